Context: an optimization exercise on an open-source flow, tuned for a short achievable clock period and few clock cycles. The choices shown serve that exercise and are no tape-out recipe.
RTL that was checked went through simulation tests only; none was proved equivalent to the original.
Order is by start time. A run may have started before the one above it ended, and the first run may already hold edits.
Some runs may be left out. An edit can pass the tests and still lose a function that they never use.
Function not checked in runs 6 and 9: the RTL went through the layout flow alone.
Power figures rest on the tool's default switching activity, not on a simulated workload.

==> flow/design.v <==
package decode_pkg;
  localparam int CW_W            = 12;
  localparam int CW_ALU_BSEL     = 0;
  localparam int CW_IMM_SEL      = 1;
  localparam int CW_ALU_MODSEL   = 2;
  localparam int CW_JMP          = 3;
  localparam int CW_BRH          = 4;
  localparam int CW_PC_SEL_LO    = 5;
  localparam int CW_PC_SEL_HI    = 6;
  localparam int CW_MEM_WE       = 7;
  localparam int CW_MEM_REQ      = 8;
  localparam int CW_REG_WE       = 9;
  localparam int CW_REG_INSEL_LO = 10;
  localparam int CW_REG_INSEL_HI = 11;
  typedef logic [CW_W-1:0] ctrl_word_t;
  localparam logic [1:0] INSEL_ALU       = 2'd0;
  localparam logic [1:0] INSEL_UPPER_IMM = 2'd1;
  localparam logic [1:0] INSEL_MEM       = 2'd2;
  localparam logic [1:0] INSEL_PC4       = 2'd3;
  localparam logic [2:0] OP_ALU_RR = 3'd0;
  localparam logic [2:0] OP_ALU_RI = 3'd1;
  localparam logic [2:0] OP_LUI    = 3'd2;
  localparam logic [2:0] OP_LOAD   = 3'd3;
  localparam logic [2:0] OP_STORE  = 3'd4;
  localparam logic [2:0] OP_BRANCH = 3'd5;
  localparam logic [2:0] OP_JAL    = 3'd6;
  localparam logic [2:0] OP_JALR   = 3'd7;
  function automatic ctrl_word_t decode_opcode(input logic [2:0] op);
    ctrl_word_t cw;
    cw = '0;
    case (op)
      OP_ALU_RR: begin
        cw[CW_REG_WE] = 1'b1;
        cw[CW_REG_INSEL_HI:CW_REG_INSEL_LO] = INSEL_ALU;
      end
      OP_ALU_RI: begin
        cw[CW_ALU_BSEL] = 1'b1;
        cw[CW_IMM_SEL]  = 1'b1;
        cw[CW_REG_WE]   = 1'b1;
        cw[CW_REG_INSEL_HI:CW_REG_INSEL_LO] = INSEL_ALU;
      end
      OP_LUI: begin
        cw[CW_IMM_SEL] = 1'b1;
        cw[CW_REG_WE]  = 1'b1;
        cw[CW_REG_INSEL_HI:CW_REG_INSEL_LO] = INSEL_UPPER_IMM;
      end
      OP_LOAD: begin
        cw[CW_ALU_BSEL] = 1'b1;
        cw[CW_IMM_SEL]  = 1'b1;
        cw[CW_MEM_REQ]  = 1'b1;
        cw[CW_REG_WE]   = 1'b1;
        cw[CW_REG_INSEL_HI:CW_REG_INSEL_LO] = INSEL_MEM;
      end
      OP_STORE: begin
        cw[CW_ALU_BSEL] = 1'b1;
        cw[CW_IMM_SEL]  = 1'b1;
        cw[CW_MEM_WE]   = 1'b1;
        cw[CW_MEM_REQ]  = 1'b1;
      end
      OP_BRANCH: begin
        cw[CW_ALU_MODSEL] = 1'b1;
        cw[CW_BRH]        = 1'b1;
        cw[CW_PC_SEL_HI:CW_PC_SEL_LO] = 2'd1;
      end
      OP_JAL: begin
        cw[CW_JMP]    = 1'b1;
        cw[CW_PC_SEL_HI:CW_PC_SEL_LO] = 2'd2;
        cw[CW_REG_WE] = 1'b1;
        cw[CW_REG_INSEL_HI:CW_REG_INSEL_LO] = INSEL_PC4;
      end
      OP_JALR: begin
        cw[CW_ALU_BSEL] = 1'b1;
        cw[CW_IMM_SEL]  = 1'b1;
        cw[CW_JMP]      = 1'b1;
        cw[CW_PC_SEL_HI:CW_PC_SEL_LO] = 2'd3;
        cw[CW_REG_WE]   = 1'b1;
        cw[CW_REG_INSEL_HI:CW_REG_INSEL_LO] = INSEL_PC4;
      end
      default: cw = '0;
    endcase
    decode_opcode = cw;
  endfunction
  function automatic logic is_load(input ctrl_word_t cw);
    is_load = cw[CW_REG_WE] &&
           (cw[CW_REG_INSEL_HI:CW_REG_INSEL_LO] == INSEL_MEM);
  endfunction
  function automatic logic addr_live(input logic [4:0] a, input int nregs);
    addr_live = (a != 5'd0) && ({27'd0, a} < nregs);
  endfunction
endpackage
module reg_scoreboard
#(
  parameter int NREGS = 32
) (
  input  logic       clk,
  input  logic       rst,
  input  logic       clk_en,
  input  logic       set_en,
  input  logic [4:0] set_addr,
  input  logic       clr_en,
  input  logic [4:0] clr_addr,
  input  logic [4:0] rs1_addr,
  input  logic [4:0] rs2_addr,
  output logic       rs1_busy,
  output logic       rs2_busy
);
  logic [31:0] busy;
  logic [31:0] busy_nxt;
  always_comb begin
    busy_nxt = busy;
    if (clr_en) begin
      busy_nxt[clr_addr] = 1'b0;
    end
    if (set_en && decode_pkg::addr_live(set_addr, NREGS)) begin
      busy_nxt[set_addr] = 1'b1;
    end
  end
  always_ff @(posedge clk or posedge rst) begin
    if (rst) begin
      busy <= '0;
    end else if (clk_en) begin
      busy <= busy_nxt;
    end
  end
  assign rs1_busy = busy[rs1_addr];
  assign rs2_busy = busy[rs2_addr];
endmodule
module decode_stage_pipe
#(
  parameter int XLEN  = 32,
  parameter int IP_W  = 30,
  parameter int NREGS = 32
) (
  input  logic                clk,
  input  logic                rst,
  input  logic                clk_en,
  input  logic                in_valid,
  output logic                in_ready,
  input  logic [31:0]         inst_in,
  input  logic [IP_W-1:0]     ip_in,
  input  logic                invalid,
  input  logic                flush,
  input  logic                reg_we,
  input  logic [4:0]          rd_addr,
  input  logic [XLEN-1:0]     reg_din,
  output logic                out_valid,
  input  logic                out_ready,
  output logic [11:0]         control_word,
  output logic [31:0]         inst_out,
  output logic [IP_W-1:0]     ip_out,
  output logic [XLEN-1:0]     rs1_out,
  output logic [XLEN-1:0]     rs2_out
);
  logic [2:0] op;
  logic [4:0] rs1;
  logic [4:0] rs2;
  logic [4:0] held_rd;
  assign op      = inst_in[28:26];
  assign rs1     = inst_in[25:21];
  assign rs2     = inst_in[11:7];
  logic            out_valid_q;
  decode_pkg::ctrl_word_t      cw_q;
  logic [31:0]     inst_q;
  logic [IP_W-1:0] ip_q;
  logic [XLEN-1:0] rs1_q;
  logic [XLEN-1:0] rs2_q;
  assign held_rd = inst_q[20:16];
  decode_pkg::ctrl_word_t dec_cw;
  assign dec_cw = invalid ? '0 : decode_pkg::decode_opcode(op);
  logic [XLEN-1:0] regs [32];
  logic            wb_live;
  assign wb_live = reg_we && decode_pkg::addr_live(rd_addr, NREGS);
  always_ff @(posedge clk or posedge rst) begin
    if (rst) begin
      for (int i = 0; i < 32; i++) begin
        regs[i] <= '0;
      end
    end else if (clk_en && wb_live) begin
      regs[rd_addr] <= reg_din;
    end
  end
  logic wb_hit_rs1;
  logic wb_hit_rs2;
  assign wb_hit_rs1 = wb_live && (rd_addr == rs1);
  assign wb_hit_rs2 = wb_live && (rd_addr == rs2);
  logic [XLEN-1:0] rs1_val;
  logic [XLEN-1:0] rs2_val;
  always_comb begin
    rs1_val = decode_pkg::addr_live(rs1, NREGS) ? regs[rs1] : '0;
    rs2_val = decode_pkg::addr_live(rs2, NREGS) ? regs[rs2] : '0;
  end
  logic busy_rs1;
  logic busy_rs2;
  logic held_load;
  logic held_hit;
  logic wb_stall;
  logic hazard;
  assign held_load = out_valid_q && decode_pkg::is_load(cw_q);
  assign held_hit  = held_load && decode_pkg::addr_live(held_rd, NREGS) &&
                     ((held_rd == rs1) || (held_rd == rs2));
  assign wb_stall = wb_hit_rs1 || wb_hit_rs2;
  assign hazard = in_valid && !invalid &&
                  (busy_rs1 || busy_rs2 || held_hit || wb_stall);
  logic xfer_in;
  logic xfer_out;
  assign in_ready = (!out_valid_q || out_ready) && !hazard && !flush;
  assign xfer_in      = in_valid && in_ready && clk_en;
  assign xfer_out     = out_valid_q && out_ready && !flush && clk_en;
  always_ff @(posedge clk or posedge rst) begin
    if (rst) begin
      out_valid_q <= 1'b0;
      cw_q        <= '0;
      inst_q      <= '0;
      ip_q        <= '0;
      rs1_q       <= '0;
      rs2_q       <= '0;
    end else if (clk_en) begin
      if (flush) begin
        out_valid_q <= 1'b0;
      end else if (xfer_in) begin
        out_valid_q <= 1'b1;
        cw_q        <= dec_cw;
        inst_q      <= inst_in;
        ip_q        <= ip_in;
        rs1_q       <= rs1_val;
        rs2_q       <= rs2_val;
      end else if (xfer_out) begin
        out_valid_q <= 1'b0;
      end
    end
  end
  assign out_valid    = out_valid_q;
  assign control_word = cw_q;
  assign inst_out     = inst_q;
  assign ip_out       = ip_q;
  assign rs1_out      = rs1_q;
  assign rs2_out      = rs2_q;
  reg_scoreboard #(
    .NREGS (NREGS)
  ) u_scoreboard (
    .clk      (clk),
    .rst      (rst),
    .clk_en   (clk_en),
    .set_en   (xfer_out && held_load),
    .set_addr (held_rd),
    .clr_en   (reg_we),
    .clr_addr (rd_addr),
    .rs1_addr (rs1),
    .rs2_addr (rs2),
    .rs1_busy (busy_rs1),
    .rs2_busy (busy_rs2)
  );
endmodule
==> flow/run.sh <==
#!/bin/bash
# synth_recipe.tcl (not shown) runs the flow's synth.tcl, then flattens the netlist and writes it again
# the make line also repeats each setting of config.mk as NAME=value (left out here)
make -C /OpenROAD-flow-scripts/flow DESIGN_CONFIG=/design/flow/config.mk WORK_HOME=/design/flow/orfs CLKGATE_MAP_FILE= SYNTH_SCRIPT=/design/flow/synth_recipe.tcl finish
==> flow/config.mk <==
export PLATFORM = sky130hd
export DESIGN_NAME = decode_stage_pipe
export DESIGN_NICKNAME = decode_stage_pipe
export VERILOG_FILES = /design/flow/design.v
export SDC_FILE = /design/flow/constraint.sdc
export NUM_CORES = 4
export LEC_CHECK = 0
export CAP_MARGIN = 20
export CORE_MARGIN = 2
export CORE_UTILIZATION = 40
export PLACE_DENSITY = 0.6
export SLEW_MARGIN = 20
==> flow/constraint.sdc <==
create_clock -name core_clock -period 5.0 [get_ports {clk}]
set_input_delay 1.0000 -clock core_clock [delete_from_list [all_inputs] [get_ports {clk}]]
set_output_delay 1.0000 -clock core_clock [all_outputs]
set_load 0.01 [all_outputs]
==> results by group, run 1 <==
Run status
  – Outcome: finished clean

Die
  – Die Y: 393 um
  – Io pins: 247
  – Initial Util: 40.4%
  – Die Span X: 393 um
  – Floorplan core area: 150,000 um^2
  – Row count: 142
  – Die area: 155,000 um^2

Place
  – Port Buffer Count: 246
  – Final Wtd Congestion: 0.980
  – HPWL Detailed: 181,000 um
  – Post-Place Cells: 7,524

Synthesis
  – Ranking of synthesized cells by area: dfrtp_1, mux2_2, and3_1, a22oi_1, clkbuf_1
  – Yosys warns: 3
  – Main flop type after synthesis: dfrtp_1
  – Synth unique cells: 54
  – Synth Instances: 5,510
  – Synth top area share: 47.9%
  – Synth Cell Area: 60,600 um^2
  – Mapped Nets: 5,632
  – Syn_area_per_cell: 11.0 um^2
  – Dominant cell type by area after synthesis: dfrtp_1
  – Asr flop ratio synth: 100%
  – Post-synth EDFFs: 0
  – Synth Register Bits: 1,161
  – Sequential share of the synthesized area: 47.9%

Setup path
  – Worst-path maximum fanout: 6
  – CP max stage delay: 720 ps
  – Worst endpoint data arrival time: 3810 ps
  – WP data required: 4000 ps
  – CP Cell Sequence: clkdlybuf4s50_1 > mux4_2 > mux2i_1 > o22ai_1 > nor4_4 > a31oi_1 > a211oi_1 > clkdlybuf4s50_1
  – Crit end category: output pin
  – CP dominant cell by count: clkdlybuf4s50_1
  – CP max-delay cell: clkdlybuf4s50_1
  – CP Launch Type: primary input
  – Setup CP Type: primary input to output pin

Finish
  – Layout Nets: 5,767
  – Fin cells: 7,803
  – Area growth, synth to finish: 18.5%
  – Most frequent cells in the layout: dfrtp_1, mux2_2, and3_1
  – Leading cell type in the layout, fill and taps excluded: dfrtp_1
  – Final core utilization: 47.8%
  – Fraction of layout cells with a size suffix above 1: 29.5%

Power and ir drop
  – Pwr/cell area: 379 nW/um^2
  – Static Leak: 34.1 nW
  – Seq pwr share: 44.6%
  – Clock power frac: 38.8%
  – Power Total: 27.2 mW
  – Sw power: 8.05 mW
  – Comb pwr share: 16.7%
  – Sw Ratio: 29.6%
  – VDD IR-drop max: 0.429 mV
  – Internal power: 19.1 mW

Run
  – Max Cap Viol: 0

Clock tree
  – Clock-pin slew on the worst setup and hold paths: 60 ps
  – Htree depth: 4
  – Num CTS Buffers: 135
  – Clock root buffer: clkbuf_16
  – CTS Sinks: 1,161
  – TritonCTS clock tree: built
  – Hold-fix buffers, CTS: 0
  – Worst-Skew Late Latency: 830 ps
  – Clock buffer depth: 3

STA
  – RSZ-0062 raised after global routing: false
  – Tmin final: 4810 ps
  – FMAX: 208 MHz
  – Max-slew headroom: 9.85%
  – Hold Violations, Final: 0
  – Slew Viols, Final: 0
  – Setup Total Neg Slack: 0 ps
  – Setup violations, final: 0
  – Fin crit share: 96.2%
  – Final hold slack: 519 ps
  – Clock Skew: 37.3 ps
  – Slew @ Worst Pin: 1350 ps

Routing
  – Via count: 57,100
  – Vias per cell: 7.32
  – Iter 0 DRT Violations: 10,400
  – Post-route ant nets: 0
  – WL final: 309,000 um
  – First-pass iteration count of the detailed router: 7
  – Remaining DRCs: 0
  – Drt wl/cell: 39.6 um

Global routing
  – Initial antenna violation count: 48
  – Vias in the first global route: 53,400
  – Global-route wire length before repair: 425,000 um
  – Overall Global Routing Usage: 39.0%
  – Gr ovfl total: 0
  – Largest net degree at the start of global routing: 154

Worst hold path
  – Hold WC Path Type: flop to flop
-- metal layers --
metal	global-route usage, %	up-vias	wire length, um
met3	16.4	1575	47800
met4	24.8	28	24600
met2	53.6	5453	122000
li1	-	21500	-
met5	0.128	-	188
met1	50.2	28600	114000
-- kinds of logic (layout without fill, tap and decap cells) --
logic type | count (synthesis) | after routing | share of synthesized area, %
AO/OA/AOI/OAI | 1051 | 1051 | 13.2
AND/OR/NAND/NOR | 1634 | 1634 | 15.2
multiplexers | 1023 | 1023 | 19.1
flip-flops | 1161 | 1161 | 47.9
buffers and inverters | 599 | 845 | 3.82
other | 0 | 31 | 0
XOR/XNOR | 27 | 27 | 0.390
adder cells (fa/ha/maj) | 15 | 15 | 0.310
-- Yosys cell counts (102+ instances only) --
master / n
a22oi_1: 513
nor2_1: 148
nand4_1: 110
o21ai_0: 132
nand3_1: 193
mux2_2: 994
and3_1: 679
a221oi_1: 102
nand2_1: 214
a2111oi_0: 194
dfrtp_1: 1161
clkbuf_1: 460
-- per-stage QoR --
step / instance area, um^2 / setup slack [ps]
floorplan: 60600 / -12030
global placement: 67100 / 135
detailed placement: 67100 / 159
CTS: 71800 / 99.0
global route: 71800 / 6.75
finish: 71800 / 188
-- final cells by class --
cell class	count	area, um^2
inverter	16	63.8
multi-input combinational	3750	29900
timing repair buffer	581	5590
clock inverter	52	739
fill	13600	78300
antenna	31	77.6
tap	2016	2520
sequential	1161	29100
clock buffer	196	3910
-- timing repair --
item / in CTS / in global routing
gates cloned: 0 / 0
resized for setup: 2 / 3
endpoints found under the setup margin: 1 / 1
setup buffers: 0 / 0
pin swaps: 0 / 0
-- registers in the layout, summed over array words and instances (netlist names) --
signal             cells
regs                 992
inst_q                32
rs1_q                 32
rs2_q                 32
u_scoreboard.busy     32
ip_q                  30
cw_q                  10
out_valid_q            1
-- power groups by stage --
stage / clock network, mW / logic [mW] / registers, mW
2_1_floorplan: 0 / 2.38 / 11.9
3_3_place_gp: 0 / 4.34 / 12.1
3_5_place_dp: 0 / 4.44 / 12.2
4_1_cts: 10.6 / 4.46 / 12.0
5_1_grt: 11.0 / 4.79 / 12.2
6_report: 10.5 / 4.54 / 12.1
-- worst max-delay path: cells and delay by family --
family | cells | cell delay [ps]
compound gates | 3 | 590
buf+inv | 2 | 1300
mux | 2 | 560
simple gates | 1 | 350
-- worst paths after layout --
kind                       slack [ps]                      from                       end  cells past startpoint
max in group asynchronous        2970                       rst   regs[30][8]$_DFFE_PP0P_                      5
hold / removal                    520  regs[18][27]$_DFFE_PP0P_  regs[18][27]$_DFFE_PP0P_                      1
setup reg to reg                 1620    inst_q[17]$_DFFE_PP0P_     inst_q[4]$_DFFE_PP0P_                     11
min in group asynchronous         660                       rst  regs[12][22]$_DFFE_PP0P_                      2
hold reg to reg                   520  regs[18][27]$_DFFE_PP0P_  regs[18][27]$_DFFE_PP0P_                      1
setup / recovery                  190               inst_in[10]                  in_ready                      8
Testbench counts, summed over its fixed seeds: cycles 11,540.
==> inputs of run 2 (changes only) <==
--- a/flow/design.v
+++ b/flow/design.v
@@ -91,18 +91,12 @@
 module reg_scoreboard
-#(
-  parameter int NREGS = 32
-) (
-  input  logic       clk,
-  input  logic       rst,
-  input  logic       clk_en,
-  input  logic       set_en,
-  input  logic [4:0] set_addr,
-  input  logic       clr_en,
-  input  logic [4:0] clr_addr,
-  input  logic [4:0] rs1_addr,
-  input  logic [4:0] rs2_addr,
-  output logic       rs1_busy,
-  output logic       rs2_busy
+(
+  input  logic        clk,
+  input  logic        rst,
+  input  logic        clk_en,
+  input  logic        set_en,
+  input  logic [31:0] set_mask,
+  input  logic        clr_en,
+  input  logic [4:0]  clr_addr,
+  output logic [31:0] busy
 );
-  logic [31:0] busy;
   logic [31:0] busy_nxt;
@@ -113,5 +107,6 @@
     end
-    if (set_en && decode_pkg::addr_live(set_addr, NREGS)) begin
-      busy_nxt[set_addr] = 1'b1;
-    end
+    if (set_en) begin
+      busy_nxt = busy_nxt | set_mask;
+    end
+    busy_nxt[0] = 1'b0;
   end
@@ -124,4 +119,2 @@
   end
-  assign rs1_busy = busy[rs1_addr];
-  assign rs2_busy = busy[rs2_addr];
 endmodule
@@ -156,8 +149,9 @@
   logic [4:0] rs2;
-  logic [4:0] held_rd;
-  assign op      = inst_in[28:26];
-  assign rs1     = inst_in[25:21];
-  assign rs2     = inst_in[11:7];
+  logic [4:0] rd;
+  assign op  = inst_in[28:26];
+  assign rs1 = inst_in[25:21];
+  assign rs2 = inst_in[11:7];
+  assign rd  = inst_in[20:16];
   logic            out_valid_q;
-  decode_pkg::ctrl_word_t      cw_q;
+  decode_pkg::ctrl_word_t cw_q;
   logic [31:0]     inst_q;
@@ -166,6 +160,5 @@
   logic [XLEN-1:0] rs2_q;
-  assign held_rd = inst_q[20:16];
   decode_pkg::ctrl_word_t dec_cw;
   assign dec_cw = invalid ? '0 : decode_pkg::decode_opcode(op);
-  logic [XLEN-1:0] regs [32];
+  logic [XLEN-1:0] regs [1:31];
   logic            wb_live;
@@ -174,3 +167,3 @@
     if (rst) begin
-      for (int i = 0; i < 32; i++) begin
+      for (int i = 1; i < 32; i++) begin
         regs[i] <= '0;
@@ -183,27 +176,46 @@
   logic wb_hit_rs2;
-  assign wb_hit_rs1 = wb_live && (rd_addr == rs1);
-  assign wb_hit_rs2 = wb_live && (rd_addr == rs2);
+  assign wb_hit_rs1 = reg_we && (rd_addr == rs1);
+  assign wb_hit_rs2 = reg_we && (rd_addr == rs2);
   logic [XLEN-1:0] rs1_val;
   logic [XLEN-1:0] rs2_val;
-  always_comb begin
-    rs1_val = decode_pkg::addr_live(rs1, NREGS) ? regs[rs1] : '0;
-    rs2_val = decode_pkg::addr_live(rs2, NREGS) ? regs[rs2] : '0;
-  end
-  logic busy_rs1;
-  logic busy_rs2;
-  logic held_load;
-  logic held_hit;
-  logic wb_stall;
-  logic hazard;
-  assign held_load = out_valid_q && decode_pkg::is_load(cw_q);
-  assign held_hit  = held_load && decode_pkg::addr_live(held_rd, NREGS) &&
-                     ((held_rd == rs1) || (held_rd == rs2));
-  assign wb_stall = wb_hit_rs1 || wb_hit_rs2;
-  assign hazard = in_valid && !invalid &&
-                  (busy_rs1 || busy_rs2 || held_hit || wb_stall);
+  logic [XLEN-1:0] rf_rd [32];
+  always_comb begin
+    rf_rd[0] = '0;
+    for (int i = 1; i < 32; i++) begin
+      rf_rd[i] = regs[i];
+    end
+  end
+  always_comb begin
+    rs1_val = rf_rd[rs1];
+    rs2_val = rf_rd[rs2];
+    if (wb_hit_rs1 && rs1 != 5'd0) begin
+      rs1_val = reg_din;
+    end
+    if (wb_hit_rs2 && rs2 != 5'd0) begin
+      rs2_val = reg_din;
+    end
+  end
+  logic [31:0] held_ld;
+  logic [31:0] busy;
+  logic [31:0] ld_mask;
+  logic        hz_rs1;
+  logic        hz_rs2;
+  logic        hazard;
+  always_comb begin
+    ld_mask = '0;
+    if (!invalid && op == decode_pkg::OP_LOAD) begin
+      ld_mask[rd] = 1'b1;
+    end
+    ld_mask[0] = 1'b0;
+  end
+  assign hz_rs1 = held_ld[rs1] || (busy[rs1] && !wb_hit_rs1);
+  assign hz_rs2 = held_ld[rs2] || (busy[rs2] && !wb_hit_rs2);
+  assign hazard = !invalid && (hz_rs1 || hz_rs2);
+  logic open_q;      
   logic xfer_in;
   logic xfer_out;
-  assign in_ready = (!out_valid_q || out_ready) && !hazard && !flush;
-  assign xfer_in      = in_valid && in_ready && clk_en;
-  assign xfer_out     = out_valid_q && out_ready && !flush && clk_en;
+  assign open_q   = !out_valid_q || out_ready;
+  assign in_ready = open_q && !hazard && !flush;
+  assign xfer_in  = in_valid && in_ready && clk_en;
+  assign xfer_out = out_valid_q && out_ready && !flush && clk_en;
   always_ff @(posedge clk or posedge rst) begin
@@ -211,7 +223,3 @@
       out_valid_q <= 1'b0;
-      cw_q        <= '0;
-      inst_q      <= '0;
-      ip_q        <= '0;
-      rs1_q       <= '0;
-      rs2_q       <= '0;
+      held_ld     <= '0;
     end else if (clk_en) begin
@@ -219,12 +227,19 @@
         out_valid_q <= 1'b0;
-      end else if (xfer_in) begin
+        held_ld     <= '0;
+      end else if (in_valid && in_ready) begin
         out_valid_q <= 1'b1;
-        cw_q        <= dec_cw;
-        inst_q      <= inst_in;
-        ip_q        <= ip_in;
-        rs1_q       <= rs1_val;
-        rs2_q       <= rs2_val;
-      end else if (xfer_out) begin
+        held_ld     <= ld_mask;
+      end else if (out_ready) begin
         out_valid_q <= 1'b0;
-      end
+        held_ld     <= '0;
+      end
+    end
+  end
+  always_ff @(posedge clk) begin
+    if (clk_en && open_q) begin
+      cw_q   <= dec_cw;
+      inst_q <= inst_in;
+      ip_q   <= ip_in;
+      rs1_q  <= rs1_val;
+      rs2_q  <= rs2_val;
     end
@@ -237,5 +252,3 @@
   assign rs2_out      = rs2_q;
-  reg_scoreboard #(
-    .NREGS (NREGS)
-  ) u_scoreboard (
+  reg_scoreboard u_scoreboard (
     .clk      (clk),
@@ -243,10 +256,7 @@
     .clk_en   (clk_en),
-    .set_en   (xfer_out && held_load),
-    .set_addr (held_rd),
+    .set_en   (xfer_out),
+    .set_mask (held_ld),
     .clr_en   (reg_we),
     .clr_addr (rd_addr),
-    .rs1_addr (rs1),
-    .rs2_addr (rs2),
-    .rs1_busy (busy_rs1),
-    .rs2_busy (busy_rs2)
+    .busy     (busy)
   );
==> run 2 against run 1 <==
Register-to-register slack better by 520 ps. Die area is 5.6% lower. Critical path depth is 2 higher. Sequential power hardly changed. Flip-flop and latch count is 30 higher. Clock power is 5% lower. First-iteration DRC count is 12% lower. Core utilization is 0.16 points higher. Cell count is 12% lower. Combinational power is about 40% lower.
==> results by group, run 2 <==
Run status
  – Outcome: finished clean (unchanged)

Routing
  – Remaining DRCs: 0 (unchanged)
  – Iter 0 DRT Violations: 9,128 (was 10,400)
  – Via count: 48,400 (was 57,100)
  – WL final: 265,000 um (was 309,000 um)
  – Drt wl/cell: 38.7 um (was 39.6 um)
  – First-pass iteration count of the detailed router: 9 (was 7)
  – Vias per cell: 7.07 (was 7.32)
  – Post-route ant nets: 0 (unchanged)

Die
  – Die area: 146,000 um^2 (was 155,000 um^2)
  – Row count: 138 (was 142)
  – Initial Util: 40.3% (was 40.4%)
  – Io pins: 247 (unchanged)
  – Die Span X: 382 um (was 393 um)
  – Floorplan core area: 142,000 um^2 (was 150,000 um^2)
  – Die Y: 382 um (was 393 um)

Power and ir drop
  – Comb pwr share: 11.0% (was 16.7%)
  – VDD IR-drop max: 0.350 mV (was 0.429 mV)
  – Static Leak: 30.8 nW (was 34.1 nW)
  – Power Total: 24.8 mW (was 27.2 mW)
  – Clock power frac: 40.4% (was 38.8%)
  – Pwr/cell area: 364 nW/um^2 (was 379 nW/um^2)
  – Seq pwr share: 48.6% (was 44.6%)
  – Internal power: 18.1 mW (was 19.1 mW)
  – Sw Ratio: 27.1% (was 29.6%)
  – Sw power: 6.71 mW (was 8.05 mW)

Synthesis
  – Top-count cell post-synth: dfrtp_1 (unchanged)
  – Synth top area share: 46.2% (was 47.9%)
  – Post-synth EDFFs: 136 (was 0)
  – Synth Register Bits: 1,191 (was 1,161)
  – Synth top cells by count: dfrtp_1, mux2_2, a22oi_1 (was dfrtp_1, mux2_2, and3_1)
  – Sequential share of the synthesized area: 53.3% (was 47.9%)
  – Dominant cell type by area after synthesis: dfrtp_1 (unchanged)
  – Synth Cell Area: 57,200 um^2 (was 60,600 um^2)
  – Syn_area_per_cell: 12.4 um^2 (was 11.0 um^2)
  – Main flop type after synthesis: dfrtp_1 (unchanged)
  – Asr flop ratio synth: 88.6% (was 100%)
  – Mapped Nets: 4,748 (was 5,632)
  – Synth unique cells: 65 (was 54)
  – Yosys warns: 4 (was 3)
  – Ranking of synthesized cells by area: dfrtp_1, mux2_2, a22oi_1, edfxtp_1, nand2_1 (was dfrtp_1, mux2_2, and3_1, a22oi_1, clkbuf_1)
  – Synth Instances: 4,628 (was 5,510)

Worst hold path
  – Worst hold start: regs[21][10]$_DFFE_PP0P_ (was regs[18][27]$_DFFE_PP0P_)
  – Hold WC Path Type: flop to flop (unchanged)

Finish
  – Most frequent cells in the layout: dfrtp_1, mux2_2, a22oi_1 (was dfrtp_1, mux2_2, and3_1)
  – Layout Nets: 4,960 (was 5,767)
  – Fraction of layout cells with a size suffix above 1: 33.3% (was 29.5%)
  – Final instance area: 68,000 um^2 (was 71,800 um^2)
  – Most flop-heavy register: regs (unchanged)
  – Leading cell type in the layout, fill and taps excluded: dfrtp_1 (unchanged)
  – Max reg flops: 992 (unchanged)
  – Final core utilization: 48.0% (was 47.8%)
  – Area growth, synth to finish: 19.0% (was 18.5%)

Setup path
  – Critical Path Source: inst_in[23] (was inst_in[10])
  – WP data required: 4000 ps (about the same)
  – Worst endpoint data arrival time: 3840 ps (was 3810 ps)
  – Crit end category: output pin (unchanged)
  – Setup CP Type: primary input to output pin (unchanged)
  – Reg2reg start: u_scoreboard.busy[12]$_DFFE_PP0P_ (was inst_q[17]$_DFFE_PP0P_)
  – Worst-path maximum fanout: 14 (was 6)
  – CP Launch Type: primary input (unchanged)

Place
  – Port Buffer Count: 246 (unchanged)
  – HPWL Detailed: 154,000 um (was 181,000 um)
  – Final Wtd Congestion: 0.960 (was 0.980)
  – Placed inst area: 63,700 um^2 (was 67,100 um^2)
  – Place WS: 89.1 ps (was 159 ps)

Run
  – Max Cap Viol: 0 (unchanged)

Global routing
  – Overall Global Routing Usage: 35.6% (was 39.0%)
  – Initial antenna violation count: 9 (was 48)
  – Largest net degree at the start of global routing: 138 (was 154)
  – Vias in the first global route: 47,100 (was 53,400)
  – Global-route wire length before repair: 368,000 um (was 425,000 um)
  – Gr ovfl total: 0 (unchanged)

Clock tree
  – TritonCTS clock tree: built (unchanged)
  – Clock-pin slew on the worst setup and hold paths: 60 ps (about the same)
  – Worst-Skew Late Latency: 800 ps (was 830 ps)
  – Clock root buffer: clkbuf_16 (unchanged)
  – Htree depth: 4 (unchanged)
  – Hold-fix buffers, CTS: 0 (unchanged)
  – CTS Sinks: 1,191 (was 1,161)
  – Clock buffer depth: 3 (unchanged)
  – Num CTS Buffers: 132 (was 135)

STA
  – Fin crit share: 96.8% (was 96.2%)
  – RSZ-0062 raised after global routing: false (unchanged)
  – Setup Total Neg Slack: 0 ps (unchanged)
  – Setup violations, final: 0 (unchanged)
  – Hold Violations, Final: 0 (unchanged)
  – Slew @ Worst Pin: 1270 ps (was 1350 ps)
  – Clock Skew: 35.4 ps (was 37.3 ps)
  – Slew Viols, Final: 0 (unchanged)
  – Post-route setup slack: 162 ps (was 188 ps)
  – FMAX: 207 MHz (was 208 MHz)
  – Tmin final: 4840 ps (was 4810 ps)
  – Max-slew headroom: 15.2% (was 9.85%)
-- run 2: changes by cell type after synthesis, moves of 98 or more --
cell / delta
a2111oi_0: -194
nand2_1: +98
nor2_1: -109
edfxtp_1: +136
clkbuf_1: -154
a22oi_1: +220
dfrtp_1: -106
a22o_1: +123
and3_1: -671
-- run 2: cells by family (layout without fill, tap and decap cells) --
| family | after synthesis | after routing | share of synthesized area [%] |
|---|---|---|---|
| adders and majority gates | 13 | 13 | 0.284 |
| DFF | 1191 | 1191 | 53.3 |
| other | 0 | 6 | 0 |
| xor gates and xnor gates | 16 | 16 | 0.245 |
| muxes | 1036 | 1036 | 21.0 |
| and+or+nand+nor | 774 | 774 | 6.65 |
| AOI/OAI and AO/OA | 1136 | 1136 | 15.2 |
| buffers and inverters | 462 | 779 | 3.32 |
-- run 2: worst paths after layout --
kind | to | slack [ps] | depth (start not counted)
max in group asynchronous | regs[31][2]$_DFFE_PP0P_ | 2940 | 3
worst min register to register | regs[21][10]$_DFFE_PP0P_ | 530 | 1
worst min-delay path | regs[21][10]$_DFFE_PP0P_ | 530 | 1
min in group asynchronous | regs[28][28]$_DFFE_PP0P_ | 780 | 2
worst max register to register | held_ld[17]$_DFFE_PP0P_ | 2140 | 6
worst max-delay path | in_ready | 160 | 10
-- run 2: timing repair --
item / CTS / global route
setup endpoints to repair: 0 / 1
setup buffers: 0 / 0
gates resized for setup: 0 / 1
-- run 2: stage by stage --
step | std cells | hold slack [ps]
after floorplan | 4628 | 470
after global placement | 6589 | 503
after detailed placement | 6592 | 505
after CTS | 6831 | 521
after global routing | 6836 | 543
final | 6841 | 528
-- run 2: worst max-delay path, cell delays in order --
cell and delay (ps):
clkdlybuf4s50_1 540, buf_4 250, nand2b_1 310, o22ai_1 190, a311oi_1 70, a211oi_1 440, o22a_2 230, nor2_1 50
nor3b_1 180, clkdlybuf4s50_1 570
-- run 2: power by group through the flow --
stage | combinational (mW) | sequential [mW] | clock, mW
after global placement | 2.61 | 12.1 | 0
after CTS | 2.68 | 12.0 | 10.1
after global routing | 2.88 | 12.1 | 10.5
after floorplan | 1.63 | 11.9 | 0
final | 2.72 | 12.0 | 10.0
after detailed placement | 2.67 | 12.1 | 0
-- run 2: layout make-up --
class                           count  area (um^2)
Multi-Input combinational cell   2975        25300
Sequential cell                  1191        30500
Timing Repair Buffer              530         5460
Tap cell                         1890         2360
Fill cell                       12400        73700
Clock inverter                     47          566
Clock buffer                      192         3820
Antenna cell                        6         15.0
Inverter                           10         41.3
-- run 2: layer usage --
metal	vias to the layer above	global-route usage (%)	share of wire, %
met5	-	0.827	0.051
met4	12	20.7	7.5
met3	1262	14.3	15
met2	4269	50.8	42
met1	24500	45.2	36
li1	18300	-	-
Testbench counts for the RTL of run 2, summed over its fixed seeds: cycles 10,083.
==> inputs of run 3 (changes only) <==
--- a/flow/config.mk
+++ b/flow/config.mk
@@ -7,2 +7,3 @@
 export LEC_CHECK = 0
+export ABC_CLOCK_PERIOD_IN_PS = 2500
 export CAP_MARGIN = 20
@@ -11,2 +12,3 @@
 export PLACE_DENSITY = 0.6
+export SETUP_SLACK_MARGIN = 2.5
 export SLEW_MARGIN = 20
==> run 3 against run 2 <==
Still clean on timing, DRC and antenna. First-iteration DRC count grew 14%. Hold slack worse by 110 ps. Die area did not move. Core utilization increased by 6.0 points. Maximum frequency is 20% higher. Critical path type is now flop to output pin. Largest cell class unchanged.
==> results by group, run 3 <==
STA
  – Hold Violations, Final: 0 (unchanged)
  – Setup Total Neg Slack: 0 ps (unchanged)
  – Tmin final: 4020 ps (was 4840 ps)
  – Slew Viols, Final: 0 (unchanged)
  – Final hold slack: 419 ps (was 528 ps)
  – Max-slew headroom: 26.0% (was 15.2%)
  – Fin crit share: 80.3% (was 96.8%)
  – RSZ-0062 raised after global routing: true (was false)
  – Slew @ Worst Pin: 1110 ps (was 1270 ps)
  – Post-route setup slack: 985 ps (was 162 ps)
  – Setup violations, final: 0 (unchanged)
  – FMAX: 249 MHz (was 207 MHz)
  – Clock Skew: 46.9 ps (was 35.4 ps)

Routing
  – WL final: 294,000 um (was 265,000 um)
  – Via count: 52,400 (was 48,400)
  – Remaining DRCs: 0 (unchanged)
  – First-pass iteration count of the detailed router: 13 (was 9)
  – Iter 0 DRT Violations: 10,400 (was 9,128)
  – Vias per cell: 7.20 (was 7.07)
  – Post-route ant nets: 0 (unchanged)
  – Drt wl/cell: 40.4 um (was 38.7 um)

Die
  – Floorplan core area: 142,000 um^2 (unchanged)
  – Initial Util: 40.3% (unchanged)
  – Io pins: 247 (unchanged)
  – Die area: 146,000 um^2 (unchanged)
  – Die Span X: 382 um (unchanged)
  – Row count: 138 (unchanged)
  – Die Y: 382 um (unchanged)

Power and ir drop
  – Seq pwr share: 47.8% (was 48.6%)
  – Clock power frac: 39.8% (was 40.4%)
  – Pwr/cell area: 332 nW/um^2 (was 364 nW/um^2)
  – VDD IR-drop max: 0.375 mV (was 0.350 mV)
  – Internal power: 18.3 mW (was 18.1 mW)
  – Comb pwr share: 12.4% (was 11.0%)
  – Static Leak: 34.7 nW (was 30.8 nW)
  – Sw Ratio: 27.7% (was 27.1%)
  – Sw power: 7.04 mW (was 6.71 mW)

Finish
  – Max reg flops: 992 (unchanged)
  – Area growth, synth to finish: 33.8% (was 19.0%)
  – Most flop-heavy register: regs (unchanged)
  – Fin cells: 7,274 (was 6,841)
  – Layout Nets: 5,386 (was 4,960)
  – Leading cell type in the layout, fill and taps excluded: dfrtp_1 (unchanged)
  – Fraction of layout cells with a size suffix above 1: 45.0% (was 33.3%)
  – Most frequent cells in the layout: dfrtp_1, mux2_2, a22oi_1 (unchanged)

Setup path
  – Crit end category: output pin (unchanged)
  – CP Launch Type: flop (was primary input)
  – Reg2reg end: held_ld[25]$_DFFE_PP0P_ (was held_ld[17]$_DFFE_PP0P_)
  – Worst-path maximum fanout: 3 (was 14)
  – Reg2reg start: u_scoreboard.busy[12]$_DFFE_PP0P_ (unchanged)
  – Worst endpoint data arrival time: 3020 ps (was 3840 ps)
  – Critical Path Source: u_scoreboard.busy[12]$_DFFE_PP0P_ (was inst_in[23])
  – WP data required: 4000 ps (about the same)
  – Setup CP Type: flop to output pin (was primary input to output pin)
  – Reg2reg setup slack: 2170 ps (was 2140 ps)
  – Reg2Reg Depth: 10 (was 6)

Synthesis
  – Synth Cell Area: 57,200 um^2 (unchanged)
  – Synth Register Bits: 1,191 (unchanged)
  – Syn_area_per_cell: 12.4 um^2 (unchanged)
  – Synth top area share: 46.2% (unchanged)
  – Post-synth EDFFs: 136 (unchanged)
  – Synth unique cells: 65 (unchanged)
  – Yosys warns: 4 (unchanged)
  – Sequential share of the synthesized area: 53.3% (unchanged)
  – Top-count cell post-synth: dfrtp_1 (unchanged)
  – Asr flop ratio synth: 88.6% (unchanged)
  – Synth top cells by count: dfrtp_1, mux2_2, a22oi_1 (unchanged)
  – Dominant cell type by area after synthesis: dfrtp_1 (unchanged)
  – Synth Instances: 4,628 (unchanged)
  – Main flop type after synthesis: dfrtp_1 (unchanged)
  – Ranking of synthesized cells by area: dfrtp_1, mux2_2, a22oi_1, edfxtp_1, nand2_1 (unchanged)
  – Mapped Nets: 4,748 (unchanged)

Place
  – Final Wtd Congestion: 0.950 (was 0.960)
  – Port Buffer Count: 246 (unchanged)
  – HPWL Detailed: 151,000 um (was 154,000 um)
  – Post-Place Cells: 6,578 (was 6,592)
  – Place WS: 103 ps (was 89.1 ps)

Worst hold path
  – Worst hold start: inst_in[24] (was regs[21][10]$_DFFE_PP0P_)
  – Worst Hold Path Cells: 1 (unchanged)
  – Hold WC Path Type: primary input to flop (was flop to flop)
  – Hold path endpoint: inst_q[24]$_DFFE_PP_ (was regs[21][10]$_DFFE_PP0P_)

Clock tree
  – Hold-fix buffers, CTS: 0 (unchanged)
  – TritonCTS clock tree: built (unchanged)
  – Clock-pin slew on the worst setup and hold paths: 60 ps (about the same)
  – Htree depth: 4 (unchanged)
  – Worst-Skew Late Latency: 830 ps (was 800 ps)
  – Clock root buffer: clkbuf_16 (unchanged)
  – Num CTS Buffers: 133 (was 132)
  – Clock buffer depth: 3 (unchanged)
  – CTS Sinks: 1,191 (unchanged)

Global routing
  – Gr ovfl total: 0 (unchanged)
  – Largest net degree at the start of global routing: 137 (was 138)
  – Global-route wire length before repair: 388,000 um (was 368,000 um)
  – Overall Global Routing Usage: 37.6% (was 35.6%)
  – Vias in the first global route: 49,300 (was 47,100)
  – Initial antenna violation count: 19 (was 9)

Run
  – Max Cap Viol: 0 (unchanged)

Run status
  – Outcome: finished clean (unchanged)
run 3: worst max-delay path by stage:
stage               cells past startpoint                      end  slack (ps)
floorplan                               1  held_ld[10]$_DFFE_PP0P_      -10550
global placement                       11                 in_ready          -6
detailed placement                     11                 in_ready         100
CTS                                     7                 in_ready         930
global route                           11                 in_ready         870
finish                                  7                 in_ready         980
run 3: worst max-delay path, cell delays in order, from the launching register on:
cell,delay (ps)
dfrtp_1,430
mux4_2,480
a2111o_1,400
a311oi_2,330
o22a_2,230
nor2_2,50
nor3b_2,150
buf_2,140
run 3: final cells by class:
cell class,instances,area (um^2)
well taps,1890,2360
repair buffers,948,11400
inverters,10,43.8
multi-input cells,2982,27800
clock buffers,191,3810
flip-flops and latches,1191,30500
fillers,11600,65200
clock inverters,46,544
diodes,16,40.0
run 3: cell families after synthesis:
group,after synthesis,synth area share [%]
fa+ha+maj,13,0.284
xor+xnor,16,0.245
compound gates,1136,15.2
buf+inv,462,3.32
simple gates,774,6.65
flops,1191,53.3
mux,1036,21.0
run 3: power by group through the flow:
stage                     Sequential (mW)  Clock (mW)  Combinational (mW)
after global placement               12.1           0                2.60
after global routing                 12.2        10.5                3.29
final                                12.1        10.1                3.15
after CTS                            12.0        10.1                2.90
after floorplan                      11.9           0                1.64
after detailed placement             12.1           0                2.66
run 3: through the flow:
step	area [um^2]	total power, mW	utilization (%)
final	76500	25.4	54.0
after global routing	76500	26.0	54.0
after CTS	72800	25.0	51.3
after detailed placement	63400	14.8	44.7
after global placement	63400	14.7	44.7
after floorplan	57200	13.5	-
run 3: repair_timing:
item	in CTS	in global routing
resized for setup	705	407
pin swaps	145	265
endpoints found under the setup margin	1256	774
setup buffers	241	146
gates cloned	30	26
run 3: routing by layer:
| metal | GRT usage, % | up-vias | share of wire, % |
|---|---|---|---|
| li1 | - | 19200 | - |
| met1 | 45.5 | 26100 | 34 |
| met2 | 52.3 | 5221 | 40 |
| met3 | 16.4 | 1888 | 16 |
| met4 | 28.3 | 26 | 9.7 |
| met5 | 1.06 | - | 0.16 |
==> inputs of run 4 (changes only) <==
--- a/flow/config.mk
+++ b/flow/config.mk
@@ -12,3 +12,3 @@
 export PLACE_DENSITY = 0.6
-export SETUP_SLACK_MARGIN = 2.5
+export SETUP_SLACK_MARGIN = 1.8
 export SLEW_MARGIN = 20
==> run 4 against run 3 <==
Still clean. Sequential share of layout area increased by 4.2 points. Combinational power decreased by 11%. Synthesized cell count unchanged. Die area unchanged. Area after synthesis unchanged. Clock-buffer cell count decreased by 11. Flip-flop and latch count unchanged. Non-clock buffer count decreased by 370. Core utilization decreased by 5.1 points. Design area decreased by 9.5%. Critical endpoint unchanged. Largest cell class unchanged.
==> results by group, run 4 <==
Setup path
  – Worst-path maximum fanout: 11 (was 3)
  – CP Launch Type: primary input (was flop)
  – Crit end category: output pin (unchanged)
  – Reg2reg setup slack: 2180 ps (was 2170 ps)
  – WP data required: 4000 ps (about the same)
  – Setup CP Type: primary input to output pin (was flop to output pin)
  – Worst endpoint data arrival time: 3040 ps (was 3020 ps)
  – CP max stage delay: 350 ps (was 480 ps)
  – CP dominant cell by count: buf_2
  – CP Cell Sequence: buf_2 > buf_12 > xor2_1 > nor4_2 > buf_4 > nand3_4 > a311oi_4 > o22a_2 > nor2_2 > nor3b_2 > buf_2 (was mux4_2 > a2111o_1 > a311oi_2 > o22a_2 > nor2_2 > nor3b_2 > buf_2)
  – Reg2reg start: u_scoreboard.busy[12]$_DFFE_PP0P_ (unchanged)
  – CP max-delay cell: a311oi_4 (was mux4_2)
  – Reg2Reg Depth: 8 (was 10)
  – Reg2reg end: held_ld[3]$_DFFE_PP0P_ (was held_ld[25]$_DFFE_PP0P_)

Power and ir drop
  – Static Leak: 31.2 nW (was 34.7 nW)
  – VDD IR-drop max: 0.394 mV (was 0.375 mV)
  – Pwr/cell area: 359 nW/um^2 (was 332 nW/um^2)
  – Power Total: 24.9 mW (was 25.4 mW)

STA
  – FMAX: 248 MHz (was 249 MHz)
  – Setup Total Neg Slack: 0 ps (unchanged)
  – Max-slew headroom: 22.4% (was 26.0%)
  – Tmin final: 4040 ps (was 4020 ps)
  – Slew Viols, Final: 0 (unchanged)
  – Setup violations, final: 0 (unchanged)
  – Post-route setup slack: 963 ps (was 985 ps)
  – Clock Skew: 46.8 ps (was 46.9 ps)
  – RSZ-0062 raised after global routing: true (unchanged)
  – Slew @ Worst Pin: 1160 ps (was 1110 ps)
  – Hold Violations, Final: 0 (unchanged)
  – Fin crit share: 80.7% (was 80.3%)

Synthesis
  – Dominant cell type by area after synthesis: dfrtp_1 (unchanged)
  – Yosys warns: 4 (unchanged)
  – Asr flop ratio synth: 88.6% (unchanged)
  – Synth unique cells: 65 (unchanged)
  – Synth Instances: 4,628 (unchanged)
  – Mapped Nets: 4,748 (unchanged)
  – Sequential share of the synthesized area: 53.3% (unchanged)
  – Ranking of synthesized cells by area: dfrtp_1, mux2_2, a22oi_1, edfxtp_1, nand2_1 (unchanged)
  – Syn_area_per_cell: 12.4 um^2 (unchanged)
  – Synth Cell Area: 57,200 um^2 (unchanged)
  – Top-count cell post-synth: dfrtp_1 (unchanged)
  – Synth Register Bits: 1,191 (unchanged)
  – Post-synth EDFFs: 136 (unchanged)
  – Synth top cells by count: dfrtp_1, mux2_2, a22oi_1 (unchanged)
  – Synth top area share: 46.2% (unchanged)
  – Main flop type after synthesis: dfrtp_1 (unchanged)

Global routing
  – Gr ovfl total: 0 (unchanged)
  – Vias in the first global route: 47,100 (was 49,300)
  – Global-route wire length before repair: 368,000 um (was 388,000 um)
  – Largest net degree at the start of global routing: 160 (was 137)
  – Overall Global Routing Usage: 35.6% (was 37.6%)
  – Initial antenna violation count: 5 (was 19)

Clock tree
  – Worst-Skew Late Latency: 810 ps (was 830 ps)
  – Clock root buffer: clkbuf_16 (unchanged)
  – Num CTS Buffers: 131 (was 133)
  – TritonCTS clock tree: built (unchanged)
  – CTS Sinks: 1,191 (unchanged)
  – Hold-fix buffers, CTS: 0 (unchanged)
  – Htree depth: 4 (unchanged)
  – Clock buffer depth: 3 (unchanged)
  – Clock-pin slew on the worst setup and hold paths: 60 ps (about the same)

Finish
  – # fillers: 12,400 (was 11,600)
  – Most flop-heavy register: regs (unchanged)
  – Fraction of layout cells with a size suffix above 1: 35.3% (was 45.0%)
  – Final instance area: 69,200 um^2 (was 76,500 um^2)
  – Max reg flops: 992 (unchanged)
  – Fin cells: 6,890 (was 7,274)
  – Register area: 30,500 um^2 (unchanged)
  – Most frequent cells in the layout: dfrtp_1, mux2_2, a22oi_1 (unchanged)
  – Leading cell type in the layout, fill and taps excluded: dfrtp_1 (unchanged)
  – Area growth, synth to finish: 21.1% (was 33.8%)
  – Area of the multi-input gates: 25,800 um^2 (was 27,800 um^2)
  – Layout Nets: 5,008 (was 5,386)

Routing
  – First-pass iteration count of the detailed router: 13 (unchanged)
  – Drt wl/cell: 38.8 um (was 40.4 um)
  – Vias per cell: 7.08 (was 7.20)
  – Iter 0 DRT Violations: 9,780 (was 10,400)
  – Remaining DRCs: 0 (unchanged)
  – Post-route ant nets: 0 (unchanged)
  – Via count: 48,800 (was 52,400)
  – WL final: 267,000 um (was 294,000 um)

Run status
  – Outcome: finished clean (unchanged)

Die
  – Io pins: 247 (unchanged)
  – Floorplan core area: 142,000 um^2 (unchanged)
  – Die area: 146,000 um^2 (unchanged)
  – Initial Util: 40.3% (unchanged)
  – Die Span X: 382 um (unchanged)
  – Row count: 138 (unchanged)
  – Die Y: 382 um (unchanged)

Place
  – Post-Place Cells: 6,568 (was 6,578)
  – Final Wtd Congestion: 0.949 (was 0.950)
  – Place WS: 64.7 ps (was 103 ps)
  – Port Buffer Count: 246 (unchanged)
  – Placed inst area: 63,400 um^2 (about the same)
  – HPWL Detailed: 152,000 um (was 151,000 um)

Run
  – Max Cap Viol: 0 (unchanged)

Worst hold path
  – Hold WC Path Type: flop to flop (was primary input to flop)
  – Worst Hold Path Cells: 1 (unchanged)
  – Hold path endpoint: regs[4][25]$_DFFE_PP0P_ (was inst_q[24]$_DFFE_PP_)
  – Worst hold start: regs[4][25]$_DFFE_PP0P_ (was inst_in[24])
## run 4: cell counts after synthesis
Identical to the previous run, type by type.
## run 4: how the worst max path moves through the flow
stage                                           start                      end  slack [ps]
global route                              inst_in[10]                 in_ready         920
finish                                    inst_in[10]                 in_ready         960
detailed placement                         inst_in[7]                 in_ready          60
global placement                           inst_in[7]                 in_ready          50
floorplan                                         rst  held_ld[10]$_DFFE_PP0P_      -10550
CTS                 u_scoreboard.busy[12]$_DFFE_PP0P_                 in_ready         910
## run 4: layout make-up
cell class | instances | share of cell area [%]
flip-flops and latches | 1191 | 44.0
multi-input cells | 2976 | 37.3
repair buffers | 578 | 8.84
clock buffers | 180 | 5.29
well taps | 1890 | 3.42
clock inverters | 60 | 1.07
inverters | 10 | 0.0596
diodes | 5 | 0.0181
## run 4: kinds of logic (layout without fill, tap and decap cells)
| logic type | Yosys count | in the layout | share of synthesized area [%] |
|---|---|---|---|
| flops | 1191 | 1191 | 53.3 |
| simple gates | 774 | 775 | 6.65 |
| mux | 1036 | 1036 | 21.0 |
| fa+ha+maj | 13 | 13 | 0.284 |
| buf+inv | 462 | 828 | 3.32 |
| xor+xnor | 16 | 16 | 0.245 |
| other cells | 0 | 5 | 0 |
| compound gates | 1136 | 1136 | 15.2 |
## run 4: timing repair
action	4_1_cts	5_1_grt
setup buffers	48	17
setup endpoints to repair	886	741
resized for setup	130	53
endpoints found under the hold margin	0	0
pin swaps	20	16
cloned	10	2
## run 4: metal layers
| metal | wire length, um | vias up | GRT usage [%] | part of all wire, % |
|---|---|---|---|---|
| met5 | 120 | - | 0.728 | 0.045 |
| met4 | 22400 | 12 | 23.4 | 8.4 |
| met3 | 38000 | 1455 | 13.5 | 14 |
| met2 | 110000 | 4394 | 50.3 | 41 |
| met1 | 96700 | 24500 | 45.4 | 36 |
| li1 | - | 18400 | - | - |
## run 4: worst max-delay path: cells and delay by family
kind                      cells  cell delay [ps]
AOI/OAI and AO/OA             2              570
xor gates and xnor gates      1              150
buffers and inverters         4              650
and+or+nand+nor               4              660
## run 4: metrics by stage
step	hold WS [ps]	util [%]
floorplan	470	-
CTS	485	48.7
global placement	508	44.7
finish	536	48.8
global route	521	48.8
detailed placement	519	44.7
## run 4: report_power, final
part	internal (mW)	switching (mW)
Sequential	11.0	1.06
Combinational	1.37	1.42
Clock	5.75	4.28
Total	18.1	6.76
==> inputs of run 5 (changes only) <==
--- a/flow/config.mk
+++ b/flow/config.mk
@@ -7,3 +7,3 @@
 export LEC_CHECK = 0
-export ABC_CLOCK_PERIOD_IN_PS = 2500
+export ABC_AREA = 1
 export CAP_MARGIN = 20
@@ -12,3 +12,3 @@
 export PLACE_DENSITY = 0.6
-export SETUP_SLACK_MARGIN = 1.8
+export SETUP_SLACK_MARGIN = 2.5
 export SLEW_MARGIN = 20
==> run 5 against run 4 <==
Power up 3.9%. Core utilization up 3.7 points. Synthesized cell count up 55%. Clock-buffer cell count up 28. Via count up 29%. Critical path depth up 4. Design area up 8.9%. Maximum frequency up 17%. Sequential power about the same. Hold slack worse by 100 ps. Clock power up 6%. Cell count up 41%.
==> results by group, run 5 <==
Clock tree
  – Htree depth: 4 (unchanged)
  – CTS Sinks: 1,191 (unchanged)
  – Clock buffer depth: 3 (unchanged)
  – Clock root buffer: clkbuf_16 (unchanged)
  – Hold-fix buffers, CTS: 0 (unchanged)
  – Num CTS Buffers: 140 (was 131)
  – Clock-pin slew on the worst setup and hold paths: 60 ps (about the same)
  – Worst-Skew Late Latency: 810 ps (about the same)
  – TritonCTS clock tree: built (unchanged)

Power and ir drop
  – Sw power: 7.54 mW (was 6.76 mW)
  – Sw Ratio: 29.1% (was 27.2%)
  – Internal power: 18.3 mW (was 18.1 mW)
  – VDD IR-drop max: 0.315 mV (was 0.394 mV)
  – Pwr/cell area: 343 nW/um^2 (was 359 nW/um^2)
  – Static Leak: 33.1 nW (was 31.2 nW)
  – Clock power frac: 41.0% (was 40.3%)
  – Seq pwr share: 46.0% (was 48.5%)
  – Comb pwr share: 13.1% (was 11.2%)

Die
  – Die area: 148,000 um^2 (was 146,000 um^2)
  – Die Span X: 384 um (was 382 um)
  – Row count: 139 (was 138)
  – Initial Util: 40.3% (about the same)
  – Floorplan core area: 143,000 um^2 (was 142,000 um^2)
  – Io pins: 247 (unchanged)
  – Die Y: 384 um (was 382 um)

Routing
  – Post-route ant nets: 0 (unchanged)
  – First-pass iteration count of the detailed router: 12 (was 13)
  – Iter 0 DRT Violations: 12,700 (was 9,780)
  – Drt wl/cell: 33.6 um (was 38.8 um)
  – WL final: 327,000 um (was 267,000 um)
  – Via count: 63,000 (was 48,800)
  – Remaining DRCs: 0 (unchanged)
  – Vias per cell: 6.49 (was 7.08)

Global routing
  – Gr ovfl total: 0 (unchanged)
  – Global-route wire length before repair: 418,000 um (was 368,000 um)
  – Vias in the first global route: 55,200 (was 47,100)
  – Largest net degree at the start of global routing: 110 (was 160)
  – Overall Global Routing Usage: 40.1% (was 35.6%)
  – Initial antenna violation count: 28 (was 5)

STA
  – Tmin final: 3470 ps (was 4040 ps)
  – Slew @ Worst Pin: 1200 ps (was 1160 ps)
  – Slew Viols, Final: 0 (unchanged)
  – Clock Skew: 40.6 ps (was 46.8 ps)
  – RSZ-0062 raised after global routing: true (unchanged)
  – Setup violations, final: 0 (unchanged)
  – Max-slew headroom: 20.0% (was 22.4%)
  – Hold Violations, Final: 0 (unchanged)
  – Setup Total Neg Slack: 0 ps (unchanged)
  – Fin crit share: 69.3% (was 80.7%)
  – FMAX: 289 MHz (was 248 MHz)

Synthesis
  – Post-synth EDFFs: 136 (unchanged)
  – Sequential share of the synthesized area: 52.7% (was 53.3%)
  – Main flop type after synthesis: dfrtp_1 (unchanged)
  – Dominant cell type by area after synthesis: dfrtp_1 (unchanged)
  – Synth unique cells: 47 (was 65)
  – Syn_area_per_cell: 8.08 um^2 (was 12.4 um^2)
  – Synth Instances: 7,154 (was 4,628)
  – Synth Register Bits: 1,191 (unchanged)
  – Top-count cell post-synth: nand2_1 (was dfrtp_1)
  – Asr flop ratio synth: 88.6% (unchanged)
  – Synth top area share: 45.7% (was 46.2%)
  – Mapped Nets: 7,274 (was 4,748)
  – Yosys warns: 4 (unchanged)
  – Ranking of synthesized cells by area: dfrtp_1, nand2_1, o21ai_0, edfxtp_1, inv_1 (was dfrtp_1, mux2_2, a22oi_1, edfxtp_1, nand2_1)
  – Synth Cell Area: 57,800 um^2 (was 57,200 um^2)
  – Synth top cells by count: nand2_1, o21ai_0, dfrtp_1 (was dfrtp_1, mux2_2, a22oi_1)

Setup path
  – Worst endpoint data arrival time: 2470 ps (was 3040 ps)
  – Crit end category: output pin (unchanged)
  – Worst-path maximum fanout: 7 (was 11)
  – WP data required: 4000 ps (about the same)
  – Setup CP Type: primary input to output pin (unchanged)
  – CP Launch Type: primary input (unchanged)

Place
  – Post-Place Cells: 9,149 (was 6,568)
  – Final Wtd Congestion: 1.05 (was 0.949)
  – Port Buffer Count: 246 (unchanged)
  – HPWL Detailed: 187,000 um (was 152,000 um)
  – Placed inst area: 64,000 um^2 (was 63,400 um^2)

Finish
  – Final instance area: 75,400 um^2 (was 69,200 um^2)
  – Most flop-heavy register: regs (unchanged)
  – Most frequent cells in the layout: nand2_1, o21ai_0, dfrtp_1 (was dfrtp_1, mux2_2, a22oi_1)
  – Final core utilization: 52.6% (was 48.8%)
  – Fraction of layout cells with a size suffix above 1: 16.8% (was 35.3%)
  – Leading cell type in the layout, fill and taps excluded: nand2_1 (was dfrtp_1)
  – # fillers: 13,400 (was 12,400)
  – Fin cells: 9,720 (was 6,890)
  – Layout Nets: 7,781 (was 5,008)
  – Area growth, synth to finish: 30.4% (was 21.1%)
  – Max reg flops: 992 (unchanged)

Worst hold path
  – Hold WC Path Type: primary input to flop (was flop to flop)

Run status
  – Outcome: finished clean (unchanged)

Run
  – Max Cap Viol: 0 (unchanged)
-- run 5: cell types whose count changed after synthesis, moves of 87 or more --
cell,delta
inv_1,+581
a22oi_1,-713
a22o_1,-87
o22ai_1,+285
nand2_1,+2041
buf_1,-103
o21ai_0,+1158
nand4_1,+115
nor2_1,+117
mux2_2,-996
-- run 5: critical path: stages --
cell	delay, ps
buf_12	130
buf_4	150
buf_16	130
nand2_1	60
nand2_1	70
nand2_1	90
nand2_1	80
nand2_1	60
nand2_1	50
o21ai_1	130
nand2_1	80
nand2_2	100
nand2_4	70
a21boi_4	150
buf_6	120
-- run 5: timing repair --
action	CTS	global route
gates resized for setup	828	420
cloned	20	53
endpoints found under the setup margin	1258	767
pin swaps	85	120
setup buffers	111	87
-- run 5: power groups by stage --
stage	logic [mW]	registers [mW]	clock network, mW
6_report	3.38	11.9	10.6
5_1_grt	3.65	12.0	10.9
4_1_cts	3.10	11.8	10.5
3_5_place_dp	2.97	12.0	0
3_3_place_gp	2.90	11.9	0
2_1_floorplan	1.69	11.8	0
-- run 5: final timing paths --
| path | slack, ps | end | startpoint | cells after the start |
|---|---|---|---|---|
| setup / recovery | 1530 | in_ready | inst_in[21] | 15 |
| hold / removal | 430 | inst_q[9]$_DFFE_PP_ | inst_in[9] | 1 |
| setup reg to reg | 2780 | held_ld[15]$_DFFE_PP0P_ | held_ld[7]$_DFFE_PP0P_ | 19 |
| hold reg to reg | 470 | held_ld[19]$_DFFE_PP0P_ | held_ld[19]$_DFFE_PP0P_ | 2 |
| max in group asynchronous | 3020 | regs[18][29]$_DFFE_PP0P_ | rst | 4 |
| min in group asynchronous | 780 | regs[3][10]$_DFFE_PP0P_ | rst | 2 |
-- run 5: stage by stage --
stage	hold slack [ps]	setup WS, ps	power [mW]
after detailed placement	459	321	14.9
after global routing	422	1480	26.6
final	434	1530	25.9
after CTS	404	1580	25.5
after floorplan	442	-10550	13.5
after global placement	457	-91.3	14.8
-- run 5: final cells by class --
| cell class | instances | area, um^2 | share of cell area [%] |
|---|---|---|---|
| sequential | 1191 | 30500 | 40.4 |
| multi-input combinational | 4843 | 25000 | 33.1 |
| timing repair buffer | 857 | 10200 | 13.5 |
| clock buffer | 208 | 4150 | 5.50 |
| inverter | 625 | 2640 | 3.50 |
| tap | 1903 | 2380 | 3.16 |
| clock inverter | 48 | 504 | 0.669 |
| antenna | 42 | 105 | 0.139 |
| timing repair inverter | 3 | 22.5 | 0.0299 |
-- run 5: routing by layer --
metal	track usage [%]	up-vias	part of all wire, %
li1	-	25100	-
met1	50.7	30000	34
met2	55.1	6110	39
met3	15.8	1755	17
met4	29.3	27	9.9
met5	0	-	0.19
-- run 5: kinds of logic (layout without fill, tap and decap cells) --
family / Yosys count / after routing / synth area share [%]
adder cells (fa/ha/maj): 13 / 13 / 0.281
AO/OA/AOI/OAI: 1853 / 1853 / 18.3
flip-flops: 1191 / 1191 / 52.7
AND/OR/NAND/NOR: 2971 / 2973 / 20.9
XOR/XNOR: 4 / 4 / 0.0606
buffers and inverters: 1122 / 1741 / 7.70
other: 0 / 42 / 0
==> inputs of run 6 (changes only) <==
--- a/flow/design.v
+++ b/flow/design.v
@@ -91,3 +91,5 @@
 module reg_scoreboard
-(
+#(
+  parameter int NE = 2
+) (
   input  logic        clk,
@@ -96,7 +98,10 @@
   input  logic        set_en,
-  input  logic [31:0] set_mask,
+  input  logic [4:0]  set_addr,
   input  logic        clr_en,
   input  logic [4:0]  clr_addr,
-  output logic [31:0] busy
+  output logic [NE-1:0] e_v,
+  output logic [NE-1:0][4:0] e_a,
+  output logic        ovf
 );
+  logic [31:0] busy;
   logic [31:0] busy_nxt;
@@ -108,5 +113,37 @@
     if (set_en) begin
-      busy_nxt = busy_nxt | set_mask;
+      busy_nxt[set_addr] = 1'b1;
     end
     busy_nxt[0] = 1'b0;
+  end
+  logic [NE-1:0] clr_k;
+  logic [NE-1:0] hit_k;
+  logic [NE-1:0] free_k;
+  logic [NE-1:0] take_k;
+  logic          hit;
+  logic [NE-1:0] e_v_nxt;
+  logic [NE-1:0][4:0] e_a_nxt;
+  logic          ovf_nxt;
+  always_comb begin
+    for (int k = 0; k < NE; k++) begin
+      clr_k[k]  = clr_en && (clr_addr == e_a[k]);
+      hit_k[k]  = e_v[k] && (set_addr == e_a[k]);
+      free_k[k] = !e_v[k] || clr_k[k];
+      e_v_nxt[k] = e_v[k] && !clr_k[k];
+      e_a_nxt[k] = e_a[k];
+    end
+    hit = |hit_k;
+    take_k = free_k & ~(free_k - NE'(1));
+    ovf_nxt = ovf && (busy_nxt != '0);
+    if (set_en) begin
+      if (hit) begin
+        e_v_nxt = e_v_nxt | hit_k;
+      end else if (|free_k) begin
+        e_v_nxt = e_v_nxt | take_k;
+        for (int k = 0; k < NE; k++) begin
+          if (take_k[k]) e_a_nxt[k] = set_addr;
+        end
+      end else begin
+        ovf_nxt = 1'b1;
+      end
+    end
   end
@@ -115,4 +152,10 @@
       busy <= '0;
+      e_v  <= '0;
+      e_a  <= '0;
+      ovf  <= 1'b0;
     end else if (clk_en) begin
       busy <= busy_nxt;
+      e_v  <= e_v_nxt;
+      e_a  <= e_a_nxt;
+      ovf  <= ovf_nxt;
     end
@@ -197,5 +240,10 @@
   end
-  logic [31:0] held_ld;
-  logic [31:0] busy;
-  logic [31:0] ld_mask;
+  logic        held_v;
+  logic [4:0]  held_rd;
+  localparam int NE = 3;
+  logic [NE-1:0] e_v;
+  logic [NE-1:0][4:0] e_a;
+  logic [NE-1:0] e_hit1, e_hit2;
+  logic        sb_ovf;
+  logic        ld_in;
   logic        hz_rs1;
@@ -203,12 +251,12 @@
   logic        hazard;
-  always_comb begin
-    ld_mask = '0;
-    if (!invalid && op == decode_pkg::OP_LOAD) begin
-      ld_mask[rd] = 1'b1;
-    end
-    ld_mask[0] = 1'b0;
-  end
-  assign hz_rs1 = held_ld[rs1] || (busy[rs1] && !wb_hit_rs1);
-  assign hz_rs2 = held_ld[rs2] || (busy[rs2] && !wb_hit_rs2);
-  assign hazard = !invalid && (hz_rs1 || hz_rs2);
+  assign ld_in = !invalid && (op == decode_pkg::OP_LOAD) && (rd != 5'd0);
+  always_comb begin
+    for (int k = 0; k < NE; k++) begin
+      e_hit1[k] = e_v[k] && (e_a[k] == rs1);
+      e_hit2[k] = e_v[k] && (e_a[k] == rs2);
+    end
+  end
+  assign hz_rs1 = (held_v && held_rd == rs1) || (|e_hit1 && !wb_hit_rs1);
+  assign hz_rs2 = (held_v && held_rd == rs2) || (|e_hit2 && !wb_hit_rs2);
+  assign hazard = !invalid && (sb_ovf || hz_rs1 || hz_rs2);
   logic open_q;      
@@ -223,3 +271,4 @@
       out_valid_q <= 1'b0;
-      held_ld     <= '0;
+      held_v      <= 1'b0;
+      held_rd     <= '0;
     end else if (clk_en) begin
@@ -227,9 +276,10 @@
         out_valid_q <= 1'b0;
-        held_ld     <= '0;
+        held_v      <= 1'b0;
       end else if (in_valid && in_ready) begin
         out_valid_q <= 1'b1;
-        held_ld     <= ld_mask;
+        held_v      <= ld_in;
+        held_rd     <= rd;
       end else if (out_ready) begin
         out_valid_q <= 1'b0;
-        held_ld     <= '0;
+        held_v      <= 1'b0;
       end
@@ -252,3 +302,5 @@
   assign rs2_out      = rs2_q;
-  reg_scoreboard u_scoreboard (
+  reg_scoreboard #(
+    .NE       (NE)
+  ) u_scoreboard (
     .clk      (clk),
@@ -256,7 +308,9 @@
     .clk_en   (clk_en),
-    .set_en   (xfer_out),
-    .set_mask (held_ld),
+    .set_en   (xfer_out && held_v),
+    .set_addr (held_rd),
     .clr_en   (reg_we),
     .clr_addr (rd_addr),
-    .busy     (busy)
+    .e_v      (e_v),
+    .e_a      (e_a),
+    .ovf      (sb_ovf)
   );
==> run 6 against run 5 <==
The flow now stops in 5_1_grt. Area after synthesis increased by 1.5%. Synthesized cell count increased by 2.1%.
==> results by group, run 6 <==
Run status
  – Outcome: stopped before the end (was finished clean)
  – Failing step: 5_1_grt
  – First error: [ERROR GRT-0232] Routing congestion too high. Check the congestion heatmap in the GUI.

Die
  – Die Span X: 387 um (was 384 um)
  – Initial Util: 40.3% (about the same)
  – Io pins: 247 (unchanged)
  – Die Y: 387 um (was 384 um)
  – Row count: 140 (was 139)

Synthesis
  – Sequential share of the synthesized area: 51.7% (was 52.7%)
  – Post-synth EDFFs: 136 (unchanged)
  – Synth top cells by count: nand2_1, o21ai_0, dfrtp_1 (unchanged)
  – Synth top area share: 44.7% (was 45.7%)
  – Main flop type after synthesis: dfrtp_1 (unchanged)
  – Syn_area_per_cell: 8.04 um^2 (was 8.08 um^2)
  – Synth unique cells: 57 (was 47)
  – Asr flop ratio synth: 88.5% (was 88.6%)
  – Yosys warns: 4 (unchanged)
  – Dominant cell type by area after synthesis: dfrtp_1 (unchanged)
  – Ranking of synthesized cells by area: dfrtp_1, nand2_1, o21ai_0, edfxtp_1, inv_1 (unchanged)
  – Synth Instances: 7,303 (was 7,154)
  – Synth Register Bits: 1,185 (was 1,191)
  – Top-count cell post-synth: nand2_1 (unchanged)
  – Synth Cell Area: 58,700 um^2 (was 57,800 um^2)
  – Mapped Nets: 7,423 (was 7,274)

Clock tree
  – Clock root buffer: clkbuf_16 (unchanged)
  – Clock buffer depth: 3 (unchanged)
  – Num CTS Buffers: 136 (was 140)
  – Hold-fix buffers, CTS: 0 (unchanged)
  – Htree depth: 4 (unchanged)
  – CTS Sinks: 1,185 (was 1,191)

Place
  – Port Buffer Count: 246 (unchanged)
  – HPWL Detailed: 179,000 um (was 187,000 um)
  – Final Wtd Congestion: 1.01 (was 1.05)
  – Place WS: 493 ps (was 321 ps)

Global routing
  – Gr ovfl total: 2
  – Largest net degree at the start of global routing: 147
  – Overall Global Routing Usage: 54.5%
[run 6: cell types whose count changed after synthesis, sizes merged, moves of 19 or more]
cell / change
o21ai: -27
a221oi: -51
inv: -22
clkbuf: -102
nand4: -19
nor2: +88
nand2: +77
buf: +92
nor4: +19
nand3: +67
[run 6: logic make-up after synthesis]
family	after synthesis	share of synthesized area, %
DFF	1185	51.7
and+or+nand+nor	3200	22.9
xor gates and xnor gates	20	0.298
adders and majority gates	13	0.277
AOI/OAI and AO/OA	1793	17.2
buffers and inverters	1092	7.64
[run 6: routing by layer]
layer,global-route usage [%],GRT overflow
met5,29.5,0
met4,48.2,1
met3,44.3,0
met2,66.0,1
met1,56.0,0
[run 6: worst min path at each step]
stage | cells past startpoint | slack [ps] | from | end
after CTS | 1 | 450 | inst_in[22] | inst_q[22]$_DFFE_PP_
after floorplan | 2 | 440 | u_scoreboard.ovf$_DFFE_PP0P_ | u_scoreboard.ovf$_DFFE_PP0P_
after detailed placement | 2 | 470 | u_scoreboard.busy[2]$_DFFE_PP0P_ | u_scoreboard.busy[2]$_DFFE_PP0P_
after global placement | 2 | 470 | regs[3][28]$_DFFE_PP0P_ | regs[3][28]$_DFFE_PP0P_
[run 6: through the flow]
step | std cells | area [um^2]
CTS | 9612 | 70500
global placement | 9258 | 64200
floorplan | 7303 | 58800
detailed placement | 9258 | 64200
[run 6: timing repair]
action                                 4_1_cts
pin swaps                                   38
cloned                                       7
endpoints found under the hold margin        0
setup endpoints to repair                 1235
setup buffers                              102
resized for setup                          619
[run 6: power by group through the flow]
stage / registers [mW] / clock network [mW] / logic, mW
CTS: 11.9 / 10.2 / 3.31
detailed placement: 12.0 / 0 / 3.21
global placement: 12.0 / 0 / 3.13
floorplan: 11.8 / 0 / 1.98
==> inputs of run 7 (changes only) <==
--- a/flow/design.v
+++ b/flow/design.v
@@ -103,2 +103,5 @@
   output logic [NE-1:0][4:0] e_a,
+  output logic [NE-1:0][4:0] e_a1,
+  output logic [NE-1:0][4:0] e_a2,
+  output logic [NE-1:0] e_vn,
   output logic        ovf
@@ -153,3 +156,3 @@
       e_v  <= '0;
-      e_a  <= '0;
+      e_vn <= '1;
       ovf  <= 1'b0;
@@ -158,3 +161,3 @@
       e_v  <= e_v_nxt;
-      e_a  <= e_a_nxt;
+      e_vn <= ~e_v_nxt;
       ovf  <= ovf_nxt;
@@ -162,2 +165,11 @@
   end
+  always_ff @(posedge clk) begin
+    if (clk_en) begin
+      for (int k = 0; k < NE; k++) begin
+        e_a[k]  <= e_a_nxt[k];
+        e_a1[k] <= ~e_a_nxt[k];
+        e_a2[k] <= e_a_nxt[k] ^ 5'b01010;
+      end
+    end
+  end
 endmodule
@@ -241,3 +253,6 @@
   logic        held_v;
+  logic        held_vn;
   logic [4:0]  held_rd;
+  logic [4:0]  held_rd1;
+  logic [4:0]  held_rd2;
   localparam int NE = 3;
@@ -245,2 +260,5 @@
   logic [NE-1:0][4:0] e_a;
+  logic [NE-1:0][4:0] e_a1;
+  logic [NE-1:0][4:0] e_a2;
+  logic [NE-1:0] e_vn;
   logic [NE-1:0] e_hit1, e_hit2;
@@ -254,8 +272,8 @@
     for (int k = 0; k < NE; k++) begin
-      e_hit1[k] = e_v[k] && (e_a[k] == rs1);
-      e_hit2[k] = e_v[k] && (e_a[k] == rs2);
+      e_hit1[k] = e_v[k] && (e_a1[k] == ~rs1);
+      e_hit2[k] = !e_vn[k] && (e_a2[k] == (rs2 ^ 5'b01010));
     end
   end
-  assign hz_rs1 = (held_v && held_rd == rs1) || (|e_hit1 && !wb_hit_rs1);
-  assign hz_rs2 = (held_v && held_rd == rs2) || (|e_hit2 && !wb_hit_rs2);
+  assign hz_rs1 = (held_v && held_rd1 == ~rs1) || (|e_hit1 && !wb_hit_rs1);
+  assign hz_rs2 = (!held_vn && held_rd2 == (rs2 ^ 5'b01010)) || (|e_hit2 && !wb_hit_rs2);
   assign hazard = !invalid && (sb_ovf || hz_rs1 || hz_rs2);
@@ -264,3 +282,4 @@
   logic xfer_out;
-  assign open_q   = !out_valid_q || out_ready;
+  logic ov_n;
+  assign open_q   = ov_n || out_ready;
   assign in_ready = open_q && !hazard && !flush;
@@ -271,4 +290,5 @@
       out_valid_q <= 1'b0;
+      ov_n        <= 1'b1;
       held_v      <= 1'b0;
-      held_rd     <= '0;
+      held_vn     <= 1'b1;
     end else if (clk_en) begin
@@ -276,10 +296,15 @@
         out_valid_q <= 1'b0;
+        ov_n        <= 1'b1;
         held_v      <= 1'b0;
+        held_vn     <= 1'b1;
       end else if (in_valid && in_ready) begin
         out_valid_q <= 1'b1;
+        ov_n        <= 1'b0;
         held_v      <= ld_in;
-        held_rd     <= rd;
+        held_vn     <= !ld_in;
       end else if (out_ready) begin
         out_valid_q <= 1'b0;
+        ov_n        <= 1'b1;
         held_v      <= 1'b0;
+        held_vn     <= 1'b1;
       end
@@ -288,2 +313,9 @@
   always_ff @(posedge clk) begin
+    if (clk_en && !flush && in_valid && in_ready) begin
+      held_rd  <= rd;
+      held_rd1 <= ~rd;
+      held_rd2 <= rd ^ 5'b01010;
+    end
+  end
+  always_ff @(posedge clk) begin
     if (clk_en && open_q) begin
@@ -314,2 +346,5 @@
     .e_a      (e_a),
+    .e_a1     (e_a1),
+    .e_a2     (e_a2),
+    .e_vn     (e_vn),
     .ovf      (sb_ovf)
--- a/flow/config.mk
+++ b/flow/config.mk
@@ -14 +14,2 @@
 export SLEW_MARGIN = 20
+export TNS_END_PERCENT = 30
==> run 7 against run 6 <==
Synthesized cell count increased by 1.1%. The run now finishes clean. Area after synthesis up 1.1%.
==> results by group, run 7 <==
Run status
  – Outcome: finished clean (was stopped before the end)

Clock tree
  – Clock buffer depth: 3 (unchanged)
  – Worst-Skew Late Latency: 810 ps
  – Clock-pin slew on the worst setup and hold paths: 60 ps
  – Hold-fix buffers, CTS: 0 (unchanged)
  – CTS Sinks: 1,210 (was 1,185)
  – Num CTS Buffers: 140 (was 136)
  – Clock root buffer: clkbuf_16 (unchanged)
  – TritonCTS clock tree: built
  – Htree depth: 4 (unchanged)

Place
  – Place WS: 452 ps (was 493 ps)
  – Post-Place Cells: 9,406 (was 9,258)
  – HPWL Detailed: 186,000 um (was 179,000 um)
  – Port Buffer Count: 246 (unchanged)
  – Final Wtd Congestion: 1.04 (was 1.01)

Finish
  – Register area: 31,200 um^2
  – Most flop-heavy register: regs
  – Area growth, synth to finish: 23.4%
  – Fin cells: 9,829
  – Max reg flops: 992
  – Most frequent cells in the layout: nand2_1, o21ai_0, dfrtp_1
  – Layout Nets: 7,883
  – Area of the multi-input gates: 24,800 um^2
  – Final core utilization: 49.7%
  – # fillers: 14,000
  – Leading cell type in the layout, fill and taps excluded: nand2_1
  – Fraction of layout cells with a size suffix above 1: 13.3%

Routing
  – Via count: 61,000
  – Vias per cell: 6.20
  – Drt wl/cell: 30.8 um
  – Post-route ant nets: 0
  – Iter 0 DRT Violations: 11,100
  – WL final: 302,000 um
  – First-pass iteration count of the detailed router: 10
  – Remaining DRCs: 0

Synthesis
  – Dominant cell type by area after synthesis: dfrtp_1 (unchanged)
  – Synth top cells by count: nand2_1, o21ai_0, dfrtp_1 (unchanged)
  – Syn_area_per_cell: 8.04 um^2 (about the same)
  – Synth Instances: 7,383 (was 7,303)
  – Main flop type after synthesis: dfrtp_1 (unchanged)
  – Ranking of synthesized cells by area: dfrtp_1, nand2_1, o21ai_0, edfxtp_1, inv_1 (unchanged)
  – Synth top area share: 43.4% (was 44.7%)
  – Post-synth EDFFs: 176 (was 136)
  – Yosys warns: 4 (unchanged)
  – Asr flop ratio synth: 85.5% (was 88.5%)
  – Top-count cell post-synth: nand2_1 (unchanged)
  – Synth Cell Area: 59,400 um^2 (was 58,700 um^2)
  – Synth unique cells: 54 (was 57)
  – Synth Register Bits: 1,210 (was 1,185)
  – Sequential share of the synthesized area: 52.5% (was 51.7%)
  – Mapped Nets: 7,503 (was 7,423)

Setup path
  – Worst-path maximum fanout: 4
  – Crit end category: output pin
  – Worst endpoint data arrival time: 2370 ps
  – CP max stage delay: 470 ps
  – CP Launch Type: flop
  – CP Cell Sequence: inv_2 > nor2_1 > nor3_1 > nand3_1 > nand3_1 > nand2_1 > nand3_2 > nand2_2 > nand2_2 > inv_2 > buf_6
  – Setup CP Type: flop to output pin
  – WP data required: 4000 ps
  – CP max-delay cell: edfxtp_1
  – Reg2reg setup slack: 2420 ps

Die
  – Die area: 152,000 um^2
  – Floorplan core area: 147,000 um^2
  – Initial Util: 40.3% (about the same)
  – Die Y: 389 um (was 387 um)
  – Io pins: 247 (unchanged)
  – Row count: 141 (was 140)
  – Die Span X: 389 um (was 387 um)

STA
  – Setup violations, final: 0
  – Setup Total Neg Slack: 0 ps
  – FMAX: 296 MHz
  – Slew Viols, Final: 0
  – Hold Violations, Final: 0
  – Max-slew headroom: 21.9%
  – Slew @ Worst Pin: 1170 ps
  – Post-route setup slack: 1630 ps
  – Clock Skew: 26.2 ps
  – RSZ-0062 raised after global routing: true
  – Fin crit share: 67.5%
  – Tmin final: 3370 ps

Worst hold path
  – Hold WC Path Type: primary input to flop

Run
  – Max Cap Viol: 0

Global routing
  – Largest net degree at the start of global routing: 115
  – Initial antenna violation count: 28
  – Overall Global Routing Usage: 38.9%
  – Gr ovfl total: 0
  – Global-route wire length before repair: 418,000 um
  – Vias in the first global route: 55,700

Power and ir drop
  – Pwr/cell area: 358 nW/um^2
  – Static Leak: 32.6 nW
  – VDD IR-drop max: 0.288 mV
run 7: changes by cell type after synthesis, sizes merged, moves of 11 or more:
cell	delta
inv	+24
nand3	-18
edfxtp	+40
a31oi	+15
nor2	+29
buf	-51
clkbuf	+45
o22ai	-11
dfrtp	-20
a221oi	-19
nand2	+26
run 7: worst max-delay path: cells and delay by family, from the launching register on:
| kind | cells | cell delay (ps) |
|---|---|---|
| and+or+nand+nor | 8 | 790 |
| DFF | 1 | 470 |
| buffers and inverters | 3 | 310 |
run 7: path summary, 6_finish.rpt:
| kind | startpoint | end | cells past startpoint |
|---|---|---|---|
| hold / removal | inst_in[8] | inst_q[8]$_DFFE_PP_ | 1 |
| setup / recovery | u_scoreboard.e_a2[5]$_DFFE_PP_ | in_ready | 11 |
| max in group asynchronous | rst | regs[23][11]$_DFFE_PP0P_ | 3 |
| hold reg to reg | regs[17][12]$_DFFE_PP0P_ | regs[17][12]$_DFFE_PP0P_ | 2 |
| min in group asynchronous | rst | regs[7][23]$_DFFE_PP0P_ | 2 |
| setup reg to reg | held_rd[0]$_DFFE_PP_ | u_scoreboard.ovf$_DFFE_PP0P_ | 17 |
run 7: repair_timing:
action,in CTS,in global routing
endpoints found under the setup margin,1254,1143
gates cloned,17,5
setup buffers,99,23
gates resized for setup,379,296
pin swaps,63,31
run 7: cell families (layout without fill, tap and decap cells):
kind of cell / Yosys count / count (layout) / synth area share [%]
buffers and inverters: 1109 / 1602 / 7.47
DFF: 1210 / 1210 / 52.5
xor gates and xnor gates: 17 / 17 / 0.251
adders and majority gates: 13 / 13 / 0.274
and+or+nand+nor: 3248 / 3248 / 22.7
other: 0 / 23 / 0
AOI/OAI and AO/OA: 1786 / 1786 / 16.8
run 7: area by class of cell:
class	instances	share of cell area, %
multi-input combinational	5064	33.8
timing repair buffer	714	10.4
clock buffer	208	5.66
tap	1930	3.30
sequential	1210	42.5
timing repair inverter	5	0.120
antenna	23	0.0785
inverter	628	3.41
clock inverter	47	0.676
run 7: stage by stage:
step	instance area (um^2)	power, mW	hold slack (ps)
3_5_place_dp	65200	15.4	473
5_1_grt	73200	27.1	461
6_report	73300	26.2	480
3_3_place_gp	65100	15.3	461
2_1_floorplan	59400	14.0	444
4_1_cts	72100	26.1	432
run 7: power breakdown:
part | switching, mW | total, mW | leakage [nW] | internal, mW
clock network | 4.43 | 10.6 | 2.29 | 6.16
registers | 0.916 | 12.2 | 15.4 | 11.3
logic | 2.22 | 3.45 | 14.9 | 1.23
total | 7.57 | 26.2 | 32.6 | 18.7
run 7: per-layer routing:
metal	wire (um)	track usage [%]	share of wire, %	vias up
met1	111000	50.2	37	29000
met5	177	0	0.059	-
met2	120000	53.1	40	5136
met4	26000	26.8	8.6	24
li1	-	-	-	25400
met3	45700	15.6	15	1313
Testbench counts for the RTL of run 7, summed over its fixed seeds: cycles 10,083.
==> inputs of run 8 (changes only) <==
--- a/flow/config.mk
+++ b/flow/config.mk
@@ -10,4 +10,4 @@
 export CORE_MARGIN = 2
-export CORE_UTILIZATION = 40
-export PLACE_DENSITY = 0.6
+export CORE_UTILIZATION = 55
+export PLACE_DENSITY = 0.7
 export SETUP_SLACK_MARGIN = 2.5
==> run 8 against run 7 <==
Critical endpoint unchanged. Critical path type unchanged. Clock skew rose by 3.7 ps. Power fell by 1.3%. Largest power group unchanged. First-iteration DRC count fell by 0.33%. Clock-buffer cell count fell by 4. Sequential share of layout area rose by 0.84 points. Synthesized cell count did not move. Global-route usage rose by 10 points. Via count rose by 0.12%. Worst setup slack improved by 120 ps. Largest cell class unchanged. Non-clock buffer count fell by 75. Register-to-register slack improved by 90 ps.
==> results by group, run 8 <==
Finish
  – # fillers: 8,845 (was 14,000)
  – Area growth, synth to finish: 21.0% (was 23.4%)
  – Most flop-heavy register: regs (unchanged)
  – Leading cell type in the layout, fill and taps excluded: nand2_1 (unchanged)
  – Most frequent cells in the layout: nand2_1, o21ai_0, dfrtp_1 (unchanged)
  – Layout Nets: 7,800 (was 7,883)
  – Final core utilization: 67.1% (was 49.7%)
  – Max reg flops: 992 (unchanged)
  – Final instance area: 71,900 um^2 (was 73,300 um^2)
  – Fin cells: 9,227 (was 9,829)
  – Fraction of layout cells with a size suffix above 1: 12.4% (was 13.3%)

Clock tree
  – Worst-Skew Late Latency: 790 ps (was 810 ps)
  – Htree depth: 4 (unchanged)
  – Clock root buffer: clkbuf_16 (unchanged)
  – TritonCTS clock tree: built (unchanged)
  – CTS Sinks: 1,210 (unchanged)
  – Clock buffer depth: 3 (unchanged)
  – Num CTS Buffers: 135 (was 140)
  – Clock-pin slew on the worst setup and hold paths: 60 ps (about the same)
  – Hold-fix buffers, CTS: 0 (unchanged)

Die
  – Die Y: 333 um (was 389 um)
  – Die area: 111,000 um^2 (was 152,000 um^2)
  – Die Span X: 333 um (was 389 um)
  – Initial Util: 55.5% (was 40.3%)
  – Io pins: 247 (unchanged)
  – Floorplan core area: 107,000 um^2 (was 147,000 um^2)
  – Row count: 120 (was 141)

Global routing
  – Overall Global Routing Usage: 49.2% (was 38.9%)
  – Vias in the first global route: 55,900 (was 55,700)
  – Global-route wire length before repair: 391,000 um (was 418,000 um)
  – Gr ovfl total: 0 (unchanged)
  – Initial antenna violation count: 22 (was 28)
  – Largest net degree at the start of global routing: 165 (was 115)

Place
  – Post-Place Cells: 8,833 (was 9,406)
  – Placed inst area: 64,000 um^2 (was 65,200 um^2)
  – HPWL Detailed: 170,000 um (was 186,000 um)
  – Port Buffer Count: 246 (unchanged)
  – Final Wtd Congestion: 1.02 (was 1.04)
  – Place WS: 348 ps (was 452 ps)

Synthesis
  – Dominant cell type by area after synthesis: dfrtp_1 (unchanged)
  – Synth top cells by count: nand2_1, o21ai_0, dfrtp_1 (unchanged)
  – Main flop type after synthesis: dfrtp_1 (unchanged)
  – Asr flop ratio synth: 85.5% (unchanged)
  – Synth Cell Area: 59,400 um^2 (unchanged)
  – Compound-cell area share of the yosys netlist: 16.8% (unchanged)
  – Sequential share of the synthesized area: 52.5% (unchanged)
  – Synth top area share: 43.4% (unchanged)
  – Syn_area_per_cell: 8.04 um^2 (unchanged)
  – Top-count cell post-synth: nand2_1 (unchanged)
  – Adder-cell share of the synthesized area: 0.274% (unchanged)
  – Simple-gate share of the synthesized area: 22.7% (unchanged)
  – Synth unique cells: 54 (unchanged)
  – Mux share of post-synthesis cell area: 0% (unchanged)
  – Largest family of logic cells by synthesized area: simple AND/OR/NAND/NOR gates (unchanged)
  – Ranking of synthesized cells by area: dfrtp_1, nand2_1, o21ai_0, edfxtp_1, inv_1 (unchanged)
  – Yosys warns: 4 (unchanged)
  – Synth Instances: 7,383 (unchanged)
  – Mapped Nets: 7,503 (unchanged)
  – Synth Register Bits: 1,210 (unchanged)
  – XOR/XNOR Fraction of Synth Area: 0.251% (unchanged)
  – Post-synth EDFFs: 176 (unchanged)

Setup path
  – Worst endpoint data arrival time: 2250 ps (was 2370 ps)
  – CP Launch Type: flop (unchanged)
  – CP Cell Sequence: o21bai_1 > nor2_1 > nand3_1 > nand3_1 > nand2_2 > nand3_2 > nand2_2 > nand2_2 > inv_2 > buf_6 (was inv_2 > nor2_1 > nor3_1 > nand3_1 > nand3_1 > nand2_1 > nand3_2 > nand2_2 > nand2_2 > inv_2 > buf_6)
  – Setup CP Type: flop to output pin (unchanged)
  – Crit end category: output pin (unchanged)
  – Worst-path maximum fanout: 4 (unchanged)
  – WP data required: 4000 ps (about the same)
  – CP dominant cell by count: nand2_2
  – CP max stage delay: 530 ps (was 470 ps)
  – CP max-delay cell: edfxtp_1 (unchanged)

Routing
  – WL final: 278,000 um (was 302,000 um)
  – Iter 0 DRT Violations: 11,000 (was 11,100)
  – Via count: 61,000 (about the same)
  – First-pass iteration count of the detailed router: 10 (unchanged)
  – Drt wl/cell: 30.1 um (was 30.8 um)
  – Remaining DRCs: 0 (unchanged)
  – Post-route ant nets: 0 (unchanged)
  – Vias per cell: 6.61 (was 6.20)

STA
  – Hold Violations, Final: 0 (unchanged)
  – RSZ-0062 raised after global routing: true (unchanged)
  – Tmin final: 3250 ps (was 3370 ps)
  – Setup violations, final: 0 (unchanged)
  – FMAX: 308 MHz (was 296 MHz)
  – Clock Skew: 30.0 ps (was 26.2 ps)
  – Fin crit share: 65.0% (was 67.5%)
  – Final hold slack: 463 ps (was 480 ps)
  – Slew @ Worst Pin: 1220 ps (was 1170 ps)
  – Post-route setup slack: 1750 ps (was 1630 ps)
  – Setup Total Neg Slack: 0 ps (unchanged)
  – Max-slew headroom: 18.5% (was 21.9%)
  – Slew Viols, Final: 0 (unchanged)

Worst hold path
  – Hold WC Path Type: primary input to flop (unchanged)

Run
  – Max Cap Viol: 0 (unchanged)

Power and ir drop
  – VDD IR-drop max: 0.292 mV (was 0.288 mV)
  – Pwr/cell area: 360 nW/um^2 (was 358 nW/um^2)
  – Static Leak: 32.2 nW (was 32.6 nW)
  – Power Total: 25.9 mW (was 26.2 mW)

Run status
  – Outcome: finished clean (unchanged)
-- run 8: cell count changes in the layout (fill, tap and decap cells not counted), moves of 18 or more --
cell     change
buf_12      -19
buf_4       -66
inv_2       -26
nand2_1     +51
nand2_2     -33
nand2_4     -18
nor2_1      -19
-- run 8: worst paths after layout --
kind / cells past startpoint / slack [ps] / endpoint / start
setup / recovery: 10 / 1750 / in_ready / u_scoreboard.e_a2[13]$_DFFE_PP_
hold / removal: 1 / 460 / inst_q[9]$_DFFE_PP_ / inst_in[9]
setup reg to reg: 12 / 2510 / u_scoreboard.e_a2[12]$_DFFE_PP_ / held_rd[0]$_DFFE_PP_
hold reg to reg: 2 / 470 / u_scoreboard.e_vn[2]$_DFFE_PP1P_ / u_scoreboard.e_vn[2]$_DFFE_PP1P_
max in group asynchronous: 3 / 2890 / regs[22][16]$_DFFE_PP0P_ / rst
min in group asynchronous: 3 / 1070 / regs[5][25]$_DFFE_PP0P_ / rst
-- run 8: logic make-up (layout without fill, tap and decap cells) --
kind of cell / count (synthesis) / in the layout
simple gates: 3248 / 3248
compound gates: 1786 / 1786
flops: 1210 / 1210
buf+inv: 1109 / 1515
xor+xnor: 17 / 17
fa+ha+maj: 13 / 13
other cells: 0 / 35
-- run 8: repair_timing --
action,CTS,global route
gates resized for setup,335,379
pin swaps,41,58
setup buffers,47,54
endpoints found under the setup margin,1265,850
gates cloned,4,5
-- run 8: report_power, final --
part	switching [mW]	internal, mW	leakage (nW)	total [mW]
Clock	4.28	6.17	2.25	10.5
Combinational	2.11	1.16	14.5	3.27
Sequential	0.890	11.3	15.4	12.2
-- run 8: routing by layer --
| layer | wire, um | global-route usage (%) | share of wire (%) |
|---|---|---|---|
| met5 | 655 | 2.61 | 0.24 |
| met4 | 24900 | 35.7 | 9.0 |
| met3 | 45700 | 22.8 | 16 |
| met2 | 110000 | 66.0 | 39 |
| met1 | 96900 | 61.8 | 35 |
-- run 8: area by class of cell --
type	instances	area, um^2	share of cell area (%)
flip-flops and latches	1210	31200	43.4
multi-input cells	5064	24900	34.7
repair buffers	639	6730	9.36
clock buffers	204	4080	5.68
inverters	628	2580	3.59
well taps	1403	1760	2.44
clock inverters	42	524	0.730
diodes	35	87.6	0.122
repair inverters	2	15.0	0.0209
-- run 8: critical path, delay by kind of cell, from the launching register on --
kind / cells / cell delay [ps]
AOI/OAI and AO/OA: 1 / 230
buffers and inverters: 2 / 150
DFF: 1 / 530
and+or+nand+nor: 7 / 580
==> inputs of run 9 (changes only) <==
--- a/flow/design.v
+++ b/flow/design.v
@@ -170,3 +170,3 @@
         e_a1[k] <= ~e_a_nxt[k];
-        e_a2[k] <= e_a_nxt[k] ^ 5'b01010;
+        e_a2[k] <= e_v_nxt[k] ? e_a_nxt[k] : 5'd0;
       end
@@ -235,7 +235,8 @@
   logic [XLEN-1:0] rs2_val;
-  logic [XLEN-1:0] rf_rd [32];
+  logic [31:1] sel1;
+  logic [31:1] sel2;
   always_comb begin
-    rf_rd[0] = '0;
     for (int i = 1; i < 32; i++) begin
-      rf_rd[i] = regs[i];
+      sel1[i] = (rs1 == 5'(i));
+      sel2[i] = (rs2 == 5'(i));
     end
@@ -243,4 +244,8 @@
   always_comb begin
-    rs1_val = rf_rd[rs1];
-    rs2_val = rf_rd[rs2];
+    rs1_val = '0;
+    rs2_val = '0;
+    for (int i = 1; i < 32; i++) begin
+      rs1_val = rs1_val | ({XLEN{sel1[i]}} & regs[i]);
+      rs2_val = rs2_val | ({XLEN{sel2[i]}} & regs[i]);
+    end
     if (wb_hit_rs1 && rs1 != 5'd0) begin
@@ -273,3 +278,3 @@
       e_hit1[k] = e_v[k] && (e_a1[k] == ~rs1);
-      e_hit2[k] = !e_vn[k] && (e_a2[k] == (rs2 ^ 5'b01010));
+      e_hit2[k] = !e_vn[k] && (e_a2[k] == rs2);
     end
@@ -277,3 +282,3 @@
   assign hz_rs1 = (held_v && held_rd1 == ~rs1) || (|e_hit1 && !wb_hit_rs1);
-  assign hz_rs2 = (!held_vn && held_rd2 == (rs2 ^ 5'b01010)) || (|e_hit2 && !wb_hit_rs2);
+  assign hz_rs2 = (!held_vn && held_rd2 == rs2) || (|e_hit2 && !wb_hit_rs2);
   assign hazard = !invalid && (sb_ovf || hz_rs1 || hz_rs2);
@@ -283,3 +288,5 @@
   logic ov_n;
+  logic load_q;
   assign open_q   = ov_n || out_ready;
+  assign load_q   = !(out_valid_q && !out_ready);
   assign in_ready = open_q && !hazard && !flush;
@@ -313,6 +320,8 @@
   always_ff @(posedge clk) begin
-    if (clk_en && !flush && in_valid && in_ready) begin
-      held_rd  <= rd;
+    if (clk_en && load_q) begin
       held_rd1 <= ~rd;
-      held_rd2 <= rd ^ 5'b01010;
+      held_rd2 <= rd;
+      if (ld_in) begin
+        held_rd <= rd;
+      end
     end
@@ -320,3 +329,3 @@
   always_ff @(posedge clk) begin
-    if (clk_en && open_q) begin
+    if (clk_en && load_q) begin
       cw_q   <= dec_cw;
==> flow/flow/run.sh (new file) <==
#!/bin/bash
# Own layout flow: the standard flow (standard.sh), with the ports of the
# in_ready path (source-register fields, write-back address/enable, handshake
# and flush inputs, in_ready) kept together on one stretch of the left edge,
# so the fetch-side interlock logic sits next to its pins. Everything else is
# the standard flow, run unchanged.
set -euo pipefail
here=$(pwd)
export PRE_IO_PLACEMENT_TCL="$here/flow/io.tcl"
bash standard.sh > "$here/standard_flow.log" 2>&1
==> flow/flow/io.tcl (new file) <==
# Keep the interlock's ports together on the left edge, mid-height.
set die_h [expr {[ord::dbu_to_microns [[[ord::get_db_block] getDieArea] dy]]}]
set mid [expr {$die_h / 2.0}]
set lo [expr {int($mid - 16)}]
set hi [expr {int($mid + 16)}]
set pins {in_ready flush in_valid invalid out_ready reg_we
  rd_addr[0] rd_addr[1] rd_addr[2] rd_addr[3] rd_addr[4]
  inst_in[21] inst_in[22] inst_in[23] inst_in[24] inst_in[25]
  inst_in[7] inst_in[8] inst_in[9] inst_in[10] inst_in[11]}
puts "io.tcl: interlock ports on left:$lo-$hi"
set_io_pin_constraint -pin_names $pins -region left:$lo-$hi
==> flow/standard.sh (new file) <==
#!/bin/bash
# synth_recipe.tcl (not shown) runs the flow's synth.tcl, then flattens the netlist and writes it again
# the make line also repeats each setting of config.mk as NAME=value (left out here)
make -C /OpenROAD-flow-scripts/flow DESIGN_CONFIG=/design/flow/config.mk WORK_HOME=/design/flow/orfs CLKGATE_MAP_FILE= SYNTH_SCRIPT=/design/flow/synth_recipe.tcl "${@:-finish}"
--- a/flow/config.mk
+++ b/flow/config.mk
@@ -10,4 +10,4 @@
 export CORE_MARGIN = 2
-export CORE_UTILIZATION = 55
-export PLACE_DENSITY = 0.7
+export CORE_UTILIZATION = 65
+export PLACE_DENSITY = 0.75
 export SETUP_SLACK_MARGIN = 2.5
removed: flow/run.sh
==> run 9 against run 8 <==
The run now fails in 5_1_grt. Synthesized cell count increased by 2.8%. Area after synthesis grew 1.8%.
==> results by group, run 9 <==
Place
  – Final Wtd Congestion: 1.06 (was 1.02)
  – Post-Place Cells: 8,843 (was 8,833)
  – Place WS: 583 ps (was 348 ps)
  – Port Buffer Count: 246 (unchanged)
  – HPWL Detailed: 178,000 um (was 170,000 um)

Synthesis
  – Synth unique cells: 52 (was 54)
  – Synth Register Bits: 1,225 (was 1,210)
  – Ranking of synthesized cells by area: dfrtp_1, nand2_1, o21ai_0, edfxtp_1, inv_1 (unchanged)
  – Mapped Nets: 7,710 (was 7,503)
  – Synth top cells by count: nand2_1, o21ai_0, dfrtp_1 (unchanged)
  – Synth Instances: 7,590 (was 7,383)
  – Top-count cell post-synth: nand2_1 (unchanged)
  – Dominant cell type by area after synthesis: dfrtp_1 (unchanged)
  – Post-synth EDFFs: 191 (was 176)
  – Sequential share of the synthesized area: 52.3% (was 52.5%)
  – Yosys warns: 3 (was 4)
  – Synth top area share: 42.6% (was 43.4%)
  – Synth Cell Area: 60,400 um^2 (was 59,400 um^2)
  – Asr flop ratio synth: 84.4% (was 85.5%)
  – Main flop type after synthesis: dfrtp_1 (unchanged)
  – Syn_area_per_cell: 7.96 um^2 (was 8.04 um^2)

Global routing
  – Gr ovfl total: 12
  – Largest net degree at the start of global routing: 133
  – Overall Global Routing Usage: 80.5%

Run status
  – Failing step: 5_1_grt
  – Outcome: stopped before the end (was finished clean)
  – First error: [ERROR GRT-0232] Routing congestion too high. Check the congestion heatmap in the GUI.

Clock tree
  – CTS Sinks: 1,225 (was 1,210)
  – Clock buffer depth: 3 (unchanged)
  – Htree depth: 4 (unchanged)
  – Num CTS Buffers: 130 (was 135)
  – Hold-fix buffers, CTS: 0 (unchanged)
  – Clock root buffer: clkbuf_16 (unchanged)

Die
  – Io pins: 247 (unchanged)
  – Initial Util: 65.7% (was 55.5%)
  – Row count: 111 (was 120)
  – Die Y: 309 um (was 333 um)
  – Die Span X: 309 um (was 333 um)
==> run 9: changes by cell type after synthesis, sizes merged, moves of 15 or more <==
cell / change
inv: +208
nand2: -182
nor2: +147
o22ai: +64
nor4: -44
o2111ai: +35
o21ai: +33
nor3: -27
a21oi: +25
nand4: -24
a22oi: +23
o211ai: -23
a22o: -18
edfxtp: +15
==> run 9: how the worst max path moves through the flow <==
| stage | start | cells past startpoint | slack (ps) | endpoint |
|---|---|---|---|---|
| 2_1_floorplan | rst | 1 | -10250 | held_v$_DFFE_PP0P_ |
| 3_3_place_gp | inst_in[7] | 9 | 620 | in_ready |
| 3_5_place_dp | inst_in[21] | 8 | 580 | in_ready |
| 4_1_cts | u_scoreboard.e_a2[14]$_SDFFCE_PP0P_ | 8 | 1830 | in_ready |
==> run 9: cells by family after synthesis <==
kind of cell / after synthesis / share of synthesized area [%]
buffers and inverters: 1316 / 8.56
adder cells (fa/ha/maj): 13 / 0.269
flip-flops: 1225 / 52.3
AND/OR/NAND/NOR: 3125 / 21.0
XOR/XNOR: 13 / 0.188
AO/OA/AOI/OAI: 1898 / 17.7
==> run 9: metal layers <==
layer | overflow | track usage, %
met3 | 0 | 72.3
met2 | 0 | 89.8
met1 | 0 | 82.6
met4 | 0 | 74.3
met5 | 12 | 56.9
==> run 9: power by group through the flow <==
stage	clock, mW	sequential (mW)	combinational [mW]
global placement	0	12.4	3.01
detailed placement	0	12.4	3.14
floorplan	0	12.3	1.88
CTS	10.5	12.3	3.33
==> run 9: timing repair <==
item	CTS
pin swaps	38
cloned	41
gates resized for setup	399
setup endpoints to repair	1277
setup buffers	93
==> run 9: metrics by stage <==
stage                     area (um^2)  hold slack [ps]  util, %
after global placement          64700              460     70.4
after detailed placement        64700              473     70.4
after floorplan                 60500              442        -
after CTS                       72300              467     78.6

[afterwards: timing with drivers on the ports]
The flow's constraints put no driver on any port. The routed layouts listed below were extracted and timed again, unchanged, in two steps.
Step 1 (the two cells are an assumption about what drives the block):
set clk [get_ports {clk}]
set_driving_cell -lib_cell sky130_fd_sc_hd__clkbuf_16 $clk
set_driving_cell -lib_cell sky130_fd_sc_hd__buf_2 [delete_from_list [all_inputs] $clk]
Step 2 times the ports against the registers' clock, not the clock port: input delays grow and output delays shrink by t, the midpoint of the rising clock arrivals with the driver on.
a / b / c = ideal ports / drivers / drivers and shift; a / b = the first two.
| run | t (ns) | slack for setup (ns) | worst setup path after step 2 | clock arrival spread, ns | cell pins on the clock port's net |
|---|---|---|---|---|---|
| run 1 | 0.893 | 0.188 / 0.154 / -0.079 | input to register | 0.043 / 0.043 | 1 |
| run 2 | 0.873 | 0.162 / 0.110 / 0.097 | input to register | 0.059 / 0.059 | 1 |
| run 3 | 0.890 | 0.985 / 0.899 / 0.950 | input to output | 0.050 / 0.050 | 1 |
| run 4 | 0.872 | 0.963 / 0.943 / 0.917 | input to register | 0.048 / 0.048 | 1 |
| run 5 | 0.876 | 1.535 / 1.485 / 1.318 | input to register | 0.043 / 0.042 | 1 |
| run 7 | 0.887 | 1.627 / 1.543 / 0.940 | input to register | 0.033 / 0.033 | 1 |
| run 8 | 0.852 | 1.751 / 1.673 / 1.407 | input to register | 0.036 / 0.036 | 1 |
Met with ideal ports but missed after step 2: setup timing in run 1. For run 7, which loses most, drivers alone change the setup slack by -0.084 ns; drivers and shift together by -0.687 ns.
